This design comes from an exercise in tuning for small area on the open sky130 flow, not from production work. RTL that was checked went through simulation tests only; none was proved equivalent to the original. Runs are listed by start time; runs that overlapped did not see each other's results, and the first one shown may already differ from the original design. Some runs may be left out. An edit can pass the tests and still lose a function that they never use. Function not checked in runs 3 and 4: the RTL went through the layout flow alone. Power figures rest on the tool's default switching activity, not on a simulated workload.

==> design/flow/config.mk <==
export PLATFORM = sky130hd
export DESIGN_NAME = sha256_msg_packer
export DESIGN_NICKNAME = sha256_msg_packer
export VERILOG_FILES = /design/flow/design.v
export SDC_FILE = /design/flow/constraint.sdc
export NUM_CORES = 4
export LEC_CHECK = 0
export CAP_MARGIN = 20
export CORE_AREA = 5 5 355 355
export DIE_AREA = 0 0 360 360
export SLEW_MARGIN = 20
==> design/flow/constraint.sdc <==
create_clock -name core_clock -period 5.0 [get_ports {clk_i}]
set_input_delay 1.0000 -clock core_clock [delete_from_list [all_inputs] [get_ports {clk_i}]]
set_output_delay 1.0000 -clock core_clock [all_outputs]
set_load 0.01 [all_outputs]
==> design/flow/design.v <==
module sha256_msg_packer (
  input  logic         clk_i,
  input  logic         rst_ni,
  input  logic         in_valid_i,
  input  logic [7:0]   in_data_i,
  input  logic         in_last_i,
  output logic         in_ready_o,
  input  logic         start_empty_i,
  output logic         msg_valid_o,
  output logic [5:0]   byte_valid_o,
  output logic [439:0] msg_word_o,
  input  logic         hash_done_i,
  input  logic [255:0] fin_hash_i,
  output logic         digest_valid_o,
  output logic [255:0] digest_o,
  output logic         busy_o
);
  localparam int unsigned MaxBytes = 55;
  localparam int unsigned WordW    = 8 * MaxBytes;
  typedef enum logic [2:0] {
    StIdle,
    StFill,
    StSend,
    StGap,
    StTerm,
    StWaitHash
  } state_e;
  state_e             state_q;
  logic [5:0]         cnt_q;
  logic               last_q;
  logic [WordW-1:0]   buf_q;
  logic               in_ready_q;
  logic               msg_valid_q;
  logic [5:0]         byte_valid_q;
  logic [WordW-1:0]   msg_word_q;
  logic               digest_valid_q;
  logic [255:0]       digest_q;
  logic               busy_q;
  logic               accept;
  logic [5:0]         cnt_inc;
  logic               chunk_full;
  logic [8:0]         shamt;
  logic [WordW-1:0]   buf_wr;
  always_comb begin
    accept     = in_valid_i & in_ready_q;
    cnt_inc    = cnt_q + 6'd1;
    chunk_full = (cnt_inc == 6'(MaxBytes));
    shamt      = 9'(8 * (MaxBytes - 1)) - {cnt_q, 3'b000};
    buf_wr     = buf_q | (WordW'(in_data_i) << shamt);
  end
  always_ff @(posedge clk_i or negedge rst_ni) begin
    if (!rst_ni) begin
      state_q        <= StIdle;
      cnt_q          <= '0;
      last_q         <= 1'b0;
      buf_q          <= '0;
      in_ready_q     <= 1'b0;
      msg_valid_q    <= 1'b0;
      byte_valid_q   <= '0;
      msg_word_q     <= '0;
      digest_valid_q <= 1'b0;
      digest_q       <= '0;
      busy_q         <= 1'b0;
    end else begin
      msg_valid_q    <= 1'b0;
      digest_valid_q <= 1'b0;
      unique case (state_q)
        StIdle, StFill: begin
          in_ready_q <= 1'b1;
          if (accept) begin
            buf_q  <= buf_wr;
            cnt_q  <= cnt_inc;
            busy_q <= 1'b1;
            if (in_last_i || chunk_full) begin
              state_q      <= StSend;
              in_ready_q   <= 1'b0;
              last_q       <= in_last_i;
              msg_valid_q  <= 1'b1;
              byte_valid_q <= cnt_inc;
              msg_word_q   <= buf_wr;
            end else begin
              state_q <= StFill;
            end
          end else if (state_q == StIdle && start_empty_i && !in_valid_i) begin
            state_q    <= StGap;
            in_ready_q <= 1'b0;
            last_q     <= 1'b1;
            busy_q     <= 1'b1;
          end
        end
        StSend: begin
          state_q <= StGap;
          buf_q   <= '0;
          cnt_q   <= '0;
        end
        StGap: begin
          if (last_q) begin
            state_q      <= StTerm;
            msg_valid_q  <= 1'b1;
            byte_valid_q <= '0;
            msg_word_q   <= '0;
          end else begin
            state_q    <= StFill;
            in_ready_q <= 1'b1;
          end
        end
        StTerm: begin
          state_q <= StWaitHash;
          last_q  <= 1'b0;
        end
        StWaitHash: begin
          if (hash_done_i) begin
            state_q        <= StIdle;
            digest_q       <= fin_hash_i;
            digest_valid_q <= 1'b1;
            in_ready_q     <= 1'b1;
            busy_q         <= 1'b0;
          end
        end
        default: begin
          state_q    <= StIdle;
          in_ready_q <= 1'b1;
          busy_q     <= 1'b0;
        end
      endcase
    end
  end
  assign in_ready_o     = in_ready_q;
  assign msg_valid_o    = msg_valid_q;
  assign byte_valid_o   = byte_valid_q;
  assign msg_word_o     = msg_word_q;
  assign digest_valid_o = digest_valid_q;
  assign digest_o       = digest_q;
  assign busy_o         = busy_q;
endmodule
==> design/flow/run.sh <==
#!/bin/bash
# synth_recipe.tcl (not shown) runs the flow's synth.tcl, then flattens the netlist and writes it again
# the make line also repeats each setting of config.mk as NAME=value (left out here)
make -C /OpenROAD-flow-scripts/flow DESIGN_CONFIG=/design/flow/config.mk WORK_HOME=/design/flow/orfs CLKGATE_MAP_FILE= SYNTH_SCRIPT=/design/flow/synth_recipe.tcl finish
==> flow_summary.json, run 1 <==
{
  "mappedNetlistArea_um2": 48300,
  "fillers": 11160,
  "dp_cells": 7023,
  "ys.flop_type": "dfrtp_1",
  "die-area_um2": 130000,
  "syn_area_per_cell_um2": 10.2,
  "wl_per_cell_um": 26.2,
  "crit_path_cell_trace": "ha_1, xor2_4, and3_1, o211a_1, o21ai_4, buf_12, mux2i_1",
  "comb_power_share": 0.344,
  "cts_setup_buffers": 0,
  "multi_input_area_um2": 17100,
  "setup_violations": 0,
  "crit_slowest_cell": "dfrtp_1",
  "p_clk_frac": 0.269,
  "synth_nets": 4982,
  "cts_tree": "built",
  "ys_warn_count": 1,
  "synthCells": 4710,
  "drt-total-wl_mm": 190,
  "crit_path_start_kind": "flop",
  "yosysSeqAreaShare": 0.599,
  "cts_root_buf": "clkbuf_16",
  "leakagePower_nw": 30.8,
  "setup_tns_ps": 0,
  "ant_nets": 0,
  "area_growth_pct": 31.0,
  "die_y_um": 360,
  "synth.distinct_cells": 65,
  "ys_ff_latch": 1156,
  "drt_iter0_drc": 3787,
  "worst_pin_slew_ps": 1230,
  "timing.rr.start": "cnt_q[0]",
  "fin_cells": 7270,
  "finalHoldViolations": 0,
  "ios": 976,
  "period_share": 0.783,
  "overflow": 0,
  "hpwl_mm": 129,
  "seqPwrFrac": 0.387,
  "io_buffer_count": 975,
  "synthArstFlopShare": 1.00,
  "critPathLaunch": "cnt_q[0]",
  "status": "timing/DRC/antenna clean",
  "drive_above_1_share": 0.0569,
  "cpPeakStageDelay_ps": 760,
  "cts_resized": 0,
  "vdd_drop_max_mv": 0.351,
  "routabilityCongestion": 0.876,
  "endpoint_kind": "flop",
  "nets": 5804,
  "path_class": "reg -> reg",
  "cts_buffer_depth": 3,
  "vias": 39243,
  "drv_slew": 0,
  "rsz0062_at_grt": "false",
  "start_util": 0.397,
  "seq_area_um2": 28900,
  "die_w_um": 360,
  "first_pass_iters": 8,
  "hold_buffers": 0,
  "min-delay-path-class": "in -> async",
  "h-tree-depth": 4,
  "switchingPower_mw": 13.0,
  "grt_pass1_vias": 39355,
  "p_per_area_nw_per_um2": 572,
  "worst-path-max-fanout": 114,
  "cts_buffers": 132,
  "rows": 128,
  "fin_util": 0.520,
  "grt_max_degree": 178,
  "antenna_found_initial": 40,
  "internal-power_mw": 23.2,
  "track_usage": 0.285,
  "fmax_mhz": 255,
  "core-area_um2": 122000,
  "grt_pass1_wl_mm": 278,
  "cts.sinks": 1156,
  "synth_edf_count": 0,
  "drc": 0,
  "period_needed_ps": 3910,
  "skew_ps": 22.0,
  "max_slew_margin": 0.178,
  "arrival_ps": 4550,
  "switching_share": 0.359,
  "routed_via_density": 5.40,
  "clkTransAtPathRegs_ps": 60,
  "insertion_delay_ps": 730,
  "cp.required_ps": 5630,
  "cap_violations": 0
}
## flip-flops by register name (all words and copies together) (netlist names)
signal,flops
busy_q,1
digest_valid_q,1
byte_valid_q,6
msg_word_q,440
cnt_q,6
last_q,1
in_ready_q,1
buf_q,440
state_q,3
msg_valid_q,1
digest_q,256
## through the flow
stage / worst slack, ps / total power [mW] / hold WS, ps / area, µm²
floorplan: 2600 / 19.5 / 450 / 48300
global placement: 1250 / 26.4 / 457 / 58900
detailed placement: 1160 / 26.6 / 461 / 58900
CTS: 1140 / 36.4 / 324 / 63200
global route: 926 / 38.1 / 369 / 63200
finish: 1090 / 36.2 / 343 / 63200
## power groups by stage
stage / Clock [mW] / Sequential [mW] / Combinational [mW]
after global placement: 0 / 14.0 / 12.4
after detailed placement: 0 / 14.1 / 12.5
after floorplan: 0 / 14.4 / 5.13
after CTS: 9.90 / 14.0 / 12.6
final: 9.73 / 14.0 / 12.5
after global routing: 10.3 / 14.3 / 13.5
## cell families (layout without fill, tap and decap cells)
group	after synthesis	in the layout	synth area share
AO/OA/AOI/OAI	955	955	0.115
XOR/XNOR	4	4	0.000882
adder cells (fa/ha/maj)	2	2	0.000518
buffers and inverters	378	1294	0.0489
flip-flops	1156	1156	0.599
multiplexers	446	446	0.0925
other	0	19	0
AND/OR/NAND/NOR	1769	1769	0.143
## routing by layer
| layer | track usage | vias up | wire, µm |
|---|---|---|---|
| li1 | - | 17488 | - |
| met1 | 0.348 | 19842 | 73200 |
| met2 | 0.469 | 1543 | 91600 |
| met3 | 0.0819 | 366 | 15700 |
| met4 | 0.135 | 4 | 9770 |
| met5 | 0 | - | 27 |
## layout by cell type, fill, tap and decap left out, types with 45 or more instances in the layout
master,n
dfrtp_1,1156
clkdlybuf4s50_1,966
clkbuf_16,135
buf_4,53
a31oi_1,149
nand2_1,1508
a22o_1,113
o21ai_0,174
mux2i_1,446
nor2_1,156
and3_1,45
a21oi_1,434
## cell usage after synthesis (all sizes together) (2+ instances only)
cell type  instances  area, µm²
nand4              2       12.5
a311oi             2       17.5
nand2b             3       18.8
a211o              2       17.5
nor2b              2       12.5
nor2             161        619
nand2           1515       5690
o21a               2       15.0
o32a               2       20.0
clkbuf           229        860
o21bai             2       15.0
and2               5       31.3
mux2i            446       4460
nand3             14       82.6
nand4b             3       26.3
xor2               2       25.0
nor3b              3       27.5
o2bb2ai            2       17.5
nor3               8       40.0
a31oi            149        932
a32o               6       60.1
buf              144       1480
a2bb2oi            2       17.5
a21oi            441       2220
o21ai            221       1120
and3              45        282
a22o             113        990
ha                 2       25.0
o22ai              2       18.8
inv                4       15.0
o22a               2       17.5
dfrtp           1156      28900
xnor2              2       17.5
## area by class of cell
| type | count | area share |
|---|---|---|
| Antenna cell | 19 | 0.000752 |
| Inverter | 5 | 0.000415 |
| Clock buffer | 196 | 0.0608 |
| Sequential cell | 1156 | 0.457 |
| Timing Repair Buffer | 1061 | 0.170 |
| Tap cell | 1625 | 0.0321 |
| Multi-Input combinational cell | 3176 | 0.271 |
| Clock inverter | 32 | 0.00698 |
## path summary, 6_finish.rpt
check / to / slack, ps / cells after the start
hold reg to reg: digest_q[2] / 470 / 2
min in group core_clock: digest_q[2] / 470 / 2
setup reg to reg: msg_word_q[183] / 1090 / 7
max in group asynchronous: buf_q[177] / 3350 / 2
hold / removal: buf_q[334] / 340 / 1
setup / recovery: msg_word_q[183] / 1090 / 7
## critical path, delay by kind of cell (launching register included)
family	cells	cell delay [ps]
compound gates	2	810
xor+xnor	1	120
fa+ha+maj	1	740
buf+inv	1	550
flops	1	760
mux	1	280
simple gates	1	220
==> run 2: changes to the inputs <==
==> design/flow/design.v (replaced) <==
module sha256_msg_packer (
  input  logic         clk_i,
  input  logic         rst_ni,
  input  logic         in_valid_i,
  input  logic [7:0]   in_data_i,
  input  logic         in_last_i,
  output logic         in_ready_o,
  input  logic         start_empty_i,
  output logic         msg_valid_o,
  output logic [5:0]   byte_valid_o,
  output logic [439:0] msg_word_o,
  input  logic         hash_done_i,
  input  logic [255:0] fin_hash_i,
  output logic         digest_valid_o,
  output logic [255:0] digest_o,
  output logic         busy_o
);
  localparam int unsigned MaxBytes = 55;
  typedef enum logic [2:0] {
    StIdle,
    StFill,
    StSend,
    StGap,
    StTerm,
    StWaitHash
  } state_e;
  state_e             state_q;
  logic [5:0]         cnt_q;
  logic               last_q;
  logic               in_ready_q;
  logic               msg_valid_q;
  logic               digest_valid_q;
  logic [255:0]       digest_q;
  logic               busy_q;
  logic [7:0]         buf_q [MaxBytes];
  logic               accept;
  logic [5:0]         cnt_inc;
  logic               chunk_full;
  logic [MaxBytes-1:0] wr;
  logic [MaxBytes-1:0] hold;
  always_comb begin
    accept     = in_valid_i & in_ready_q;
    cnt_inc    = cnt_q + 6'd1;
    chunk_full = (cnt_q == 6'(MaxBytes - 1));
    for (int k = 0; k < MaxBytes; k++) begin
      wr[k]   = accept & (cnt_q == 6'(k));
      hold[k] = in_ready_q & ~wr[k];
    end
  end
  always_ff @(posedge clk_i) begin
    for (int k = 0; k < MaxBytes; k++) begin
      buf_q[k] <= ({8{wr[k]}} & in_data_i) | ({8{hold[k]}} & buf_q[k]);
    end
  end
  always_ff @(posedge clk_i or negedge rst_ni) begin
    if (!rst_ni) begin
      digest_q <= '0;
    end else if (state_q == StWaitHash && hash_done_i) begin
      digest_q <= fin_hash_i;
    end
  end
  always_ff @(posedge clk_i or negedge rst_ni) begin
    if (!rst_ni) begin
      state_q        <= StIdle;
      cnt_q          <= '0;
      last_q         <= 1'b0;
      in_ready_q     <= 1'b0;
      msg_valid_q    <= 1'b0;
      digest_valid_q <= 1'b0;
      busy_q         <= 1'b0;
    end else begin
      msg_valid_q    <= 1'b0;
      digest_valid_q <= 1'b0;
      unique case (state_q)
        StIdle, StFill: begin
          in_ready_q <= 1'b1;
          if (accept) begin
            cnt_q  <= cnt_inc;
            busy_q <= 1'b1;
            if (in_last_i || chunk_full) begin
              state_q     <= StSend;
              in_ready_q  <= 1'b0;
              last_q      <= in_last_i;
              msg_valid_q <= 1'b1;
            end else begin
              state_q <= StFill;
            end
          end else if (state_q == StIdle && start_empty_i && !in_valid_i) begin
            state_q    <= StGap;
            in_ready_q <= 1'b0;
            last_q     <= 1'b1;
            busy_q     <= 1'b1;
          end
        end
        StSend: begin
          state_q <= StGap;
          cnt_q   <= '0;
        end
        StGap: begin
          if (last_q) begin
            state_q     <= StTerm;
            msg_valid_q <= 1'b1;
          end else begin
            state_q    <= StFill;
            in_ready_q <= 1'b1;
          end
        end
        StTerm: begin
          state_q <= StWaitHash;
          last_q  <= 1'b0;
        end
        StWaitHash: begin
          if (hash_done_i) begin
            state_q        <= StIdle;
            digest_valid_q <= 1'b1;
            in_ready_q     <= 1'b1;
            busy_q         <= 1'b0;
          end
        end
        default: begin
          state_q    <= StIdle;
          in_ready_q <= 1'b1;
          busy_q     <= 1'b0;
        end
      endcase
    end
  end
  always_comb begin
    for (int k = 0; k < MaxBytes; k++) msg_word_o[439-8*k -: 8] = buf_q[k];
  end
  assign in_ready_o     = in_ready_q;
  assign msg_valid_o    = msg_valid_q;
  assign byte_valid_o   = cnt_q;
  assign digest_valid_o = digest_valid_q;
  assign digest_o       = digest_q;
  assign busy_o         = busy_q;
endmodule
==> run 2 against run 1 <==
  * First-iteration DRC count is 43% lower
  * Worst setup slack better by 430 ps
  * Largest power group unchanged
  * Critical path depth is 6 lower
  * Sequential power is 44% lower
  * Worst hold slack worse by 10 ps
  * Register-to-register slack better by 880 ps
  * Highest routed layer unchanged
  * Via count is 34% lower
  * Die area stayed put
  * Still clean on timing, DRC and antenna
  * Critical endpoint is now byte_valid_o[2]
  * Fmax is 12% higher
  * Non-clock buffer count is 33 lower
  * Wire length is 34% lower
  * Total power is 43% lower
==> flow_summary.json, run 2 <==
{
  "grt_pass1_wl_mm": 180,
  "cts_setup_buffers": 0,
  "worst-path-max-fanout": 27,
  "ant_nets": 0,
  "dp_cells": 5596,
  "p_per_area_nw_per_um2": 511,
  "finalHoldViolations": 0,
  "synth.distinct_cells": 47,
  "synth_common_cells": "nand2_1, nand3_1, dfxtp_1",
  "synth_edf_count": 0,
  "layout.cells.most_common_list": "nand2_1, clkdlybuf4s50_1, nand3_1",
  "cts_buffers": 82,
  "regMostFlops": "buf_q",
  "skew_ps": 30.8,
  "endpoint_kind": "output pin",
  "setup_tns_ps": 0,
  "setup_violations": 0,
  "grt_max_degree": 222,
  "largest_reg_flops": 440,
  "start_util": 0.220,
  "use_met2": 0.326,
  "mappedNetlistArea_um2": 26800,
  "leakagePower_nw": 15.9,
  "arrival_ps": 2490,
  "drt_iter0_drc": 2142,
  "p_total_mw": 20.8,
  "core-area_um2": 122000,
  "routed_via_density": 4.50,
  "clkTransAtPathRegs_ps": 60,
  "area_growth_pct": 51.5,
  "rsz0062_at_grt": "false",
  "period_needed_ps": 3490,
  "cts.sinks": 710,
  "ys_ff_latch": 710,
  "antenna_found_initial": 32,
  "die_y_um": 360,
  "critPathBufInv": 1,
  "crit_slowest_cell": "dfrtp_1",
  "min-delay-path-class": "in -> async",
  "drv_slew": 0,
  "cts_tree": "built",
  "ys_top_cells_by_area": "dfxtp_1, dfrtp_1, nand2_1, nand3_1, o21ai_0",
  "max_slew_margin": 0.182,
  "syn_area_per_cell_um2": 8.27,
  "grt_use_met3": 0.0589,
  "wl_per_cell_um": 21.8,
  "fmax_mhz": 287,
  "reg_top3": "buf_q: 440 flops, digest_q: 256 flops, cnt_q: 6 flops",
  "die-area_um2": 130000,
  "track_usage": 0.183,
  "ys.flop_type": "dfxtp_1",
  "cap_violations": 0,
  "vdd_drop_max_mv": 0.357,
  "cts_resized": 0,
  "cts_root_buf": "clkbuf_16",
  "dpl_worst_slack_ps": 1260,
  "first_pass_iters": 7,
  "period_share": 0.697,
  "synthArstFlopShare": 0.380,
  "ios": 976,
  "yosysSeqAreaShare": 0.580,
  "status": "timing/DRC/antenna clean",
  "drc": 0,
  "critical_path.top_delay_family": "flip-flops",
  "final_area_um2": 40600,
  "setup_slack_ps": 1510,
  "cp.required_ps": 4000,
  "vias": 25972,
  "hold_buffers": 0,
  "cpPeakStageDelay_ps": 980,
  "ys_warn_count": 2,
  "worst_pin_slew_ps": 1230,
  "insertion_delay_ps": 660,
  "cts_buffer_depth": 3,
  "crit_path_start_kind": "flop",
  "h-tree-depth": 3,
  "r2r_slack_ps": 1970,
  "io_buffer_count": 975,
  "grtUsageMet1": 0.204,
  "hpwl_mm": 89.5,
  "crit_path_cell_trace": "clkdlybuf4s50_1",
  "synth_top_area_frac": 0.328,
  "layout_commonest_cell": "nand2_1",
  "fin_util": 0.334,
  "die_w_um": 360,
  "grt_pass1_vias": 25207,
  "rows": 128,
  "routabilityCongestion": 0.844,
  "placed_area_um2": 37800,
  "yosysTopAreaCell": "dfxtp_1",
  "path_class": "reg -> out",
  "drive_above_1_share": 0.0526,
  "hold_slack_ps": 333,
  "fillers": 12630,
  "synthCells": 3245,
  "synth_nets": 3519,
  "nets": 4329,
  "drt-total-wl_mm": 125,
  "overflow": 0,
  "top_usage_layer": "met2",
  "synth.most_common_cell": "nand2_1",
  "fin_cells": 5766
}
[run 2: changes by cell type in the layout (fill, tap and decap cells not counted), moves of 20 or more]
| cell | change |
|---|---|
| dfrtp_1 | -887 |
| mux2i_1 | -446 |
| dfxtp_1 | +440 |
| nand3_1 | +431 |
| a21oi_1 | -427 |
| nand2_1 | -294 |
| o21ai_0 | +236 |
| a31oi_1 | -148 |
| nor2_1 | -134 |
| a22o_1 | -113 |
| clkbuf_16 | -52 |
| and3_1 | -43 |
| buf_12 | -25 |
| and2_0 | +20 |
[run 2: cell type report]
cell class,count,area (µm²),area share
diodes,17,42.5,0.00105
clock buffers,120,2380,0.0585
clock inverters,33,449,0.0111
inverters,7,33.8,0.000831
multi-input cells,2226,9910,0.244
flip-flops and latches,710,15600,0.383
well taps,1625,2030,0.0500
repair buffers,1028,10200,0.252
[run 2: per-layer routing]
layer | vias up | share of wire
met1 | 12506 | 0.38
met2 | 1047 | 0.51
li1 | 12206 | -
met4 | 2 | 0.034
met3 | 211 | 0.082
met5 | - | 0.00010
[run 2: path summary, 6_finish.rpt]
check / startpoint / to / cells after the start
worst max-delay path: cnt_q[2] / byte_valid_o[2] / 1
worst min-delay path: rst_ni / digest_q[10] / 1
worst max register to register: in_ready_q / buf_q[54][1] / 4
worst min register to register: buf_q[27][1] / buf_q[27][1] / 2
max in group asynchronous: rst_ni / digest_q[145] / 2
min in group core_clock: buf_q[27][1] / buf_q[27][1] / 2
[run 2: cells by family after synthesis]
logic type,Yosys count,share of synthesized area
DFF,710,0.580
muxes,1,0.000420
AOI/OAI and AO/OA,462,0.0874
adders and majority gates,4,0.00187
buffers and inverters,309,0.0523
and+or+nand+nor,1759,0.278
[run 2: power by group]
part	total, mW	internal (mW)	switching, mW
Sequential	7.85	6.96	0.897
Clock	6.30	3.70	2.60
Combinational	6.61	3.00	3.62
Total	20.8	13.7	7.11
==> run 3: changes to the inputs <==
--- a/design/flow/design.v
+++ b/design/flow/design.v
@@ -47,16 +47,34 @@
       hold[k] = in_ready_q & ~wr[k];
     end
   end
+  logic [7:0] buf_d [MaxBytes];
+  for (genvar k = 0; k < MaxBytes; k++) begin : g_byte
+    for (genvar b = 0; b < 8; b++) begin : g_bit
+      sha256_msg_packer_ao22 u_ao (
+        .a1_i(wr[k]), .a2_i(in_data_i[b]), .b1_i(hold[k]), .b2_i(buf_q[k][b]), .y_o(buf_d[k][b])
+      );
+    end
+  end
   always_ff @(posedge clk_i) begin
     for (int k = 0; k < MaxBytes; k++) begin
-      buf_q[k] <= ({8{wr[k]}} & in_data_i) | ({8{hold[k]}} & buf_q[k]);
+      buf_q[k] <= buf_d[k];
     end
+  end
+  logic         cap;
+  logic         keep;
+  logic [255:0] digest_d;
+  assign cap  = (state_q == StWaitHash) & hash_done_i;
+  assign keep = ~cap;
+  for (genvar b = 0; b < 256; b++) begin : g_dig
+    sha256_msg_packer_ao22 u_ao (
+      .a1_i(cap), .a2_i(fin_hash_i[b]), .b1_i(keep), .b2_i(digest_q[b]), .y_o(digest_d[b])
+    );
   end
   always_ff @(posedge clk_i or negedge rst_ni) begin
     if (!rst_ni) begin
       digest_q <= '0;
-    end else if (state_q == StWaitHash && hash_done_i) begin
-      digest_q <= fin_hash_i;
+    end else begin
+      digest_q <= digest_d;
     end
   end
   always_ff @(posedge clk_i or negedge rst_ni) begin
@@ -135,3 +153,12 @@
   assign digest_o       = digest_q;
   assign busy_o         = busy_q;
 endmodule
+module sha256_msg_packer_ao22 (
+  input  logic a1_i,
+  input  logic a2_i,
+  input  logic b1_i,
+  input  logic b2_i,
+  output logic y_o
+);
+  assign y_o = (a1_i & a2_i) | (b1_i & b2_i);
+endmodule
==> design/flow/flow/run.sh (new file) <==
#!/bin/bash
# The standard layout, with every port buffered by the smallest buffer instead of the one
# buffer_ports picks by default.
set -euo pipefail
export BUFFER_PORTS_ARGS="-buffer_cell sky130_fd_sc_hd__buf_1"
bash standard.sh > standard.log 2>&1
==> design/flow/standard.sh (new file) <==
#!/bin/bash
# synth_recipe.tcl (not shown) runs the flow's synth.tcl, then flattens the netlist and writes it again
# the make line also repeats each setting of config.mk as NAME=value (left out here)
make -C /OpenROAD-flow-scripts/flow DESIGN_CONFIG=/design/flow/config.mk WORK_HOME=/design/flow/orfs CLKGATE_MAP_FILE= SYNTH_SCRIPT=/design/flow/synth_recipe.tcl "${@:-finish}"
--- a/design/flow/config.mk
+++ b/design/flow/config.mk
@@ -5,7 +5,11 @@
 export SDC_FILE = /design/flow/constraint.sdc
 export NUM_CORES = 4
 export LEC_CHECK = 0
+export ABC_AREA = 1
 export CAP_MARGIN = 20
 export CORE_AREA = 5 5 355 355
+export CTS_BUF_LIST = sky130_fd_sc_hd__clkbuf_4
 export DIE_AREA = 0 0 360 360
 export SLEW_MARGIN = 20
+export SYNTH_HIERARCHICAL = 1
+export SYNTH_MINIMUM_KEEP_SIZE = 0
removed: design/flow/run.sh
==> run 3 against run 2 <==
  * Fmax is 14% higher
  * Critical path type unchanged
  * Final cell count increased by 9.5%
  * Sequential power is 2% lower
  * Non-clock buffer count increased by 227
  * Sequential share of layout area up 4.9 points
  * Design area is 11% lower
  * Die area did not move
  * Area after synthesis decreased by 7.4%
  * Still clean on timing, DRC and antenna
  * Combinational power decreased by 22%
==> flow_summary.json, run 3 <==
{
  "cp.required_ps": 4000,
  "crit_path_start_kind": "flop",
  "path_class": "reg -> out",
  "crit_path_cell_trace": "buf_1",
  "synth_edf_count": 0,
  "rows": 128,
  "critical_path.top_delay_family": "flip-flops",
  "synth_fa_ha_area_frac": 0.00201,
  "hold_slack_ps": 215,
  "cap_violations": 0,
  "dp_cells": 5675,
  "drt_iter0_drc": 1862,
  "ys.flop_type": "dfxtp_1",
  "leakagePower_nw": 17.2,
  "largest_reg_flops": 440,
  "seqPwrFrac": 0.418,
  "worst-path-max-fanout": 11,
  "crit_slowest_cell": "dfrtp_1",
  "overflow": 0,
  "nets": 4778,
  "period_needed_ps": 3070,
  "p_clk_frac": 0.303,
  "wl_per_cell_um": 19.5,
  "setup_tns_ps": 0,
  "p_per_area_nw_per_um2": 513,
  "cts_buffer_depth": 3,
  "fin_cells": 6313,
  "synth.most_common_cell": "nand2_1",
  "rsz0062_at_grt": "false",
  "ys_ff_latch": 710,
  "mappedNetlistArea_um2": 24800,
  "ios": 976,
  "status": "timing/DRC/antenna clean",
  "cts_buffers": 199,
  "switchingPower_mw": 7.32,
  "internal-power_mw": 11.2,
  "ys_warn_count": 10,
  "h-tree-depth": 4,
  "routed_via_density": 4.05,
  "arrival_ps": 2070,
  "syn_area_per_cell_um2": 8.13,
  "core-area_um2": 122000,
  "drc": 0,
  "vdd_drop_max_mv": 0.264,
  "skew_ps": 63.1,
  "yosysSeqAreaShare": 0.626,
  "routabilityCongestion": 0.927,
  "fmax_mhz": 326,
  "ys_top_cells_by_area": "dfxtp_1, nand2_1, dfrtp_1, nor2_4, nor2_1",
  "endpoint_kind": "output pin",
  "first_pass_iters": 7,
  "io_buffer_count": 975,
  "synthMuxAreaShare": 0,
  "cts.sinks": 710,
  "synth_compound_area_frac": 0.00358,
  "die-area_um2": 130000,
  "cts_tree": "built",
  "drt-total-wl_mm": 123,
  "period_share": 0.614,
  "synth_common_cells": "nand2_1, dfxtp_1, dfrtp_1",
  "die_w_um": 360,
  "ant_nets": 0,
  "setup_violations": 0,
  "synthArstFlopShare": 0.380,
  "layout_commonest_cell": "nand2_1",
  "antenna_found_initial": 20,
  "switching_share": 0.396,
  "start_util": 0.204,
  "drv_slew": 0,
  "synth_nets": 3332,
  "grt_max_degree": 152,
  "synthXorXnorAreaFrac": 0,
  "cts_root_buf": "clkbuf_4",
  "cpPeakStageDelay_ps": 590,
  "reg_top3": "buf_q: 440 flops, digest_q: 256 flops, cnt_q: 6 flops",
  "cts_setup_buffers": 0,
  "synth_top_area_frac": 0.355,
  "synthSimpleGateAreaFrac": 0.357,
  "regMostFlops": "buf_q",
  "area_growth_pct": 45.1,
  "synthCells": 3058,
  "finalHoldViolations": 0,
  "comb_power_share": 0.278,
  "hpwl_mm": 91.8,
  "min-delay-path-class": "in -> reg",
  "insertion_delay_ps": 1150,
  "layout.cells.most_common_list": "nand2_1, buf_1, dfxtp_1",
  "max_slew_margin": 0.347,
  "drive_above_1_share": 0.0883,
  "synth.distinct_cells": 29,
  "critPathBufInv": 1,
  "die_y_um": 360,
  "grt_pass1_vias": 25579,
  "clkTransAtPathRegs_ps": 60,
  "grt_pass1_wl_mm": 177,
  "worst_pin_slew_ps": 979,
  "synth_comb_area_leader": "simple AND/OR/NAND/NOR gates",
  "yosysTopAreaCell": "dfxtp_1",
  "vias": 25571,
  "track_usage": 0.184
}
-- run 3: changes by cell type in the layout (fill, tap and decap cells not counted), sizes merged, moves of 35 or more --
| cell | before | now |
|---|---|---|
| clkdlybuf4s50 | 966 | 0 |
| clkinv | 18 | 57 |
| nand3 | 446 | 13 |
| buf | 62 | 997 |
| and2 | 35 | 0 |
| inv | 12 | 52 |
| clkbuf | 120 | 296 |
| nor2 | 24 | 133 |
| dlygate4sd3 | 0 | 253 |
| o21ai | 447 | 9 |
| nand2 | 1214 | 2115 |
-- run 3: power groups by stage --
| stage | combinational (mW) | sequential (mW) | clock (mW) |
|---|---|---|---|
| 2_1_floorplan | 1.71 | 8.30 | 0 |
| 3_3_place_gp | 5.08 | 7.81 | 0 |
| 3_5_place_dp | 5.13 | 7.82 | 0 |
| 4_1_cts | 5.32 | 7.72 | 5.81 |
| 5_1_grt | 5.62 | 7.87 | 6.17 |
| 6_report | 5.14 | 7.73 | 5.60 |
-- run 3: cell families after synthesis --
family | count (synthesis)
and+or+nand+nor | 2270
DFF | 710
buffers and inverters | 57
AOI/OAI and AO/OA | 17
adders and majority gates | 4
-- run 3: worst paths after layout --
| check | startpoint | to | slack, ps | cells past startpoint |
|---|---|---|---|---|
| worst max-delay path | cnt_q[3] | byte_valid_o[3] | 1930 | 1 |
| worst min-delay path | fin_hash_i[78] | digest_q[78] | 220 | 3 |
| worst max register to register | in_ready_q | buf_q[25][6] | 2240 | 7 |
| worst min register to register | buf_q[27][3] | buf_q[27][3] | 430 | 2 |
| max in group asynchronous | rst_ni | digest_q[41] | 3340 | 3 |
| min in group asynchronous | rst_ni | cnt_q[5] | 510 | 2 |
-- run 3: final cells by class --
type                       count  area (µm²)
tap                         1625        2030
clock buffer                 291        2180
inverter                      47         201
fill                       13198       85700
clock inverter                72         467
timing repair buffer        1255        6510
sequential                   710       15600
multi-input combinational   2291        9030
antenna                       22        55.1
-- run 3: modules after synthesis (local to each module, per instance) --
| module | cell area (µm²) | cells |
|---|---|---|
| sha256_msg_packer_ao22 | 11.3 | 3 |
| sha256_msg_packer | 17000 | 970 |
-- run 3: stage by stage --
stage	cell area, µm²	utilization	setup slack (ps)	power, mW
2_1_floorplan	24900	-	-10000	10.0
3_5_place_dp	30800	0.253	1800	13.0
6_report	36000	0.296	1930	18.5
5_1_grt	36000	0.296	1700	19.7
3_3_place_gp	30800	0.253	1790	12.9
4_1_cts	36000	0.296	1670	18.9
-- run 3: what timing repair did --
item,in CTS,in global routing
hold endpoints to repair,290,0
gates resized for setup,0,0
hold buffers,253,0
-- run 3: metal layers --
metal  up-vias  track usage  part of all wire
li1      12360            -                 -
met1     11912        0.195              0.37
met2      1051        0.316              0.49
met3       244       0.0643             0.078
met4         4        0.111             0.063
met5         -            0           0.00018
==> run 4: changes to the inputs <==
==> design/flow/flow/run.sh (replaced) <==
#!/bin/bash
# The standard layout, with every port buffered by the smallest buffer instead of the one
# buffer_ports picks by default, and a clock tree of small clusters without dummy loads.
set -euo pipefail
C=sky130_fd_sc_hd__clkbuf_
export BUFFER_PORTS_ARGS="-buffer_cell sky130_fd_sc_hd__buf_1"
export CTS_ARGS="-sink_clustering_enable -repair_clock_nets -dont_use_dummy_load -buf_list ${C}8 -root_buf ${C}16 -tree_buf ${C}8 -sink_clustering_buffer ${C}4 -sink_clustering_size 16 -sink_clustering_max_diameter 40"
bash standard.sh > standard.log 2>&1
==> design/flow/config.mk (replaced) <==
export PLATFORM = sky130hd
export DESIGN_NAME = sha256_msg_packer
export DESIGN_NICKNAME = sha256_msg_packer
export VERILOG_FILES = /design/flow/design.v
export SDC_FILE = /design/flow/constraint.sdc
export NUM_CORES = 4
export LEC_CHECK = 0
export CAP_MARGIN = 20
export CORE_AREA = 5 5 235 235
export DIE_AREA = 0 0 240 240
export SLEW_MARGIN = 20
export SYNTH_HIERARCHICAL = 1
export SYNTH_MINIMUM_KEEP_SIZE = 0
==> run 4 against run 3 <==
  * The flow now stops in 3_2_place_iop
  * Synthesized cell count decreased by 47%
  * Area after synthesis is 7.6% lower
==> flow_summary.json, run 4 <==
{
  "ys_ff_latch": 710,
  "die_y_um": 240,
  "mappedNetlistArea_um2": 23000,
  "ys_top_cells_by_area": "dfxtp_1, dfrtp_1, a22o_1, nor2b_1, nor2_1",
  "synth.most_common_cell": "a22o_1",
  "synthArstFlopShare": 0.380,
  "ys_warn_count": 10,
  "die_w_um": 240,
  "start_util": 0.438,
  "syn_area_per_cell_um2": 14.1,
  "ys.flop_type": "dfxtp_1",
  "status": "did not finish",
  "yosysSeqAreaShare": 0.678,
  "synth_edf_count": 0,
  "yosysTopAreaCell": "dfxtp_1",
  "haltStage": "3_2_place_iop",
  "synth_nets": 1900,
  "synth_common_cells": "a22o_1, dfxtp_1, dfrtp_1",
  "rows": 84,
  "synth_top_area_frac": 0.384,
  "tool.error": "[ERROR PPL-0024] Number of IO pins (976) exceeds maximum number of available positions (864). Increase the die perimeter from 960.00um to 1327.36um.",
  "synthCells": 1626,
  "synth.distinct_cells": 44
}
==> run 4: modules after synthesis, one instance, submodules excluded <==
module / copies in the design / cell area (µm²)
sha256_msg_packer: 1 / 16900
sha256_msg_packer_ao22: 696 / 8.76
==> run 4: kinds of logic after synthesis <==
| kind of cell | share of synthesized area |
|---|---|
| AOI/OAI and AO/OA | 0.272 |
| xor gates and xnor gates | 0.00153 |
| adders and majority gates | 0.00218 |
| buffers and inverters | 0.00616 |
| DFF | 0.678 |
| and+or+nand+nor | 0.0406 |
==> run 5: changes to the inputs <==
==> design/flow/design.v (replaced) <==
module sha256_msg_packer (
  input  logic         clk_i,
  input  logic         rst_ni,
  input  logic         in_valid_i,
  input  logic [7:0]   in_data_i,
  input  logic         in_last_i,
  output logic         in_ready_o,
  input  logic         start_empty_i,
  output logic         msg_valid_o,
  output logic [5:0]   byte_valid_o,
  output logic [439:0] msg_word_o,
  input  logic         hash_done_i,
  input  logic [255:0] fin_hash_i,
  output logic         digest_valid_o,
  output logic [255:0] digest_o,
  output logic         busy_o
);
  localparam int unsigned MaxBytes = 55;
  logic               in_ready_q;
  logic               busy_q;
  logic               msg_valid_q;
  logic               digest_valid_q;
  logic               last_q;
  logic               phase_q;
  logic [5:0]         cnt_q;
  logic [255:0]       digest_q;
  logic [7:0]         buf_q [MaxBytes];
  logic [7:0]         buf_d [MaxBytes];
  logic               accept;
  logic               close;
  logic               start_empty;
  logic               waiting;
  logic               cap;
  logic               keep;
  logic [MaxBytes-1:0] wr;
  logic [255:0]       digest_d;
  always_comb begin
    accept      = in_valid_i & in_ready_q;
    close       = accept & (in_last_i | (cnt_q == 6'(MaxBytes - 1)));
    start_empty = ~busy_q & start_empty_i & ~in_valid_i;
    waiting     = busy_q & ~in_ready_q & ~msg_valid_q & phase_q;
    cap         = waiting & hash_done_i;
    keep        = ~cap;
    for (int k = 0; k < MaxBytes; k++) wr[k] = accept & (cnt_q == 6'(k));
  end
  for (genvar k = 0; k < MaxBytes; k++) begin : g_byte
    for (genvar b = 0; b < 8; b++) begin : g_bit
      sha256_msg_packer_ao22 u_ao (
        .a1_i(wr[k]), .a2_i(in_data_i[b]), .b1_i(in_ready_q), .b2_i(buf_q[k][b]),
        .y_o(buf_d[k][b])
      );
    end
  end
  always_ff @(posedge clk_i) begin
    for (int k = 0; k < MaxBytes; k++) buf_q[k] <= buf_d[k];
  end
  for (genvar b = 0; b < 256; b++) begin : g_dig
    sha256_msg_packer_ao22 u_ao (
      .a1_i(cap), .a2_i(fin_hash_i[b]), .b1_i(keep), .b2_i(digest_q[b]), .y_o(digest_d[b])
    );
  end
  always_ff @(posedge clk_i or negedge rst_ni) begin
    if (!rst_ni) begin
      digest_q <= '0;
    end else begin
      digest_q <= digest_d;
    end
  end
  always_ff @(posedge clk_i or negedge rst_ni) begin
    if (!rst_ni) begin
      in_ready_q     <= 1'b0;
      busy_q         <= 1'b0;
      msg_valid_q    <= 1'b0;
      digest_valid_q <= 1'b0;
      last_q         <= 1'b0;
      phase_q        <= 1'b0;
      cnt_q          <= '0;
    end else begin
      msg_valid_q    <= 1'b0;
      digest_valid_q <= 1'b0;
      if (in_ready_q || !busy_q) begin
        in_ready_q <= 1'b1;
        if (accept) begin
          cnt_q  <= cnt_q + 6'd1;
          busy_q <= 1'b1;
          if (close) begin
            in_ready_q  <= 1'b0;
            msg_valid_q <= 1'b1;
            phase_q     <= 1'b0;
            last_q      <= in_last_i;
          end
        end else if (start_empty) begin
          in_ready_q <= 1'b0;
          busy_q     <= 1'b1;
          phase_q    <= 1'b0;
          last_q     <= 1'b1;
        end
      end else if (msg_valid_q) begin
        cnt_q <= '0;
      end else if (!phase_q) begin
        if (last_q) begin
          msg_valid_q <= 1'b1;
          phase_q     <= 1'b1;
        end else begin
          in_ready_q <= 1'b1;
        end
      end else if (hash_done_i) begin
        in_ready_q     <= 1'b1;
        busy_q         <= 1'b0;
        digest_valid_q <= 1'b1;
      end
    end
  end
  always_comb begin
    for (int k = 0; k < MaxBytes; k++) msg_word_o[439-8*k -: 8] = buf_q[k];
  end
  assign in_ready_o     = in_ready_q;
  assign msg_valid_o    = msg_valid_q;
  assign byte_valid_o   = cnt_q;
  assign digest_valid_o = digest_valid_q;
  assign digest_o       = digest_q;
  assign busy_o         = busy_q;
endmodule
module sha256_msg_packer_ao22 (
  input  logic a1_i,
  input  logic a2_i,
  input  logic b1_i,
  input  logic b2_i,
  output logic y_o
);
  assign y_o = (a1_i & a2_i) | (b1_i & b2_i);
endmodule
==> design/flow/flow/run.sh (replaced) <==
#!/bin/bash
# The standard layout, with every port buffered by the smallest buffer instead of the one
# buffer_ports picks by default, and a clock tree of small clusters without dummy loads.
set -euo pipefail
C=sky130_fd_sc_hd__clkbuf_
export BUFFER_PORTS_ARGS="-buffer_cell sky130_fd_sc_hd__buf_1"
export CTS_ARGS="-sink_clustering_enable -repair_clock_nets -dont_use_dummy_load -buf_list ${C}8 -root_buf ${C}16 -tree_buf ${C}8 -sink_clustering_buffer ${C}4 -sink_clustering_size 8 -sink_clustering_max_diameter 50"
bash standard.sh > standard.log 2>&1
--- a/design/flow/config.mk
+++ b/design/flow/config.mk
@@ -6,8 +6,8 @@
 export NUM_CORES = 4
 export LEC_CHECK = 0
 export CAP_MARGIN = 20
-export CORE_AREA = 5 5 235 235
-export DIE_AREA = 0 0 240 240
+export CORE_AREA = 5 5 355 355
+export DIE_AREA = 0 0 360 360
 export SLEW_MARGIN = 20
 export SYNTH_HIERARCHICAL = 1
 export SYNTH_MINIMUM_KEEP_SIZE = 0
==> run 5 against run 4 <==
  * Now clean on timing, DRC and antenna
  * Synthesized cell count shrank 4.9%
  * Area after synthesis shrank 2.5%
==> flow_summary.json, run 5 <==
{
  "path_class": "reg -> reg",
  "track_usage": 0.167,
  "synth_top_area_frac": 0.393,
  "grt_pass1_vias": 19069,
  "insertion_delay_ps": 650,
  "worst_pin_slew_ps": 1170,
  "internal-power_mw": 9.38,
  "dp_cells": 4161,
  "layout_commonest_cell": "buf_1",
  "largest_reg_flops": 440,
  "setup_slack_ps": 2090,
  "routabilityCongestion": 0.903,
  "seqPwrFrac": 0.487,
  "synth_common_cells": "a22o_1, dfxtp_1, dfrtp_1",
  "synth.distinct_cells": 35,
  "switchingPower_mw": 6.03,
  "overflow": 0,
  "cts_root_buf": "clkbuf_16",
  "max_slew_margin": 0.217,
  "synth_edf_count": 0,
  "grt_pass1_wl_mm": 156,
  "arrival_ps": 3440,
  "switching_share": 0.391,
  "rsz0062_at_grt": "false",
  "ys_ff_latch": 708,
  "leakagePower_nw": 11.7,
  "fin_cells": 4279,
  "dpl_worst_slack_ps": 1530,
  "timing.rr.start": "in_ready_q",
  "hpwl_mm": 83.3,
  "rr_worst_depth": 5,
  "ios": 976,
  "cts_buffer_depth": 3,
  "min-delay-path-class": "in -> async",
  "clkTransAtPathRegs_ps": 100,
  "cp.required_ps": 5540,
  "skew_ps": 69.4,
  "rows": 128,
  "synthCells": 1547,
  "reg_top3": "buf_q: 440 flops, digest_q: 256 flops, cnt_q: 6 flops",
  "cts_tree": "built",
  "hold_buffers": 0,
  "die_w_um": 360,
  "area_growth_pct": 30.8,
  "syn_area_per_cell_um2": 14.5,
  "finalHoldViolations": 0,
  "layout.cells.most_common_list": "buf_1, a22o_1, dfxtp_1",
  "cts_resized": 0,
  "r2r_slack_ps": 2090,
  "drc": 0,
  "drv_slew": 0,
  "first_pass_iters": 5,
  "h-tree-depth": 3,
  "antenna_found_initial": 23,
  "drt-total-wl_mm": 115,
  "routed_via_density": 4.42,
  "fmax_mhz": 344,
  "period_needed_ps": 2910,
  "r2r-end": "digest_q[53]",
  "status": "timing/DRC/antenna clean",
  "vdd_drop_max_mv": 0.291,
  "die-area_um2": 130000,
  "nets": 2919,
  "synthArstFlopShare": 0.379,
  "io_buffer_count": 975,
  "cts_buffers": 107,
  "endpoint_kind": "flop",
  "yosysTopAreaCell": "dfxtp_1",
  "crit_path_start_kind": "flop",
  "fin_util": 0.241,
  "drive_above_1_share": 0.0624,
  "synth_nets": 1821,
  "die_y_um": 360,
  "vias": 18897,
  "ys_warn_count": 10,
  "period_share": 0.581,
  "cts_setup_buffers": 0,
  "cts.sinks": 708,
  "setup_violations": 0,
  "ys_top_cells_by_area": "dfxtp_1, dfrtp_1, a22o_1, nor2_1, nor2_2",
  "regMostFlops": "buf_q",
  "critPathLaunch": "in_ready_q",
  "synth.most_common_cell": "a22o_1",
  "start_util": 0.184,
  "wl_per_cell_um": 26.8,
  "drt_iter0_drc": 1344,
  "worst-path-max-fanout": 105,
  "ys.flop_type": "dfxtp_1",
  "yosysSeqAreaShare": 0.693,
  "p_clk_frac": 0.210,
  "core-area_um2": 122000,
  "comb_power_share": 0.304,
  "grt_max_degree": 228,
  "mappedNetlistArea_um2": 22400,
  "p_per_area_nw_per_um2": 526,
  "cap_violations": 0,
  "ant_nets": 0
}
run 5: cell types whose count changed after synthesis, moves of 4 or more:
cell / delta
nor2_4: -10
a21oi_1: -4
nor2_1: -7
nor2_2: +14
clkbuf_1: -6
nor2b_1: -56
run 5: layer usage:
layer  track usage  part of all wire  vias up
met5             0           0.00098        -
met4        0.0581             0.030       18
met3        0.0617             0.092      165
met2         0.277              0.47      909
met1         0.201              0.40     9435
li1              -                 -     8370
run 5: per-module statistics from Yosys, one instance, submodules excluded:
module | cells | flops+latches | area, µm² | copies in the design
sha256_msg_packer | 851 | 708 | 16300 | 1
sha256_msg_packer_ao22 | 1 | 0 | 8.76 | 696
run 5: critical path, stage by stage (launching register included):
cell and delay (ps):
dfrtp_4 780, nand2b_4 260, nor3_4 80, inv_8 420, buf_4 810, a22o_1 240
run 5: per-stage QoR:
step	total power, mW	setup TNS (ps)	hold slack, ps	cell area [µm²]
6_report	15.4	0	413	29300
5_1_grt	16.2	0	417	29300
4_1_cts	15.7	0	350	29300
3_5_place_dp	12.4	0	451	28300
3_3_place_gp	12.4	0	450	28300
2_1_floorplan	9.72	-2181810	481	22400
run 5: cell families (layout without fill, tap and decap cells):
group,Yosys count,after routing,synth area share
simple gates,107,107,0.0226
other cells,0,11,0
fa+ha+maj,4,4,0.00224
buf+inv,16,1112,0.00486
compound gates,710,710,0.276
mux,2,2,0.000894
flops,708,708,0.693
run 5: area by class of cell:
class,instances,area (µm²)
antenna,11,27.5
clock buffer,107,961
fill,13182,92400
inverter,6,30.0
multi-input combinational,823,6790
sequential,708,15500
tap,1625,2030
timing repair buffer,999,3930
run 5: worst max path at each step:
stage / end / slack (ps) / cells past startpoint
after floorplan: digest_q[0] / -8520 / 5
after global placement: buf_q[30][1] / 1480 / 5
after detailed placement: buf_q[46][1] / 1530 / 5
after CTS: buf_q[46][0] / 1920 / 4
after global routing: buf_q[46][0] / 1840 / 4
final: digest_q[53] / 2090 / 5
run 5: power by group through the flow:
stage / registers (mW) / logic, mW / clock network [mW]
after floorplan: 8.26 / 1.46 / 0
after global placement: 7.59 / 4.79 / 0
after detailed placement: 7.60 / 4.80 / 0
after CTS: 7.49 / 4.85 / 3.39
after global routing: 7.63 / 4.99 / 3.57
final: 7.50 / 4.68 / 3.23
==> run 6: changes to the inputs <==
--- a/design/flow/flow/run.sh
+++ b/design/flow/flow/run.sh
@@ -4,5 +4,6 @@
 set -euo pipefail
 C=sky130_fd_sc_hd__clkbuf_
 export BUFFER_PORTS_ARGS="-buffer_cell sky130_fd_sc_hd__buf_1"
+export PLACE_PINS_ARGS="-min_distance 1 -min_distance_in_tracks"
 export CTS_ARGS="-sink_clustering_enable -repair_clock_nets -dont_use_dummy_load -buf_list ${C}8 -root_buf ${C}16 -tree_buf ${C}8 -sink_clustering_buffer ${C}4 -sink_clustering_size 8 -sink_clustering_max_diameter 50"
 bash standard.sh > standard.log 2>&1
--- a/design/flow/config.mk
+++ b/design/flow/config.mk
@@ -6,8 +6,8 @@
 export NUM_CORES = 4
 export LEC_CHECK = 0
 export CAP_MARGIN = 20
-export CORE_AREA = 5 5 355 355
-export DIE_AREA = 0 0 360 360
+export CORE_AREA = 5 5 195 195
+export DIE_AREA = 0 0 200 200
 export SLEW_MARGIN = 20
 export SYNTH_HIERARCHICAL = 1
 export SYNTH_MINIMUM_KEEP_SIZE = 0
==> run 6 against run 5 <==
  * Sequential cell count did not move
  * Largest cell class unchanged
  * Register-to-register slack got worse by 250 ps
  * Core utilization is 54 points higher
  * Total power down 5.3%
  * Worst hold slack gained 55 ps
  * Global-route usage up 23 points
  * Non-clock buffer count is 8 lower
  * Critical endpoint is now buf_q[9][1]
  * Sequential share of layout area increased by 3.0 points
  * Count of clock-buffer cells in the layout shrank 9
  * Critical path depth shrank 1
  * First-iteration DRC count is 40% higher
  * Still clean on timing, DRC and antenna
==> flow_summary.json, run 6 <==
{
  "fin_util": 0.779,
  "grt_max_degree": 257,
  "ys.flop_type": "dfxtp_1",
  "worst_pin_slew_ps": 1210,
  "finalHoldViolations": 0,
  "cpPeakStageDelay_ps": 1100,
  "placed_area_um2": 26700,
  "period_share": 0.631,
  "min-delay-path-class": "reg -> reg",
  "clkTransAtPathRegs_ps": 80,
  "synth_fa_ha_area_frac": 0.00224,
  "fmax_mhz": 317,
  "leakagePower_nw": 11.6,
  "cts_setup_buffers": 0,
  "synthCells": 1547,
  "die_w_um": 200,
  "endpoint_kind": "flop",
  "synthMuxAreaShare": 0.000894,
  "ys_top_cells_by_area": "dfxtp_1, dfrtp_1, a22o_1, nor2_1, nor2_2",
  "crit_path_start_kind": "flop",
  "wl_per_cell_um": 27.5,
  "synth.most_common_cell": "a22o_1",
  "max_slew_margin": 0.196,
  "rows": 69,
  "hpwl_mm": 60.4,
  "routabilityCongestion": 1.00,
  "synth_nets": 1821,
  "arrival_ps": 3630,
  "grt_pass1_vias": 18875,
  "start_util": 0.629,
  "skew_ps": 36.7,
  "routed_via_density": 6.35,
  "cp.required_ps": 5470,
  "h-tree-depth": 3,
  "drc": 0,
  "cts_root_buf": "clkbuf_16",
  "ios": 976,
  "drt_iter0_drc": 1884,
  "cts_buffers": 98,
  "p_per_area_nw_per_um2": 527,
  "ys_warn_count": 10,
  "drt-total-wl_mm": 85.4,
  "period_needed_ps": 3150,
  "rsz0062_at_grt": "false",
  "hold_buffers": 0,
  "core-area_um2": 35600,
  "crit_slowest_cell": "dfrtp_4",
  "reg_top3": "buf_q: 440 flops, digest_q: 256 flops, cnt_q: 6 flops",
  "cts_buffer_depth": 3,
  "setup_tns_ps": 0,
  "first_pass_iters": 6,
  "syn_area_per_cell_um2": 14.5,
  "die-area_um2": 40000,
  "synthArstFlopShare": 0.379,
  "vias": 19727,
  "largest_reg_flops": 440,
  "synthXorXnorAreaFrac": 0,
  "hold_slack_ps": 469,
  "die_y_um": 200,
  "layout_commonest_cell": "buf_1",
  "min_from": "buf_q[9][4]",
  "nets": 2902,
  "drive_above_1_share": 0.0552,
  "status": "timing/DRC/antenna clean",
  "synth.distinct_cells": 35,
  "crit_path_cell_trace": "nand2_2, or3_1, nor2_1, a22o_1",
  "regMostFlops": "buf_q",
  "layout.cells.most_common_list": "buf_1, a22o_1, dfxtp_1",
  "ys_ff_latch": 708,
  "io_buffer_count": 975,
  "timing.rr.start": "in_ready_q",
  "synth_comb_area_leader": "compound AO/OA/AOI/OAI gates",
  "rr_worst_depth": 4,
  "cap_violations": 0,
  "critPathLaunch": "in_ready_q",
  "area_growth_pct": 23.7,
  "track_usage": 0.397,
  "cts_tree": "built",
  "yosysSeqAreaShare": 0.693,
  "critPathBufInv": 0,
  "synthSimpleGateAreaFrac": 0.0226,
  "synth_top_area_frac": 0.393,
  "final_area_um2": 27700,
  "synth_common_cells": "a22o_1, dfxtp_1, dfrtp_1",
  "min_to": "buf_q[9][4]",
  "critical_path.top_delay_family": "simple AND/OR/NAND/NOR gates",
  "hold_depth": 1,
  "yosysTopAreaCell": "dfxtp_1",
  "r2r_slack_ps": 1850,
  "setup_violations": 0,
  "p_total_mw": 14.6,
  "r2r-end": "buf_q[9][1]",
  "synth_edf_count": 0,
  "vdd_drop_max_mv": 0.500,
  "insertion_delay_ps": 570,
  "grt_pass1_wl_mm": 121,
  "mappedNetlistArea_um2": 22400,
  "synth_compound_area_frac": 0.276,
  "worst-path-max-fanout": 101,
  "overflow": 0,
  "path_class": "reg -> reg",
  "antenna_found_initial": 17,
  "cts_resized": 0,
  "ant_nets": 0,
  "drv_slew": 0,
  "cts.sinks": 708
}
==> run 6: cell types whose count changed in the layout (fill, tap and decap cells not counted) <==
cell / before / now
buf_12: 5 / 4
buf_2: 1 / 0
buf_4: 19 / 11
buf_6: 0 / 1
clkbuf_2: 0 / 8
clkbuf_4: 106 / 90
diode_2: 11 / 21
nor2_1: 43 / 44
nor2_2: 15 / 14
or3_1: 0 / 2
or3_2: 2 / 0
==> run 6: cells by family (layout without fill, tap and decap cells) <==
logic type / after synthesis / in the layout
AO/OA/AOI/OAI: 710 / 710
adder cells (fa/ha/maj): 4 / 4
buffers and inverters: 16 / 1095
flip-flops: 708 / 708
multiplexers: 2 / 2
other: 0 / 21
AND/OR/NAND/NOR: 107 / 107
==> run 6: per-stage QoR <==
step,setup WS (ps),instances
after floorplan,-8520,1547
after global placement,2010,2989
after detailed placement,1920,2989
after CTS,1910,3087
after global routing,1640,3099
final,1850,3108
==> run 6: worst max path at each step <==
stage / cells after the start / to
after global routing: 4 / buf_q[9][6]
after floorplan: 5 / digest_q[0]
after global placement: 5 / buf_q[9][3]
after detailed placement: 5 / buf_q[9][1]
final: 4 / buf_q[9][1]
after CTS: 4 / buf_q[9][6]
==> run 6: power by group <==
part           internal (mW)  total, mW  switching, mW
registers               6.73       7.50          0.763
logic                   1.40       4.15           2.75
clock network           1.15       2.94           1.79
==> run 6: routing by layer <==
metal	track usage	part of all wire	vias to the layer above
li1	-	-	8343
met2	0.561	0.43	1380
met3	0.186	0.14	349
met4	0.309	0.084	10
met5	0.0167	0.0017	-
met1	0.467	0.34	9645
==> run 6: worst reg2reg max path: stages (launching register included) <==
cell and delay, ps:
dfrtp_4 1100, nand2_2 260, or3_1 830, nor2_1 640
a22o_1 240
==> run 6: Yosys stat by module (local to each module, per instance) <==
module	cells inside	cell area, µm²	flops+latches	times used
sha256_msg_packer	851	16300	708	1
sha256_msg_packer_ao22	1	8.76	0	696
==> run 6: cell type report <==
cell class              count  area (µm²)
multi-input cells         823        6780
flip-flops and latches    708       15500
well taps                 461         577
fillers                  2420        7870
diodes                     21        52.6
clock buffers              98         893
inverters                   6        30.0
repair buffers            991        3850
==> run 7: changes to the inputs <==
==> design/flow/flow/run.sh (replaced) <==
#!/bin/bash
# The standard layout, with every port buffered by the smallest buffer instead of the one
# buffer_ports picks by default, and a clock tree of small clusters without dummy loads.
set -euo pipefail
C=sky130_fd_sc_hd__clkbuf_
export BUFFER_PORTS_ARGS="-buffer_cell sky130_fd_sc_hd__buf_1"
export PLACE_PINS_ARGS="-min_distance 1 -min_distance_in_tracks"
export CTS_ARGS="-sink_clustering_enable -repair_clock_nets -dont_use_dummy_load -buf_list ${C}4 -root_buf ${C}16 -tree_buf ${C}4 -sink_clustering_buffer ${C}4 -sink_clustering_size 8 -sink_clustering_max_diameter 50"
bash standard.sh > standard.log 2>&1
--- a/design/flow/config.mk
+++ b/design/flow/config.mk
@@ -6,8 +6,8 @@
 export NUM_CORES = 4
 export LEC_CHECK = 0
 export CAP_MARGIN = 20
-export CORE_AREA = 5 5 195 195
-export DIE_AREA = 0 0 200 200
+export CORE_AREA = 5 5 245 245
+export DIE_AREA = 0 0 250 250
 export SLEW_MARGIN = 20
 export SYNTH_HIERARCHICAL = 1
 export SYNTH_MINIMUM_KEEP_SIZE = 0
==> run 7 against run 6 <==
  * Still clean on timing, DRC and antenna
  * Non-clock buffer count is the same
  * Worst hold slack improved by 4.4 ps
  * Critical path depth is 1 higher
  * Clock power rose by 3%
  * Core utilization fell by 29 points
  * Clock skew down 4.5 ps
  * Die area up 56%
  * Fmax grew 5.9%
  * Global-route usage fell by 13 points
  * Highest routed layer unchanged
==> flow_summary.json, run 7 <==
{
  "cts_resized": 0,
  "dp_cells": 3293,
  "ant_nets": 0,
  "hold_depth": 1,
  "synth_edf_count": 0,
  "seq_area_um2": 15500,
  "cts.sinks": 708,
  "reg_top3": "buf_q: 440 flops, digest_q: 256 flops, cnt_q: 6 flops",
  "overflow": 0,
  "syn_area_per_cell_um2": 14.5,
  "synth.most_common_cell": "a22o_1",
  "ios": 976,
  "status": "timing/DRC/antenna clean",
  "synthCells": 1547,
  "cp.required_ps": 5510,
  "mappedNetlistArea_um2": 22400,
  "layout_commonest_cell": "buf_1",
  "multi_input_area_um2": 6780,
  "regMostFlops": "buf_q",
  "fin_util": 0.489,
  "ys.flop_type": "dfxtp_1",
  "fin_cells": 3406,
  "finalHoldViolations": 0,
  "layout.cells.most_common_list": "buf_1, a22o_1, dfxtp_1",
  "ys_top_cells_by_area": "dfxtp_1, dfrtp_1, a22o_1, nor2_1, nor2_2",
  "cts_buffer_depth": 3,
  "clkTransAtPathRegs_ps": 90,
  "synth_nets": 1821,
  "antenna_found_initial": 32,
  "routed_via_density": 5.69,
  "ys_ff_latch": 708,
  "synthArstFlopShare": 0.379,
  "cpPeakStageDelay_ps": 950,
  "wl_per_cell_um": 26.9,
  "skew_ps": 32.2,
  "synth_top_area_frac": 0.393,
  "p_total_mw": 14.7,
  "crit_slowest_cell": "dfrtp_4",
  "leakagePower_nw": 11.6,
  "hold_buffers": 0,
  "p_per_area_nw_per_um2": 525,
  "fillers": 5328,
  "cts_buffers": 99,
  "arrival_ps": 3490,
  "period_share": 0.596,
  "largest_reg_flops": 440,
  "grt_pass1_vias": 18555,
  "die-area_um2": 62500,
  "cts_tree": "built",
  "final_area_um2": 28100,
  "timing.rr.start": "in_ready_q",
  "worst_pin_slew_ps": 1220,
  "cap_violations": 0,
  "drv_slew": 0,
  "track_usage": 0.272,
  "r2r_slack_ps": 2020,
  "h-tree-depth": 3,
  "setup_tns_ps": 0,
  "yosysTopAreaCell": "dfxtp_1",
  "synth.distinct_cells": 35,
  "die_w_um": 250,
  "synth_common_cells": "a22o_1, dfxtp_1, dfrtp_1",
  "crit_path_cell_trace": "nand2b_4, nor3_4, inv_8, buf_4, a22o_1",
  "critPathLaunch": "in_ready_q",
  "core-area_um2": 57400,
  "yosysSeqAreaShare": 0.693,
  "placed_area_um2": 27100,
  "drc": 0,
  "endpoint": "digest_q[227]",
  "vias": 19385,
  "ys_warn_count": 10,
  "routabilityCongestion": 1.00,
  "drive_above_1_share": 0.0556,
  "period_needed_ps": 2980,
  "nets": 2903,
  "endpoint_kind": "flop",
  "r2r-end": "digest_q[227]",
  "drt-total-wl_mm": 91.5,
  "rsz0062_at_grt": "false",
  "vdd_drop_max_mv": 0.399,
  "hpwl_mm": 64.2,
  "cts_root_buf": "clkbuf_16",
  "grt_pass1_wl_mm": 131,
  "path_class": "reg -> reg",
  "rows": 88,
  "min-delay-path-class": "reg -> reg",
  "first_pass_iters": 6,
  "max_slew_margin": 0.188,
  "crit_path_start_kind": "flop",
  "start_util": 0.390,
  "rr_worst_depth": 5,
  "worst-path-max-fanout": 193,
  "cts_setup_buffers": 0,
  "io_buffer_count": 975,
  "die_y_um": 250,
  "area_growth_pct": 25.3,
  "drt_iter0_drc": 1948,
  "insertion_delay_ps": 590,
  "fmax_mhz": 336,
  "grt_max_degree": 257,
  "setup_violations": 0
}
## run 7: cell types whose count changed in the layout (fill, tap and decap cells not counted), sizes merged
cell and delta:
buf +1, diode -7
## run 7: cells by family after synthesis
kind of cell	count (synthesis)	synth area share
muxes	2	0.000894
buffers and inverters	16	0.00486
adders and majority gates	4	0.00224
DFF	708	0.693
AOI/OAI and AO/OA	710	0.276
and+or+nand+nor	107	0.0226
## run 7: worst min path at each step
stage | startpoint | to
2_1_floorplan | last_q | last_q
3_5_place_dp | buf_q[19][6] | buf_q[19][6]
5_1_grt | buf_q[7][4] | buf_q[7][4]
4_1_cts | buf_q[29][4] | buf_q[29][4]
3_3_place_gp | buf_q[52][0] | buf_q[52][0]
6_report | buf_q[30][4] | buf_q[30][4]
## run 7: worst max-delay path, delay by kind of cell, from the launching register on
family                 cells  cell delay, ps
DFF                        1             950
buffers and inverters      2            1320
and+or+nand+nor            2             380
AOI/OAI and AO/OA          1             240
## run 7: per-module statistics from Yosys, one instance, submodules excluded
module	area [µm²]	cells inside	flops+latches	times used
sha256_msg_packer	16300	851	708	1
sha256_msg_packer_ao22	8.76	1	0	696
## run 7: power by group
part           switching [mW]  total [mW]  internal, mW
registers               0.732        7.47          6.74
logic                    2.85        4.24          1.40
clock network            1.86        3.02          1.16
total                    5.44        14.7          9.29
## run 7: layout make-up
class | instances | share of cell area
Inverter | 6 | 0.00107
Timing Repair Buffer | 991 | 0.137
Sequential cell | 708 | 0.553
Multi-Input combinational cell | 823 | 0.242
Tap cell | 765 | 0.0341
Clock buffer | 99 | 0.0321
Antenna cell | 14 | 0.00125
## run 7: routing by layer
metal  GRT usage  vias up  part of all wire
li1            -     8345                 -
met1       0.346     9486              0.39
met2       0.384     1300              0.41
met3       0.161      216              0.15
met4      0.0962       38             0.035
met5           0        -            0.0029
## run 7: stage by stage
stage / setup slack [ps] / hold WS [ps]
after detailed placement: 1860 / 451
after global placement: 1950 / 451
final: 2020 / 473
after CTS: 1900 / 475
after global routing: 1690 / 485
after floorplan: -8520 / 481
==> run 8: changes to the inputs <==
==> design/flow/flow/run.sh (replaced) <==
#!/bin/bash
# The standard layout, with every port buffered by the smallest buffer instead of the one
# buffer_ports picks by default, and a clock tree of small clusters without dummy loads.
set -euo pipefail
C=sky130_fd_sc_hd__clkbuf_
export BUFFER_PORTS_ARGS="-buffer_cell sky130_fd_sc_hd__buf_1"
export PLACE_PINS_ARGS="-min_distance 1 -min_distance_in_tracks"
export CTS_ARGS="-sink_clustering_enable -repair_clock_nets -dont_use_dummy_load -buf_list ${C}8 -root_buf ${C}16 -tree_buf ${C}8 -sink_clustering_buffer ${C}4 -sink_clustering_size 8 -sink_clustering_max_diameter 50"
bash standard.sh > standard.log 2>&1
--- a/design/flow/config.mk
+++ b/design/flow/config.mk
@@ -8,6 +8,7 @@
 export CAP_MARGIN = 20
 export CORE_AREA = 5 5 245 245
 export DIE_AREA = 0 0 250 250
+export PLACE_DENSITY = 0.85
 export SLEW_MARGIN = 20
 export SYNTH_HIERARCHICAL = 1
 export SYNTH_MINIMUM_KEEP_SIZE = 0
==> run 8 against run 7 <==
  * Still clean on timing, DRC and antenna
  * Design area is 0.42% higher
  * Final cell count rose by 0.32%
  * Worst hold slack worse by 5.7 ps
  * Die area is the same
  * Critical endpoint is now in_ready_o
==> flow_summary.json, run 8 <==
{
  "cts.sinks": 708,
  "ys_ff_latch": 708,
  "track_usage": 0.261,
  "multi_input_area_um2": 6780,
  "wl_met1_mm": 32.6,
  "dpl_worst_slack_ps": 1780,
  "setup_violations": 0,
  "layout.cells.most_common_list": "buf_1, a22o_1, dfxtp_1",
  "nets": 2915,
  "ys.flop_type": "dfxtp_1",
  "hpwl_mm": 61.5,
  "yosysTopAreaCell": "dfxtp_1",
  "p_total_mw": 14.8,
  "rows": 88,
  "drive_above_1_share": 0.0599,
  "wl_per_cell_um": 25.7,
  "cts_buffers": 107,
  "routabilityCongestion": 1.01,
  "antenna_found_initial": 18,
  "die-area_um2": 62500,
  "vias": 19643,
  "routed.top_layer": "met5",
  "hold_buffers": 0,
  "period_needed_ps": 3170,
  "area_growth_pct": 25.9,
  "arrival_ps": 2170,
  "grt_pass1_wl_mm": 126,
  "crit_path_start_kind": "flop",
  "largest_reg_flops": 440,
  "synth_nets": 1821,
  "setup_tns_ps": 0,
  "insertion_delay_ps": 610,
  "regMostFlops": "buf_q",
  "synth_edf_count": 0,
  "synth_common_cells": "a22o_1, dfxtp_1, dfrtp_1",
  "worst_pin_slew_ps": 1100,
  "leakagePower_nw": 11.6,
  "grt_pass1_vias": 18968,
  "max_slew_margin": 0.265,
  "cts_setup_buffers": 0,
  "clkTransAtPathRegs_ps": 80,
  "cap_violations": 0,
  "period_share": 0.634,
  "finalHoldViolations": 0,
  "synth_top_area_frac": 0.393,
  "io_buffer_count": 975,
  "drt-total-wl_mm": 87.7,
  "synth.most_common_cell": "a22o_1",
  "die_y_um": 250,
  "skew_ps": 60.9,
  "drc": 0,
  "vdd_drop_max_mv": 0.333,
  "endpoint_kind": "output pin",
  "grt_max_degree": 257,
  "ys_top_cells_by_area": "dfxtp_1, dfrtp_1, a22o_1, nor2_1, nor2_2",
  "cts_root_buf": "clkbuf_16",
  "layout_commonest_cell": "buf_1",
  "min-delay-path-class": "reg -> reg",
  "drv_slew": 0,
  "cts_resized": 0,
  "status": "timing/DRC/antenna clean",
  "start_util": 0.390,
  "ios": 976,
  "ys_warn_count": 10,
  "drt_iter0_drc": 2101,
  "p_per_area_nw_per_um2": 524,
  "synthCells": 1547,
  "wl_met2_mm": 36.5,
  "yosysSeqAreaShare": 0.693,
  "reg_top3": "buf_q: 440 flops, digest_q: 256 flops, cnt_q: 6 flops",
  "cts_buffer_depth": 3,
  "core-area_um2": 57400,
  "cts_tree": "built",
  "routed_via_density": 5.75,
  "path_class": "reg -> out",
  "syn_area_per_cell_um2": 14.5,
  "setup_slack_ps": 1830,
  "synthArstFlopShare": 0.379,
  "cp.required_ps": 4000,
  "h-tree-depth": 3,
  "fillers": 5056,
  "die_w_um": 250,
  "worst-path-max-fanout": 110,
  "rsz0062_at_grt": "false",
  "ant_nets": 0,
  "wl_met3_mm": 13.5,
  "mappedNetlistArea_um2": 22400,
  "first_pass_iters": 16,
  "overflow": 0,
  "fmax_mhz": 315,
  "synth.distinct_cells": 35,
  "seq_area_um2": 15500
}
run 8: logic make-up after synthesis:
family / synth area share
adder cells (fa/ha/maj): 0.00224
AND/OR/NAND/NOR: 0.0226
multiplexers: 0.000894
buffers and inverters: 0.00486
AO/OA/AOI/OAI: 0.276
flip-flops: 0.693
run 8: critical path: stages, from the launching register on:
cell and delay (ps):
dfrtp_4 470, buf_4 830, buf_1 220
run 8: per-stage QoR:
step | hold slack, ps | instances | cell area, µm² | util
detailed placement | 451 | 3296 | 27200 | 0.473
global route | 480 | 3408 | 28200 | 0.491
finish | 467 | 3417 | 28200 | 0.491
floorplan | 481 | 1547 | 22400 | -
CTS | 468 | 3403 | 28100 | 0.490
global placement | 451 | 3296 | 27200 | 0.473
run 8: worst paths after layout:
| path | slack [ps] | startpoint | end | cells after the start |
|---|---|---|---|---|
| max in group asynchronous | 3290 | rst_ni | digest_q[169] | 2 |
| setup / recovery | 1830 | in_ready_q | in_ready_o | 2 |
| hold reg to reg | 470 | buf_q[22][3] | buf_q[22][3] | 1 |
| hold / removal | 470 | buf_q[22][3] | buf_q[22][3] | 1 |
| min in group asynchronous | 480 | rst_ni | digest_q[40] | 1 |
| setup reg to reg | 1970 | in_ready_q | digest_q[236] | 6 |
run 8: area by class of cell:
class | instances | area share
sequential | 708 | 0.551
multi-input combinational | 823 | 0.241
timing repair buffer | 995 | 0.138
clock buffer | 107 | 0.0341
tap | 765 | 0.0340
antenna | 13 | 0.00115
inverter | 6 | 0.00107
run 8: power breakdown:
group          internal [mW]  switching, mW  leakage (nW)
sequential              6.74          0.661          6.91
clock                   1.23           1.85         0.562
combinational           1.42           2.86          4.15
run 8: per-module statistics from Yosys (local to each module, per instance):
module	flops+latches	cell area [µm²]	times used	cells
sha256_msg_packer_ao22	0	8.76	696	1
sha256_msg_packer	708	16300	1	851
run 8: layer usage:
| metal | vias to the layer above | global-route usage |
|---|---|---|
| li1 | 8359 | - |
| met1 | 9474 | 0.325 |
| met3 | 269 | 0.130 |
| met4 | 18 | 0.144 |
| met2 | 1523 | 0.370 |
| met5 | - | 0 |
==> run 9: changes to the inputs <==
--- a/design/flow/config.mk
+++ b/design/flow/config.mk
@@ -8,7 +8,6 @@
 export CAP_MARGIN = 20
 export CORE_AREA = 5 5 245 245
 export DIE_AREA = 0 0 250 250
-export PLACE_DENSITY = 0.85
 export SLEW_MARGIN = 20
 export SYNTH_HIERARCHICAL = 1
 export SYNTH_MINIMUM_KEEP_SIZE = 0
==> run 9 against run 8 <==
  * Still clean
  * Synthesized cell count stayed put
  * First-iteration DRC count shrank 7.3%
  * Fmax is 6.5% higher
  * Sequential cell count unchanged
  * Worst hold slack better by 5.7 ps
  * Sequential power increased by 0.9%
  * Wire length is 4.3% higher
  * Count of clock-buffer cells in the layout is 8 lower
==> flow_summary.json, run 9 <==
{
  "p_clk_frac": 0.205,
  "yosysTopAreaCell": "dfxtp_1",
  "reg_top3": "buf_q: 440 flops, digest_q: 256 flops, cnt_q: 6 flops",
  "die_y_um": 250,
  "layout_commonest_cell": "buf_1",
  "vias": 19385,
  "synth_nets": 1821,
  "drt_iter0_drc": 1948,
  "cap_violations": 0,
  "arrival_ps": 3490,
  "internal-power_mw": 9.29,
  "finalHoldViolations": 0,
  "routabilityCongestion": 1.00,
  "rows": 88,
  "clkTransAtPathRegs_ps": 90,
  "track_usage": 0.272,
  "seqPwrFrac": 0.507,
  "vdd_drop_max_mv": 0.399,
  "dp_cells": 3293,
  "overflow": 0,
  "routed.top_layer": "met5",
  "largest_reg_flops": 440,
  "wl_met1_mm": 36.0,
  "comb_power_share": 0.288,
  "placed_area_um2": 27100,
  "fin_cells": 3406,
  "antenna_found_initial": 32,
  "leakagePower_nw": 11.6,
  "status": "timing/DRC/antenna clean",
  "worst_pin_slew_ps": 1220,
  "wl_met2_mm": 37.8,
  "critPathBufInv": 2,
  "cts_resized": 0,
  "synth_top_area_frac": 0.393,
  "final_area_um2": 28100,
  "synth.most_common_cell": "a22o_1",
  "start_util": 0.390,
  "grt_pass1_vias": 18555,
  "ys.flop_type": "dfxtp_1",
  "yosysSeqAreaShare": 0.693,
  "regMostFlops": "buf_q",
  "syn_area_per_cell_um2": 14.5,
  "ys_ff_latch": 708,
  "drc": 0,
  "io_buffer_count": 975,
  "core-area_um2": 57400,
  "area_growth_pct": 25.3,
  "p_per_area_nw_per_um2": 525,
  "cts.sinks": 708,
  "p_total_mw": 14.7,
  "ys_warn_count": 10,
  "ios": 976,
  "setup_tns_ps": 0,
  "rsz0062_at_grt": "false",
  "cts_buffer_depth": 3,
  "crit_slowest_cell": "dfrtp_4",
  "synth_common_cells": "a22o_1, dfxtp_1, dfrtp_1",
  "h-tree-depth": 3,
  "period_needed_ps": 2980,
  "routed_via_density": 5.69,
  "min-delay-path-class": "reg -> reg",
  "endpoint_kind": "flop",
  "setup_violations": 0,
  "ant_nets": 0,
  "critical_path.top_delay_family": "buffers and inverters",
  "crit_path_cell_trace": "nand2b_4, nor3_4, inv_8, buf_4, a22o_1",
  "die-area_um2": 62500,
  "path_class": "reg -> reg",
  "insertion_delay_ps": 590,
  "layout.cells.most_common_list": "buf_1, a22o_1, dfxtp_1",
  "period_share": 0.596,
  "synthCells": 1547,
  "die_w_um": 250,
  "switching_share": 0.369,
  "switchingPower_mw": 5.44,
  "wl_met3_mm": 14.1,
  "nets": 2903,
  "drt-total-wl_mm": 91.5,
  "hold_slack_ps": 473,
  "grt_max_degree": 257,
  "hold_buffers": 0,
  "fmax_mhz": 336,
  "skew_ps": 32.2,
  "cpPeakStageDelay_ps": 950,
  "drive_above_1_share": 0.0556,
  "mappedNetlistArea_um2": 22400,
  "synth.distinct_cells": 35,
  "synth_edf_count": 0,
  "drv_slew": 0,
  "cts_root_buf": "clkbuf_16",
  "cp.required_ps": 5510,
  "worst-path-max-fanout": 193,
  "fillers": 5328,
  "crit_path_start_kind": "flop",
  "hpwl_mm": 64.2,
  "cts_tree": "built",
  "first_pass_iters": 6,
  "wl_per_cell_um": 26.9,
  "synthArstFlopShare": 0.379,
  "max_slew_margin": 0.188,
  "cts_buffers": 99,
  "cts_setup_buffers": 0,
  "ys_top_cells_by_area": "dfxtp_1, dfrtp_1, a22o_1, nor2_1, nor2_2",
  "r2r_slack_ps": 2020,
  "grt_pass1_wl_mm": 131
}
run 9: changes by cell type in the layout (fill, tap and decap cells not counted):
cell,change
buf_16,-1
clkbuf_4,-8
clkbuf_2,-1
buf_12,-1
diode_2,+1
buf_4,-1
run 9: layer usage:
| metal | track usage | up-vias |
|---|---|---|
| met5 | 0 | - |
| met4 | 0.0962 | 38 |
| met3 | 0.161 | 216 |
| met2 | 0.384 | 1300 |
| met1 | 0.346 | 9486 |
| li1 | - | 8345 |
run 9: power groups by stage:
stage | Sequential, mW | Combinational (mW) | Clock (mW)
after global routing | 7.60 | 4.48 | 3.36
final | 7.47 | 4.24 | 3.02
after detailed placement | 7.58 | 4.19 | 0
after CTS | 7.45 | 4.24 | 3.12
after global placement | 7.54 | 4.16 | 0
after floorplan | 8.26 | 1.46 | 0
run 9: per-stage QoR:
step	util	worst slack, ps
4_1_cts	0.488	1900
2_1_floorplan	-	-8520
3_3_place_gp	0.473	1950
3_5_place_dp	0.473	1860
5_1_grt	0.489	1690
6_report	0.489	2020
run 9: path summary, 6_finish.rpt:
kind                                      end  cells past startpoint          from
worst max-delay path            digest_q[227]                      5    in_ready_q
worst min-delay path             buf_q[30][4]                      1  buf_q[30][4]
worst max register to register  digest_q[227]                      5    in_ready_q
worst min register to register   buf_q[30][4]                      1  buf_q[30][4]
max in group asynchronous       digest_q[250]                      2        rst_ni
min in group asynchronous            cnt_q[0]                      1        rst_ni
run 9: kinds of logic after synthesis:
family	after synthesis	synth area share
fa+ha+maj	4	0.00224
compound gates	710	0.276
flops	708	0.693
buf+inv	16	0.00486
mux	2	0.000894
simple gates	107	0.0226
run 9: final cells by class:
| cell class | count | area (µm²) | area share |
|---|---|---|---|
| repair buffers | 991 | 3830 | 0.137 |
| diodes | 14 | 35.0 | 0.00125 |
| multi-input cells | 823 | 6780 | 0.242 |
| flip-flops and latches | 708 | 15500 | 0.553 |
| inverters | 6 | 30.0 | 0.00107 |
| clock buffers | 99 | 901 | 0.0321 |
| well taps | 765 | 957 | 0.0341 |
run 9: modules after synthesis (local to each module, per instance):
module | cell area, µm² | times used | cells
sha256_msg_packer | 16300 | 1 | 851
sha256_msg_packer_ao22 | 8.76 | 696 | 1
==> run 10: changes to the inputs <==
==> design/flow/flow/run.sh (replaced) <==
#!/bin/bash
# The standard layout, with every port buffered by the smallest buffer instead of the one
# buffer_ports picks by default, and a clock tree of small clusters without dummy loads.
set -euo pipefail
C=sky130_fd_sc_hd__clkbuf_
export BUFFER_PORTS_ARGS="-buffer_cell sky130_fd_sc_hd__buf_1"
export PLACE_PINS_ARGS="-min_distance 1 -min_distance_in_tracks"
export CTS_ARGS="-sink_clustering_enable -repair_clock_nets -dont_use_dummy_load -buf_list ${C}4 -root_buf ${C}4 -tree_buf ${C}4 -sink_clustering_buffer ${C}4 -sink_clustering_size 8 -sink_clustering_max_diameter 50"
bash standard.sh > standard.log 2>&1
--- a/design/flow/config.mk
+++ b/design/flow/config.mk
@@ -5,9 +5,9 @@
 export SDC_FILE = /design/flow/constraint.sdc
 export NUM_CORES = 4
 export LEC_CHECK = 0
-export CAP_MARGIN = 20
+export CAP_MARGIN = 0
 export CORE_AREA = 5 5 245 245
 export DIE_AREA = 0 0 250 250
-export SLEW_MARGIN = 20
+export SLEW_MARGIN = 0
 export SYNTH_HIERARCHICAL = 1
 export SYNTH_MINIMUM_KEEP_SIZE = 0
==> run 10 against run 9 <==
  * Area after synthesis unchanged
  * Final cell count about the same
  * Register-to-register slack worse by 30 ps
  * Worst hold slack worse by 180 ps
  * Non-clock buffer count unchanged
  * Clock skew up 43 ps
  * First-iteration DRC count down 0.51%
  * Highest routed layer unchanged
  * Synthesized cell count unchanged
  * Critical path depth down 4
==> flow_summary.json, run 10 <==
{
  "drive_above_1_share": 0.0556,
  "p_per_area_nw_per_um2": 518,
  "routed_via_density": 5.68,
  "overflow": 0,
  "cts_buffers": 99,
  "drc": 0,
  "mappedNetlistArea_um2": 22400,
  "min-delay-path-class": "in -> async",
  "synth.distinct_cells": 35,
  "critPathBufInv": 1,
  "status": "timing/DRC/antenna clean",
  "synthCells": 1547,
  "antenna_found_initial": 33,
  "ys_top_cells_by_area": "dfxtp_1, dfrtp_1, a22o_1, nor2_1, nor2_2",
  "placed_area_um2": 27100,
  "synth_top_area_frac": 0.393,
  "worst-path-max-fanout": 79,
  "cpPeakStageDelay_ps": 940,
  "dpl_worst_slack_ps": 1860,
  "rows": 88,
  "arrival_ps": 2190,
  "die-area_um2": 62500,
  "critPathLaunch": "in_ready_q",
  "r2r_slack_ps": 1990,
  "final_area_um2": 27900,
  "drt_iter0_drc": 1938,
  "finalHoldViolations": 0,
  "worst_pin_slew_ps": 1270,
  "start_util": 0.390,
  "period_share": 0.638,
  "critical_path.top_delay_family": "flip-flops",
  "reg_top3": "buf_q: 440 flops, digest_q: 256 flops, cnt_q: 6 flops",
  "fmax_mhz": 313,
  "endpoint_kind": "output pin",
  "ys_warn_count": 10,
  "grt_pass1_vias": 18532,
  "cts_buffer_depth": 3,
  "fillers": 5346,
  "synth_common_cells": "a22o_1, dfxtp_1, dfrtp_1",
  "endpoint": "in_ready_o",
  "cap_violations": 0,
  "period_needed_ps": 3190,
  "r2r-end": "digest_q[115]",
  "ys.flop_type": "dfxtp_1",
  "grt_max_degree": 257,
  "path_depth": 1,
  "area_growth_pct": 24.6,
  "yosysTopAreaCell": "dfxtp_1",
  "cts_setup_buffers": 0,
  "hold_buffers": 0,
  "layout.cells.most_common_list": "buf_1, a22o_1, dfxtp_1",
  "crit_path_cell_trace": "buf_1",
  "cts_root_buf": "clkbuf_4",
  "synth_edf_count": 0,
  "die_y_um": 250,
  "leakagePower_nw": 11.5,
  "crit_slowest_cell": "dfrtp_4",
  "io_buffer_count": 975,
  "die_w_um": 250,
  "yosysSeqAreaShare": 0.693,
  "grt_pass1_wl_mm": 131,
  "nets": 2903,
  "insertion_delay_ps": 880,
  "rr_worst_depth": 5,
  "core-area_um2": 57400,
  "routabilityCongestion": 1.00,
  "drt-total-wl_mm": 91.6,
  "cp.required_ps": 4000,
  "wl_per_cell_um": 26.9,
  "skew_ps": 75.5,
  "path_class": "reg -> out",
  "setup_violations": 0,
  "hold_slack_ps": 288,
  "vdd_drop_max_mv": 0.399,
  "hpwl_mm": 64.2,
  "synthArstFlopShare": 0.379,
  "synth.most_common_cell": "a22o_1",
  "first_pass_iters": 5,
  "cts.sinks": 708,
  "cts_tree": "built",
  "ys_ff_latch": 708,
  "clkTransAtPathRegs_ps": 90,
  "syn_area_per_cell_um2": 14.5,
  "max_slew_margin": 0.153,
  "drv_slew": 0,
  "rsz0062_at_grt": "false",
  "crit_path_start_kind": "flop",
  "timing.rr.start": "in_ready_q",
  "cts_resized": 0,
  "layout_commonest_cell": "buf_1",
  "largest_reg_flops": 440,
  "setup_slack_ps": 1810,
  "track_usage": 0.272,
  "vias": 19362,
  "ios": 976,
  "h-tree-depth": 3,
  "ant_nets": 0,
  "synth_nets": 1821,
  "regMostFlops": "buf_q"
}
-- run 10: cell counts after synthesis --
No cell type changed its count.
-- run 10: logic make-up after synthesis --
kind of cell,synth area share
AOI/OAI and AO/OA,0.276
adders and majority gates,0.00224
buffers and inverters,0.00486
DFF,0.693
muxes,0.000894
and+or+nand+nor,0.0226
-- run 10: cell type report --
| type | instances | area [µm²] | share of cell area |
|---|---|---|---|
| Timing Repair Buffer | 991 | 3830 | 0.137 |
| Tap cell | 765 | 957 | 0.0343 |
| Multi-Input combinational cell | 823 | 6780 | 0.243 |
| Clock buffer | 99 | 743 | 0.0266 |
| Sequential cell | 708 | 15500 | 0.556 |
| Antenna cell | 15 | 37.5 | 0.00135 |
| Inverter | 6 | 30.0 | 0.00108 |
-- run 10: how the worst min path moves through the flow --
stage                    start            end  depth (start not counted)
4_1_cts                 rst_ni   digest_q[69]                          1
2_1_floorplan           last_q         last_q                          2
6_report                rst_ni       cnt_q[0]                          1
3_3_place_gp      buf_q[52][0]   buf_q[52][0]                          1
5_1_grt        fin_hash_i[148]  digest_q[148]                          2
3_5_place_dp      buf_q[19][6]   buf_q[19][6]                          1
-- run 10: layer usage --
metal,up-vias,global-route usage,share of wire
met5,-,0,0.0028
met2,1239,0.385,0.42
li1,8346,-,-
met4,36,0.0940,0.035
met3,231,0.160,0.15
met1,9510,0.348,0.39
-- run 10: power by group --
group          leakage, nW  total (mW)  internal (mW)  switching (mW)
Clock                0.456        2.75          0.905            1.84
Combinational         4.12        4.24           1.40            2.85
Sequential            6.91        7.47           6.74           0.730
-- run 10: through the flow --
stage                     cells   util  total power, mW  TNS (ps)
final                      3407  0.486             14.5         0
after global routing       3395  0.486             15.2         0
after CTS                  3392  0.486             14.5         0
after detailed placement   3293  0.473             11.8         0
after global placement     3293  0.473             11.7         0
after floorplan            1547      -             9.72  -2181810
-- run 10: per-module statistics from Yosys (local to each module, per instance) --
module	cells inside	times used	flops+latches
sha256_msg_packer	851	1	708
sha256_msg_packer_ao22	1	696	0
==> run 11: changes to the inputs <==
--- a/design/flow/config.mk
+++ b/design/flow/config.mk
@@ -5,9 +5,9 @@
 export SDC_FILE = /design/flow/constraint.sdc
 export NUM_CORES = 4
 export LEC_CHECK = 0
-export CAP_MARGIN = 0
+export CAP_MARGIN = 5
 export CORE_AREA = 5 5 245 245
 export DIE_AREA = 0 0 250 250
-export SLEW_MARGIN = 0
+export SLEW_MARGIN = 5
 export SYNTH_HIERARCHICAL = 1
 export SYNTH_MINIMUM_KEEP_SIZE = 0
==> run 11 against run 10 <==
  * Critical endpoint unchanged
  * Combinational power barely moved
  * Highest routed layer unchanged
  * Core utilization unchanged
  * Sequential power about the same
  * Non-clock buffer count unchanged
==> flow_summary.json, run 11 <==
{
  "synth_top_area_frac": 0.393,
  "critPathBufInv": 1,
  "critical_path.top_delay_family": "flip-flops",
  "cp.required_ps": 4000,
  "regMostFlops": "buf_q",
  "p_total_mw": 14.5,
  "reg_top3": "buf_q: 440 flops, digest_q: 256 flops, cnt_q: 6 flops",
  "cts_buffer_depth": 3,
  "placed_area_um2": 27100,
  "insertion_delay_ps": 880,
  "first_pass_iters": 5,
  "io_buffer_count": 975,
  "nets": 2903,
  "ys_ff_latch": 708,
  "vias": 19362,
  "top_usage_layer": "met2",
  "synth.most_common_cell": "a22o_1",
  "ios": 976,
  "period_needed_ps": 3190,
  "wl_per_cell_um": 26.9,
  "area_growth_pct": 24.6,
  "mappedNetlistArea_um2": 22400,
  "rr_worst_depth": 5,
  "synthCells": 1547,
  "drive_above_1_share": 0.0556,
  "cts_setup_buffers": 0,
  "synthArstFlopShare": 0.379,
  "h-tree-depth": 3,
  "arrival_ps": 2190,
  "die-area_um2": 62500,
  "grt_use_met3": 0.160,
  "r2r-end": "digest_q[115]",
  "fin_util": 0.486,
  "cts_resized": 0,
  "r2r_slack_ps": 1990,
  "rows": 88,
  "yosysSeqAreaShare": 0.693,
  "grt_max_degree": 257,
  "drt-total-wl_mm": 91.6,
  "drv_slew": 0,
  "synth_common_cells": "a22o_1, dfxtp_1, dfrtp_1",
  "setup_tns_ps": 0,
  "cts_buffers": 99,
  "routed_via_density": 5.68,
  "final_area_um2": 27900,
  "die_y_um": 250,
  "finalHoldViolations": 0,
  "drc": 0,
  "largest_reg_flops": 440,
  "min-delay-path-class": "in -> async",
  "fillers": 5346,
  "grtUsageMet1": 0.348,
  "path_depth": 1,
  "synth_edf_count": 0,
  "grt_pass1_vias": 18532,
  "ys_top_cells_by_area": "dfxtp_1, dfrtp_1, a22o_1, nor2_1, nor2_2",
  "worst_pin_slew_ps": 1270,
  "crit_path_start_kind": "flop",
  "leakagePower_nw": 11.5,
  "setup_violations": 0,
  "track_usage": 0.272,
  "grt_pass1_wl_mm": 131,
  "use_met2": 0.385,
  "ys_warn_count": 10,
  "max_slew_margin": 0.153,
  "start_util": 0.390,
  "layout.cells.most_common_list": "buf_1, a22o_1, dfxtp_1",
  "die_w_um": 250,
  "status": "timing/DRC/antenna clean",
  "hold_buffers": 0,
  "clkTransAtPathRegs_ps": 90,
  "routabilityCongestion": 1.00,
  "critPathLaunch": "in_ready_q",
  "endpoint_kind": "output pin",
  "antenna_found_initial": 33,
  "period_share": 0.638,
  "hold_slack_ps": 288,
  "skew_ps": 75.5,
  "layout_commonest_cell": "buf_1",
  "synth.distinct_cells": 35,
  "hpwl_mm": 64.2,
  "cts.sinks": 708,
  "cts_root_buf": "clkbuf_4",
  "path_class": "reg -> out",
  "ant_nets": 0,
  "ys.flop_type": "dfxtp_1",
  "synth_nets": 1821,
  "crit_path_cell_trace": "buf_1",
  "cts_tree": "built",
  "timing.rr.start": "in_ready_q",
  "fmax_mhz": 313,
  "crit_slowest_cell": "dfrtp_4",
  "p_per_area_nw_per_um2": 518,
  "cpPeakStageDelay_ps": 940,
  "core-area_um2": 57400,
  "overflow": 0,
  "worst-path-max-fanout": 79,
  "drt_iter0_drc": 1938,
  "syn_area_per_cell_um2": 14.5,
  "endpoint": "in_ready_o",
  "cap_violations": 0,
  "yosysTopAreaCell": "dfxtp_1",
  "rsz0062_at_grt": "false",
  "vdd_drop_max_mv": 0.399
}
[run 11: per-stage QoR]
| stage | setup WS [ps] | std cells |
|---|---|---|
| after floorplan | -8520 | 1547 |
| after CTS | 1690 | 3392 |
| after global routing | 1670 | 3395 |
| after detailed placement | 1860 | 3293 |
| final | 1810 | 3407 |
| after global placement | 1950 | 3293 |
[run 11: modules after synthesis, one instance, submodules excluded]
module                  flops+latches  copies in the design  area [µm²]
sha256_msg_packer                 708                     1       16300
sha256_msg_packer_ao22              0                   696        8.76
[run 11: per-layer routing]
| layer | share of wire | wire length, µm |
|---|---|---|
| met2 | 0.42 | 38100 |
| met4 | 0.035 | 3180 |
| met3 | 0.15 | 14100 |
| met5 | 0.0028 | 261 |
| met1 | 0.39 | 36000 |
[run 11: logic make-up after synthesis]
kind of cell,Yosys count,synth area share
flops,708,0.693
fa+ha+maj,4,0.00224
simple gates,107,0.0226
mux,2,0.000894
buf+inv,16,0.00486
compound gates,710,0.276
[run 11: final cells by class]
type | instances | area (µm²) | area share
inverters | 6 | 30.0 | 0.00108
clock buffers | 99 | 743 | 0.0266
diodes | 15 | 37.5 | 0.00135
well taps | 765 | 957 | 0.0343
repair buffers | 991 | 3830 | 0.137
flip-flops and latches | 708 | 15500 | 0.556
multi-input cells | 823 | 6780 | 0.243
[run 11: worst min-delay path by stage]
stage / from / depth (start not counted) / slack (ps) / to
6_report: rst_ni / 1 / 290 / cnt_q[0]
5_1_grt: fin_hash_i[148] / 2 / 270 / digest_q[148]
4_1_cts: rst_ni / 1 / 220 / digest_q[69]
3_5_place_dp: buf_q[19][6] / 1 / 450 / buf_q[19][6]
3_3_place_gp: buf_q[52][0] / 1 / 450 / buf_q[52][0]
2_1_floorplan: last_q / 2 / 480 / last_q
[run 11: power breakdown]
part | total [mW] | internal [mW] | switching [mW] | leakage (nW)
sequential | 7.47 | 6.74 | 0.730 | 6.91
clock | 2.75 | 0.905 | 1.84 | 0.456
combinational | 4.24 | 1.40 | 2.85 | 4.12
total | 14.5 | 9.04 | 5.42 | 11.5
==> run 12: changes to the inputs <==
--- a/design/flow/config.mk
+++ b/design/flow/config.mk
@@ -5,9 +5,9 @@
 export SDC_FILE = /design/flow/constraint.sdc
 export NUM_CORES = 4
 export LEC_CHECK = 0
-export CAP_MARGIN = 5
+export CAP_MARGIN = 20
 export CORE_AREA = 5 5 245 245
 export DIE_AREA = 0 0 250 250
-export SLEW_MARGIN = 5
+export SLEW_MARGIN = 20
 export SYNTH_HIERARCHICAL = 1
 export SYNTH_MINIMUM_KEEP_SIZE = 0
==> run 12 against run 11 <==
  * Combinational power barely moved
  * Core utilization unchanged
  * Final cell count did not move
  * Worst setup slack unchanged
  * Fmax unchanged
  * Largest cell class unchanged
  * Highest routed layer unchanged
==> flow_summary.json, run 12 <==
{
  "status": "timing/DRC/antenna clean",
  "critPathBufInv": 1,
  "cts_root_buf": "clkbuf_4",
  "routabilityCongestion": 1.00,
  "first_pass_iters": 5,
  "drt_iter0_drc": 1938,
  "max_slew_margin": 0.153,
  "routed_via_density": 5.68,
  "arrival_ps": 2190,
  "synth.distinct_cells": 35,
  "setup_tns_ps": 0,
  "ys_ff_latch": 708,
  "vias": 19362,
  "hold_slack_ps": 288,
  "internal-power_mw": 9.04,
  "synthCells": 1547,
  "io_buffer_count": 975,
  "wl_per_cell_um": 26.9,
  "synthMuxAreaShare": 0.000894,
  "yosysSeqAreaShare": 0.693,
  "largest_reg_flops": 440,
  "synth_common_cells": "a22o_1, dfxtp_1, dfrtp_1",
  "cts_resized": 0,
  "vdd_drop_max_mv": 0.399,
  "drive_above_1_share": 0.0556,
  "mappedNetlistArea_um2": 22400,
  "start_util": 0.390,
  "regMostFlops": "buf_q",
  "cap_violations": 0,
  "cts_buffers": 99,
  "ios": 976,
  "fillers": 5346,
  "reg_top3": "buf_q: 440 flops, digest_q: 256 flops, cnt_q: 6 flops",
  "cts.sinks": 708,
  "p_clk_frac": 0.190,
  "finalHoldViolations": 0,
  "ys_warn_count": 10,
  "rows": 88,
  "critical_path.top_delay_family": "flip-flops",
  "switching_share": 0.375,
  "synth_compound_area_frac": 0.276,
  "dpl_worst_slack_ps": 1860,
  "seqPwrFrac": 0.516,
  "min-delay-path-class": "in -> async",
  "overflow": 0,
  "p_per_area_nw_per_um2": 518,
  "nets": 2903,
  "synth_fa_ha_area_frac": 0.00224,
  "period_needed_ps": 3190,
  "synth_comb_area_leader": "compound AO/OA/AOI/OAI gates",
  "antenna_found_initial": 33,
  "cts_setup_buffers": 0,
  "core-area_um2": 57400,
  "setup_slack_ps": 1810,
  "fmax_mhz": 313,
  "hpwl_mm": 64.2,
  "h-tree-depth": 3,
  "layout_commonest_cell": "buf_1",
  "rsz0062_at_grt": "false",
  "cp.required_ps": 4000,
  "die_y_um": 250,
  "setup_violations": 0,
  "worst_pin_slew_ps": 1270,
  "cpPeakStageDelay_ps": 940,
  "leakagePower_nw": 11.5,
  "synth.most_common_cell": "a22o_1",
  "cts_buffer_depth": 3,
  "syn_area_per_cell_um2": 14.5,
  "layout.cells.most_common_list": "buf_1, a22o_1, dfxtp_1",
  "switchingPower_mw": 5.42,
  "grt_max_degree": 257,
  "cts_tree": "built",
  "comb_power_share": 0.294,
  "skew_ps": 75.5,
  "ys_top_cells_by_area": "dfxtp_1, dfrtp_1, a22o_1, nor2_1, nor2_2",
  "drc": 0,
  "grt_pass1_vias": 18532,
  "worst-path-max-fanout": 79,
  "drt-total-wl_mm": 91.6,
  "drv_slew": 0,
  "crit_path_cell_trace": "buf_1",
  "synthArstFlopShare": 0.379,
  "path_class": "reg -> out",
  "insertion_delay_ps": 880,
  "clkTransAtPathRegs_ps": 90,
  "synth_edf_count": 0,
  "track_usage": 0.272,
  "area_growth_pct": 24.6,
  "endpoint_kind": "output pin",
  "synth_top_area_frac": 0.393,
  "grt_pass1_wl_mm": 131,
  "ys.flop_type": "dfxtp_1",
  "period_share": 0.638,
  "crit_path_start_kind": "flop",
  "crit_slowest_cell": "dfrtp_4",
  "synthXorXnorAreaFrac": 0,
  "hold_buffers": 0,
  "yosysTopAreaCell": "dfxtp_1",
  "ant_nets": 0,
  "die-area_um2": 62500,
  "die_w_um": 250,
  "synth_nets": 1821,
  "synthSimpleGateAreaFrac": 0.0226
}
-- run 12: cell counts after synthesis --
No cell type changed its count.
-- run 12: modules after synthesis, one instance, submodules excluded --
| module | cells | area [µm²] | flops+latches | times used |
|---|---|---|---|---|
| sha256_msg_packer_ao22 | 1 | 8.76 | 0 | 696 |
| sha256_msg_packer | 851 | 16300 | 708 | 1 |
-- run 12: metal layers --
layer / vias up / track usage / wire length, µm
li1: 8346 / - / -
met1: 9510 / 0.348 / 36000
met2: 1239 / 0.385 / 38100
met3: 231 / 0.160 / 14100
met4: 36 / 0.0940 / 3180
met5: - / 0 / 261
-- run 12: final cells by class --
type,instances,area [µm²],share of cell area
diodes,15,37.5,0.00135
inverters,6,30.0,0.00108
multi-input cells,823,6780,0.243
flip-flops and latches,708,15500,0.556
well taps,765,957,0.0343
repair buffers,991,3830,0.137
clock buffers,99,743,0.0266
-- run 12: per-stage QoR --
stage,std cells,power [mW],area (µm²),util
CTS,3392,14.5,27900,0.486
global route,3395,15.2,27900,0.486
finish,3407,14.5,27900,0.486
global placement,3293,11.7,27100,0.473
detailed placement,3293,11.8,27100,0.473
floorplan,1547,9.72,22400,-
-- run 12: path summary, 6_finish.rpt --
path	from	to	slack, ps	cells after the start
hold / removal	rst_ni	cnt_q[0]	290	1
min in group core_clock	fin_hash_i[60]	digest_q[60]	340	2
max in group asynchronous	rst_ni	digest_q[250]	3500	2
setup / recovery	in_ready_q	in_ready_o	1810	1
setup reg to reg	in_ready_q	digest_q[115]	1990	5
hold reg to reg	buf_q[30][4]	buf_q[30][4]	470	1
-- run 12: power by group through the flow --
stage               Sequential (mW)  Clock (mW)  Combinational [mW]
global placement               7.54           0                4.16
floorplan                      8.26           0                1.46
CTS                            7.45        2.83                4.24
detailed placement             7.58           0                4.19
finish                         7.47        2.75                4.24
global route                   7.60        3.08                4.48
-- run 12: logic make-up (layout without fill, tap and decap cells) --
logic type	count (synthesis)	in the layout
AOI/OAI and AO/OA	710	710
DFF	708	708
and+or+nand+nor	107	107
buffers and inverters	16	1096
adders and majority gates	4	4
muxes	2	2
other	0	15
==> run 13: changes to the inputs <==
==> design/flow/flow/run.sh (replaced) <==
#!/bin/bash
# The standard layout, with every port buffered by the smallest buffer instead of the one
# buffer_ports picks by default, and a clock tree of small clusters without dummy loads.
set -euo pipefail
C=sky130_fd_sc_hd__clkbuf_
export BUFFER_PORTS_ARGS="-buffer_cell sky130_fd_sc_hd__buf_1"
export PLACE_PINS_ARGS="-min_distance 1 -min_distance_in_tracks"
export CTS_ARGS="-sink_clustering_enable -repair_clock_nets -dont_use_dummy_load -buf_list ${C}4 -root_buf ${C}4 -tree_buf ${C}4 -sink_clustering_buffer ${C}4 -sink_clustering_size 9 -sink_clustering_max_diameter 70"
bash standard.sh > standard.log 2>&1
--- a/design/flow/config.mk
+++ b/design/flow/config.mk
@@ -8,6 +8,7 @@
 export CAP_MARGIN = 20
 export CORE_AREA = 5 5 245 245
 export DIE_AREA = 0 0 250 250
+export GPL_TIMING_DRIVEN = 0
 export SLEW_MARGIN = 20
 export SYNTH_HIERARCHICAL = 1
 export SYNTH_MINIMUM_KEEP_SIZE = 0
==> run 13 against run 12 <==
  * Total power up 0.89%
  * Wire length down 1.4%
  * Sequential power is 2% lower
  * Global-route usage down 0.31 points
  * Largest power group unchanged
  * Final cell count increased by 0.82%
  * Sequential cell count unchanged
==> flow_summary.json, run 13 <==
{
  "worst-path-max-fanout": 63,
  "vias": 19369,
  "leakagePower_nw": 11.9,
  "setup_tns_ps": 0,
  "drt_iter0_drc": 1738,
  "ios": 976,
  "cts_tree": "built",
  "yosysTopAreaCell": "dfxtp_1",
  "synth.most_common_cell": "a22o_1",
  "rsz0062_at_grt": "false",
  "endpoint_kind": "output pin",
  "syn_area_per_cell_um2": 14.5,
  "hpwl_mm": 66.6,
  "drv_slew": 0,
  "setup_violations": 0,
  "track_usage": 0.269,
  "layout_commonest_cell": "buf_1",
  "synth.distinct_cells": 35,
  "setup_slack_ps": 1780,
  "mappedNetlistArea_um2": 22400,
  "crit_path_start_kind": "flop",
  "wl_per_cell_um": 26.3,
  "skew_ps": 81.3,
  "synth_top_area_frac": 0.393,
  "cap_violations": 0,
  "ant_nets": 0,
  "dpl_worst_slack_ps": 1740,
  "synthCells": 1547,
  "largest_reg_flops": 440,
  "path_class": "reg -> out",
  "period_share": 0.645,
  "grt_pass1_wl_mm": 130,
  "cts.sinks": 708,
  "h-tree-depth": 3,
  "first_pass_iters": 7,
  "cts_resized": 0,
  "worst_pin_slew_ps": 815,
  "finalHoldViolations": 0,
  "clkTransAtPathRegs_ps": 100,
  "drt-total-wl_mm": 90.3,
  "p_per_area_nw_per_um2": 508,
  "ys_ff_latch": 708,
  "nets": 2931,
  "ys_top_cells_by_area": "dfxtp_1, dfrtp_1, a22o_1, nor2_1, nor2_2",
  "io_buffer_count": 975,
  "period_needed_ps": 3220,
  "status": "timing/DRC/antenna clean",
  "fmax_mhz": 310,
  "rows": 88,
  "r2r_slack_ps": 1810,
  "routabilityCongestion": 1.02,
  "synth_common_cells": "a22o_1, dfxtp_1, dfrtp_1",
  "synthArstFlopShare": 0.379,
  "regMostFlops": "buf_q",
  "max_slew_margin": 0.455,
  "routed_via_density": 5.64,
  "critPathLaunch": "in_ready_q",
  "area_growth_pct": 28.2,
  "layout.cells.most_common_list": "buf_1, a22o_1, dfxtp_1",
  "rr_worst_depth": 9,
  "core-area_um2": 57400,
  "die_y_um": 250,
  "arrival_ps": 2220,
  "min-delay-path-class": "in -> async",
  "reg_top3": "buf_q: 440 flops, digest_q: 256 flops, cnt_q: 6 flops",
  "ys.flop_type": "dfxtp_1",
  "cts_setup_buffers": 0,
  "vdd_drop_max_mv": 0.277,
  "drc": 0,
  "antenna_found_initial": 25,
  "cts_buffers": 88,
  "overflow": 0,
  "yosysSeqAreaShare": 0.693,
  "start_util": 0.390,
  "hold_buffers": 0,
  "grt_pass1_vias": 18707,
  "grt_max_degree": 131,
  "cts_buffer_depth": 3,
  "cp.required_ps": 4000,
  "die_w_um": 250,
  "drive_above_1_share": 0.0655,
  "synth_edf_count": 0,
  "r2r-end": "digest_q[115]",
  "ys_warn_count": 10,
  "cts_root_buf": "clkbuf_4",
  "timing.rr.start": "in_ready_q",
  "endpoint": "in_ready_o",
  "synth_nets": 1821,
  "die-area_um2": 62500,
  "insertion_delay_ps": 840
}
run 13: cell counts after synthesis:
Identical to the previous run, type by type.
run 13: modules after synthesis (local to each module, per instance):
| module | cell area (µm²) | cells | flip-flops and latches |
|---|---|---|---|
| sha256_msg_packer | 16300 | 851 | 708 |
| sha256_msg_packer_ao22 | 8.76 | 1 | 0 |
run 13: worst min path at each step:
stage | from | to | slack, ps | cells past startpoint
after floorplan | last_q | last_q | 480 | 2
after global placement | buf_q[36][1] | buf_q[36][1] | 450 | 1
after detailed placement | buf_q[42][6] | buf_q[42][6] | 450 | 1
after CTS | rst_ni | cnt_q[1] | 30 | 1
after global routing | rst_ni | msg_valid_q | 90 | 1
final | rst_ni | cnt_q[1] | 140 | 1
run 13: power breakdown:
group	switching (mW)	internal, mW	total (mW)
combinational	2.99	1.64	4.63
sequential	0.618	6.74	7.35
clock	1.79	0.809	2.60
total	5.40	9.19	14.6
run 13: critical path, stage by stage (launching register included):
cell and delay [ps]:
dfrtp_4 600, buf_16 280, buf_12 300, buf_1 190
run 13: metal layers:
layer  GRT usage  vias to the layer above  wire, µm
met5           0                        -       155
met4       0.111                       24      3720
met3       0.143                      200     13200
met2       0.386                     1196     37700
met1       0.341                     9542     35500
li1            -                     8407         -
run 13: logic make-up (layout without fill, tap and decap cells):
group	after synthesis	in the layout	synth area share
compound gates	710	710	0.276
fa+ha+maj	4	4	0.00224
buf+inv	16	1124	0.00486
flops	708	708	0.693
mux	2	2	0.000894
other cells	0	15	0
simple gates	107	107	0.0226
run 13: area by class of cell:
type | instances | area (µm²)
fillers | 5261 | 28700
flip-flops and latches | 708 | 15500
multi-input cells | 823 | 6780
repair buffers | 1020 | 4630
well taps | 765 | 957
clock buffers | 88 | 661
plain buffers | 10 | 86.3
diodes | 15 | 37.5
inverters | 6 | 30.0
run 13: through the flow:
stage / hold slack (ps) / cell area (µm²) / cells / utilization / power (mW)
2_1_floorplan: 481 / 22400 / 1547 / - / 9.72
3_3_place_gp: 452 / 27000 / 3287 / 0.471 / 11.7
3_5_place_dp: 451 / 28000 / 3332 / 0.488 / 12.0
4_1_cts: 27.2 / 28700 / 3420 / 0.500 / 14.7
5_1_grt: 90.0 / 28700 / 3424 / 0.500 / 15.3
6_report: 144 / 28700 / 3435 / 0.500 / 14.6
==> run 14: changes to the inputs <==
--- a/design/flow/config.mk
+++ b/design/flow/config.mk
@@ -8,7 +8,6 @@
 export CAP_MARGIN = 20
 export CORE_AREA = 5 5 245 245
 export DIE_AREA = 0 0 250 250
-export GPL_TIMING_DRIVEN = 0
 export SLEW_MARGIN = 20
 export SYNTH_HIERARCHICAL = 1
 export SYNTH_MINIMUM_KEEP_SIZE = 0
==> run 14 against run 13 <==
  * Still clean
  * Die area stayed put
  * Critical path depth is 2 lower
  * Final cell count is 1.1% lower
  * Fmax is 0.63% higher
  * Wire length is 0.98% higher
  * Register-to-register slack better by 190 ps
  * Worst setup slack better by 20 ps
  * Count of clock-buffer cells in the layout stayed put
  * Via count is 0.11% lower
==> flow_summary.json, run 14 <==
{
  "skew_ps": 67.0,
  "cts_buffer_depth": 3,
  "area_growth_pct": 24.3,
  "synth_nets": 1821,
  "synthArstFlopShare": 0.379,
  "fin_cells": 3397,
  "min-delay-path-class": "in -> async",
  "nets": 2892,
  "track_usage": 0.271,
  "layout.cells.most_common_list": "buf_1, a22o_1, dfxtp_1",
  "insertion_delay_ps": 830,
  "ys_top_cells_by_area": "dfxtp_1, dfrtp_1, a22o_1, nor2_1, nor2_2",
  "synth_common_cells": "a22o_1, dfxtp_1, dfrtp_1",
  "vias": 19348,
  "ant_nets": 0,
  "cts_root_buf": "clkbuf_4",
  "cap_violations": 0,
  "multi_input_area_um2": 6780,
  "status": "timing/DRC/antenna clean",
  "p_per_area_nw_per_um2": 514,
  "seq_area_um2": 15500,
  "p_total_mw": 14.3,
  "period_needed_ps": 3200,
  "drt_iter0_drc": 1863,
  "cts.sinks": 708,
  "die-area_um2": 62500,
  "dp_cells": 3293,
  "cts_tree": "built",
  "reg_top3": "buf_q: 440 flops, digest_q: 256 flops, cnt_q: 6 flops",
  "layout_commonest_cell": "buf_1",
  "finalHoldViolations": 0,
  "max_slew_margin": 0.0931,
  "rsz0062_at_grt": "false",
  "critPathBufInv": 1,
  "wl_per_cell_um": 26.8,
  "cts_setup_buffers": 0,
  "die_w_um": 250,
  "grt_max_degree": 257,
  "hpwl_mm": 64.2,
  "leakagePower_nw": 11.4,
  "grt_pass1_vias": 18493,
  "hold_buffers": 0,
  "io_buffer_count": 975,
  "ys_warn_count": 10,
  "synth_edf_count": 0,
  "ios": 976,
  "drc": 0,
  "critical_path.top_delay_family": "flip-flops",
  "fillers": 5340,
  "arrival_ps": 2200,
  "h-tree-depth": 3,
  "routed_via_density": 5.70,
  "ys_ff_latch": 708,
  "final_area_um2": 27800,
  "cts_buffers": 88,
  "ys.flop_type": "dfxtp_1",
  "start_util": 0.390,
  "crit_slowest_cell": "dfrtp_4",
  "setup_violations": 0,
  "rows": 88,
  "overflow": 0,
  "fin_util": 0.485,
  "synth.most_common_cell": "a22o_1",
  "fmax_mhz": 312,
  "drive_above_1_share": 0.0516,
  "syn_area_per_cell_um2": 14.5,
  "crit_path_start_kind": "flop",
  "routabilityCongestion": 1.00,
  "core-area_um2": 57400,
  "cpPeakStageDelay_ps": 950,
  "first_pass_iters": 5,
  "placed_area_um2": 27100,
  "path_class": "reg -> out",
  "synth_top_area_frac": 0.393,
  "drv_slew": 0,
  "grt_pass1_wl_mm": 130,
  "largest_reg_flops": 440,
  "vdd_drop_max_mv": 0.398,
  "yosysTopAreaCell": "dfxtp_1",
  "cts_resized": 0,
  "antenna_found_initial": 31,
  "drt-total-wl_mm": 91.2,
  "regMostFlops": "buf_q",
  "cp.required_ps": 4000,
  "endpoint_kind": "output pin",
  "synthCells": 1547,
  "die_y_um": 250,
  "period_share": 0.640,
  "worst_pin_slew_ps": 1360,
  "mappedNetlistArea_um2": 22400,
  "clkTransAtPathRegs_ps": 100,
  "synth.distinct_cells": 35,
  "yosysSeqAreaShare": 0.693,
  "crit_path_cell_trace": "buf_1",
  "worst-path-max-fanout": 79
}
==> run 14: cell types whose count changed in the layout (fill, tap and decap cells not counted), sizes merged <==
| cell | previous run | this run |
|---|---|---|
| buf | 1030 | 983 |
| clkbuf | 88 | 96 |
| diode | 15 | 16 |
==> run 14: where the power goes <==
| group | total (mW) | switching [mW] | internal, mW | leakage (nW) |
|---|---|---|---|---|
| Combinational | 4.25 | 2.85 | 1.40 | 4.12 |
| Clock | 2.59 | 1.78 | 0.809 | 0.405 |
| Sequential | 7.47 | 0.731 | 6.73 | 6.91 |
| Total | 14.3 | 5.36 | 8.94 | 11.4 |
==> run 14: layer usage <==
layer	up-vias	GRT usage	part of all wire
met1	9553	0.348	0.40
met4	34	0.0964	0.034
met5	-	0	0.0026
met3	202	0.156	0.15
met2	1241	0.383	0.42
li1	8318	-	-
==> run 14: logic make-up after synthesis <==
group	share of synthesized area
adder cells (fa/ha/maj)	0.00224
buffers and inverters	0.00486
AND/OR/NAND/NOR	0.0226
AO/OA/AOI/OAI	0.276
multiplexers	0.000894
flip-flops	0.693
==> run 14: cell type report <==
cell class / instances / share of cell area
diodes: 16 / 0.00144
clock buffers: 88 / 0.0237
inverters: 6 / 0.00108
multi-input cells: 823 / 0.244
flip-flops and latches: 708 / 0.558
well taps: 765 / 0.0344
repair buffers: 991 / 0.138
==> run 14: through the flow <==
stage	hold WS (ps)	worst slack [ps]	TNS, ps
after global routing	261	1630	0
final	288	1800	0
after floorplan	481	-8520	-2181810
after CTS	193	1660	0
after detailed placement	451	1860	0
after global placement	451	1950	0
==> run 14: per-module statistics from Yosys, one instance, submodules excluded <==
module                  times used  cells  cell area (µm²)  flops+latches
sha256_msg_packer                1    851            16300            708
sha256_msg_packer_ao22         696      1             8.76              0
==> run 14: path summary, 6_finish.rpt <==
kind,startpoint,end,slack (ps),cells past startpoint
max in group asynchronous,rst_ni,digest_q[18],3500,2
worst max-delay path,in_ready_q,in_ready_o,1800,1
worst min register to register,buf_q[40][2],buf_q[40][2],470,1
worst min-delay path,rst_ni,cnt_q[0],290,1
worst max register to register,in_ready_q,digest_q[115],2000,5
min in group core_clock,fin_hash_i[161],digest_q[161],370,2
==> run 14: worst reg2reg max path, delay by kind of cell (launching register included) <==
kind | cells | cell delay [ps]
AOI/OAI and AO/OA | 1 | 260
buffers and inverters | 2 | 1340
and+or+nand+nor | 2 | 380
DFF | 1 | 950
==> run 15: changes to the inputs <==
--- a/design/flow/config.mk
+++ b/design/flow/config.mk
@@ -6,8 +6,8 @@
 export NUM_CORES = 4
 export LEC_CHECK = 0
 export CAP_MARGIN = 20
-export CORE_AREA = 5 5 245 245
-export DIE_AREA = 0 0 250 250
+export CORE_AREA = 5 5 215 215
+export DIE_AREA = 0 0 220 220
 export SLEW_MARGIN = 20
 export SYNTH_HIERARCHICAL = 1
 export SYNTH_MINIMUM_KEEP_SIZE = 0
==> run 15 against run 14 <==
  * Still clean
  * Non-clock buffer count is 3 higher
  * Sequential cell count stayed put
  * Via count hardly changed
  * Total power is 0.76% lower
  * Sequential power is 1% lower
  * Core utilization is 14 points higher
  * Worst setup slack better by 380 ps
  * Count of clock-buffer cells in the layout stayed put
  * Register-to-register slack better by 340 ps
==> flow_summary.json, run 15 <==
{
  "status": "timing/DRC/antenna clean",
  "ys_top_cells_by_area": "dfxtp_1, dfrtp_1, a22o_1, nor2_1, nor2_2",
  "synth_nets": 1821,
  "grt_pass1_vias": 18449,
  "timing.rr.start": "in_ready_q",
  "hold_slack_ps": 196,
  "dp_cells": 3123,
  "synth.distinct_cells": 35,
  "clkTransAtPathRegs_ps": 100,
  "synth_edf_count": 0,
  "ys.flop_type": "dfxtp_1",
  "wl_per_cell_um": 27.1,
  "setup_slack_ps": 2170,
  "setup_violations": 0,
  "overflow": 0,
  "yosysTopAreaCell": "dfxtp_1",
  "p_per_area_nw_per_um2": 513,
  "die_w_um": 220,
  "antenna_found_initial": 16,
  "arrival_ps": 1830,
  "track_usage": 0.335,
  "cap_violations": 0,
  "io_buffer_count": 975,
  "cts_resized": 0,
  "rr_worst_depth": 4,
  "grt_pass1_wl_mm": 123,
  "skew_ps": 47.2,
  "crit_path_start_kind": "flop",
  "yosysSeqAreaShare": 0.693,
  "reg_top3": "buf_q: 440 flops, digest_q: 256 flops, cnt_q: 6 flops",
  "endpoint_kind": "output pin",
  "nets": 2895,
  "fmax_mhz": 354,
  "die-area_um2": 48400,
  "first_pass_iters": 5,
  "critical_path.top_delay_family": "flip-flops",
  "worst_pin_slew_ps": 1220,
  "vias": 19339,
  "crit_slowest_cell": "dfrtp_4",
  "fillers": 3745,
  "leakagePower_nw": 11.5,
  "core-area_um2": 43900,
  "largest_reg_flops": 440,
  "cpPeakStageDelay_ps": 680,
  "path_class": "reg -> out",
  "cp.required_ps": 4000,
  "r2r-end": "buf_q[31][5]",
  "worst-path-max-fanout": 32,
  "cts.sinks": 708,
  "cts_tree": "built",
  "ys_warn_count": 10,
  "rsz0062_at_grt": "false",
  "drv_slew": 0,
  "grt_max_degree": 257,
  "drive_above_1_share": 0.0531,
  "drt_iter0_drc": 1858,
  "synthCells": 1547,
  "h-tree-depth": 3,
  "insertion_delay_ps": 790,
  "synth_common_cells": "a22o_1, dfxtp_1, dfrtp_1",
  "synth.most_common_cell": "a22o_1",
  "period_needed_ps": 2830,
  "syn_area_per_cell_um2": 14.5,
  "start_util": 0.510,
  "hpwl_mm": 61.2,
  "ant_nets": 0,
  "rows": 77,
  "drc": 0,
  "r2r_slack_ps": 2340,
  "vdd_drop_max_mv": 0.635,
  "layout_commonest_cell": "buf_1",
  "cts_buffers": 88,
  "max_slew_margin": 0.186,
  "layout.cells.most_common_list": "buf_1, a22o_1, dfxtp_1",
  "routed_via_density": 6.00,
  "ys_ff_latch": 708,
  "mappedNetlistArea_um2": 22400,
  "cts_root_buf": "clkbuf_4",
  "drt-total-wl_mm": 87.5,
  "die_y_um": 220,
  "finalHoldViolations": 0,
  "routabilityCongestion": 0.974,
  "seq_area_um2": 15500,
  "crit_path_cell_trace": "buf_1",
  "regMostFlops": "buf_q",
  "dpl_worst_slack_ps": 1840,
  "fin_cells": 3225,
  "area_growth_pct": 23.5,
  "multi_input_area_um2": 6780,
  "synthArstFlopShare": 0.379,
  "synth_top_area_frac": 0.393,
  "hold_buffers": 0,
  "ios": 976,
  "endpoint": "in_ready_o",
  "cts_setup_buffers": 0,
  "min-delay-path-class": "in -> async",
  "critPathBufInv": 1,
  "path_depth": 1,
  "cts_buffer_depth": 3,
  "critPathLaunch": "in_ready_q",
  "period_share": 0.565
}
## run 15: cells by family (layout without fill, tap and decap cells)
family                     after synthesis  count (layout)  share of synthesized area
AOI/OAI and AO/OA                      710             710                      0.276
adders and majority gates                4               4                    0.00224
buffers and inverters                   16            1088                    0.00486
DFF                                    708             708                      0.693
muxes                                    2               2                   0.000894
other                                    0              14                          0
and+or+nand+nor                        107             107                     0.0226
## run 15: layout make-up
type                    count  share of cell area
diodes                     14             0.00127
clock buffers              88              0.0239
inverters                   6            0.000996
multi-input cells         823               0.245
flip-flops and latches    708               0.561
well taps                 592              0.0268
repair buffers            994               0.140
## run 15: Yosys stat by module, one instance, submodules excluded
module,flops+latches,times used
sha256_msg_packer,708,1
sha256_msg_packer_ao22,0,696
## run 15: per-stage QoR
step	power [mW]	cell area, µm²	setup TNS, ps	utilization
floorplan	9.72	22400	-2181810	-
global placement	11.6	26900	0	0.613
detailed placement	11.6	26900	0	0.613
CTS	14.2	27600	0	0.628
global route	14.9	27600	0	0.629
finish	14.2	27600	0	0.629
## run 15: how the worst min path moves through the flow
stage	start	endpoint	slack, ps	depth (start not counted)
floorplan	last_q	last_q	480	2
global placement	buf_q[18][0]	buf_q[18][0]	450	1
detailed placement	buf_q[21][5]	buf_q[21][5]	450	1
CTS	rst_ni	digest_q[15]	110	1
global route	rst_ni	digest_q[15]	150	1
finish	rst_ni	digest_q[242]	200	1
## run 15: per-layer routing
metal | track usage | routed length (µm)
met4 | 0.294 | 8540
met3 | 0.137 | 10500
met1 | 0.395 | 31400
met2 | 0.470 | 36900
met5 | 0 | 69
## run 15: power breakdown
part	internal [mW]	switching [mW]
clock	0.810	1.77
sequential	6.73	0.659
combinational	1.41	2.81
total	8.95	5.24
==> run 16: changes to the inputs <==
--- a/design/flow/config.mk
+++ b/design/flow/config.mk
@@ -6,8 +6,9 @@
 export NUM_CORES = 4
 export LEC_CHECK = 0
 export CAP_MARGIN = 20
-export CORE_AREA = 5 5 215 215
-export DIE_AREA = 0 0 220 220
+export CORE_AREA = 5 5 245 245
+export DIE_AREA = 0 0 250 250
+export PLACE_DENSITY = 0.45
 export SLEW_MARGIN = 20
 export SYNTH_HIERARCHICAL = 1
 export SYNTH_MINIMUM_KEEP_SIZE = 0
==> run 16 against run 15 <==
  * Worst hold slack improved by 73 ps
  * Wire length increased by 8.7%
  * Sequential share of layout area decreased by 0.45 points
  * Core utilization decreased by 14 points
  * Synthesized cell count unchanged
  * Largest power group unchanged
  * Worst setup slack got worse by 190 ps
  * Via count decreased by 1.8%
  * Combinational power increased by 2%
  * Count of clock-buffer cells in the layout unchanged
  * Final cell count increased by 5.5%
  * Still clean on timing, DRC and antenna
  * Critical path depth unchanged
==> flow_summary.json, run 16 <==
{
  "crit_slowest_cell": "dfrtp_4",
  "syn_area_per_cell_um2": 14.5,
  "track_usage": 0.284,
  "p_per_area_nw_per_um2": 515,
  "cts_buffers": 88,
  "ys.flop_type": "dfxtp_1",
  "area_growth_pct": 24.5,
  "drc": 0,
  "synth.distinct_cells": 35,
  "cts.sinks": 708,
  "synth.most_common_cell": "a22o_1",
  "switchingPower_mw": 5.40,
  "p_total_mw": 14.3,
  "min-delay-path-class": "in -> async",
  "first_pass_iters": 5,
  "worst_pin_slew_ps": 1060,
  "switching_share": 0.376,
  "synth_top_area_frac": 0.393,
  "largest_reg_flops": 440,
  "endpoint_kind": "output pin",
  "die_y_um": 250,
  "critical_path.top_delay_family": "flip-flops",
  "routabilityCongestion": 1.01,
  "vdd_drop_max_mv": 0.959,
  "skew_ps": 35.8,
  "drive_above_1_share": 0.0534,
  "h-tree-depth": 3,
  "synth_edf_count": 0,
  "cts_buffer_depth": 3,
  "start_util": 0.390,
  "insertion_delay_ps": 860,
  "drv_slew": 0,
  "ant_nets": 0,
  "mappedNetlistArea_um2": 22400,
  "period_needed_ps": 3010,
  "nets": 2897,
  "yosysSeqAreaShare": 0.693,
  "comb_power_share": 0.299,
  "cpPeakStageDelay_ps": 940,
  "ys_top_cells_by_area": "dfxtp_1, dfrtp_1, a22o_1, nor2_1, nor2_2",
  "reg_top3": "buf_q: 440 flops, digest_q: 256 flops, cnt_q: 6 flops",
  "cts_root_buf": "clkbuf_4",
  "hpwl_mm": 67.2,
  "clkTransAtPathRegs_ps": 100,
  "synth_nets": 1821,
  "finalHoldViolations": 0,
  "vias": 18990,
  "max_slew_margin": 0.294,
  "grt_pass1_wl_mm": 134,
  "fin_util": 0.486,
  "layout.cells.most_common_list": "buf_1, a22o_1, dfxtp_1",
  "hold_buffers": 0,
  "crit_path_cell_trace": "buf_1",
  "internal-power_mw": 8.95,
  "antenna_found_initial": 26,
  "yosysTopAreaCell": "dfxtp_1",
  "cp.required_ps": 4000,
  "status": "timing/DRC/antenna clean",
  "crit_path_start_kind": "flop",
  "seqPwrFrac": 0.518,
  "setup_slack_ps": 1990,
  "synth_common_cells": "a22o_1, dfxtp_1, dfrtp_1",
  "cts_setup_buffers": 0,
  "routed_via_density": 5.58,
  "io_buffer_count": 975,
  "ys_ff_latch": 708,
  "synthArstFlopShare": 0.379,
  "rows": 88,
  "path_class": "reg -> out",
  "dpl_worst_slack_ps": 1850,
  "die_w_um": 250,
  "regMostFlops": "buf_q",
  "drt_iter0_drc": 1605,
  "leakagePower_nw": 11.5,
  "p_clk_frac": 0.183,
  "drt-total-wl_mm": 95.0,
  "grt_max_degree": 179,
  "cap_violations": 0,
  "die-area_um2": 62500,
  "wl_per_cell_um": 27.9,
  "critPathBufInv": 1,
  "worst-path-max-fanout": 67,
  "fmax_mhz": 332,
  "core-area_um2": 57400,
  "layout_commonest_cell": "buf_1",
  "synthCells": 1547,
  "arrival_ps": 2010,
  "cts_tree": "built",
  "ios": 976,
  "rsz0062_at_grt": "false",
  "cts_resized": 0,
  "overflow": 0,
  "setup_violations": 0,
  "ys_warn_count": 10,
  "period_share": 0.603,
  "grt_pass1_vias": 18254
}
-- run 16: metal layers --
metal | vias up | track usage | share of wire
met3 | 213 | 0.151 | 0.13
met4 | 38 | 0.125 | 0.048
met1 | 9356 | 0.354 | 0.39
met5 | - | 0.00772 | 0.0028
met2 | 1054 | 0.408 | 0.42
li1 | 8329 | - | -
-- run 16: path summary, 6_finish.rpt --
kind | startpoint | endpoint | slack (ps) | depth (start not counted)
worst max-delay path | in_ready_q | in_ready_o | 1990 | 1
worst min-delay path | rst_ni | digest_q[219] | 270 | 1
worst max register to register | in_ready_q | digest_q[149] | 2030 | 5
worst min register to register | buf_q[7][1] | buf_q[7][1] | 470 | 1
max in group asynchronous | rst_ni | digest_q[173] | 3540 | 2
min in group core_clock | fin_hash_i[45] | digest_q[45] | 350 | 2
-- run 16: logic make-up (layout without fill, tap and decap cells) --
family,count (synthesis),count (layout),share of synthesized area
DFF,708,708,0.693
other,0,16,0
AOI/OAI and AO/OA,710,710,0.276
buffers and inverters,16,1090,0.00486
and+or+nand+nor,107,107,0.0226
adders and majority gates,4,4,0.00224
muxes,2,2,0.000894
-- run 16: power by group through the flow --
| stage | registers (mW) | clock network, mW | logic, mW |
|---|---|---|---|
| 2_1_floorplan | 8.26 | 0 | 1.46 |
| 3_3_place_gp | 7.52 | 0 | 4.23 |
| 3_5_place_dp | 7.55 | 0 | 4.22 |
| 4_1_cts | 7.42 | 2.75 | 4.27 |
| 5_1_grt | 7.57 | 2.95 | 4.52 |
| 6_report | 7.43 | 2.63 | 4.29 |
-- run 16: final cells by class --
cell class / instances / area [µm²]
multi-input cells: 823 / 6780
clock buffers: 88 / 661
fillers: 5479 / 29500
well taps: 765 / 957
repair buffers: 996 / 3880
diodes: 16 / 40.0
flip-flops and latches: 708 / 15500
inverters: 6 / 27.5
-- run 16: stage by stage --
step / cell area (µm²) / instances / TNS [ps] / hold slack, ps
after global routing: 27800 / 3390 / 0 / 271
after floorplan: 22400 / 1547 / -2181810 / 481
after global placement: 27200 / 3298 / 0 / 451
after CTS: 27800 / 3386 / 0 / 267
final: 27900 / 3402 / 0 / 269
after detailed placement: 27200 / 3298 / 0 / 451
-- run 16: per-module statistics from Yosys, one instance, submodules excluded --
module,cells,cell area [µm²],flip-flops and latches
sha256_msg_packer_ao22,1,8.76,0
sha256_msg_packer,851,16300,708

==> port drivers added, routing unchanged <==
In the flow no input, the clock included, has a driving cell. The finished layouts below were timed again as built, in two steps. Step 1: set_driving_cell puts a clkbuf_16 on clk_i and a buf_2 on each other input, an assumption about the parent block. Step 2, shift: input delay + t, output delay - t, t = (earliest + latest rising clock arrival at the registers) / 2. This alone moves slack from input paths to output paths. a / b / c = no drivers / after step 1 / after step 2; a / b = the first two.
run	shift t [ns]	slack for setup (ns)	worst hold slack (ns)	worst data-port slew with drivers (ns)
run 1	0.794	1.086 / 1.086 / 1.086	0.343 / 0.327 / 0.472	0.24
run 2	0.708	1.513 / 1.451 / 1.296	0.333 / 0.331 / 0.459	0.16
run 3	1.174	1.929 / 1.870 / 1.712	0.215 / 0.219 / 0.432	0.13
run 5	0.678	2.093 / 2.093 / 1.658	0.413 / 0.408 / 0.470	0.15
run 6	0.605	1.846 / 1.846 / 1.770	0.469 / 0.469 / 0.469	0.13
run 7	0.615	2.022 / 1.997 / 1.792	0.473 / 0.473 / 0.473	0.13
run 8	0.627	1.828 / 1.765 / 1.792	0.467 / 0.448 / 0.467	0.14
run 9	0.615	2.022 / 1.997 / 1.792	0.473 / 0.473 / 0.473	0.13
run 10	0.877	1.809 / 1.758 / 1.786	0.288 / 0.263 / 0.473	0.13
run 11	0.877	1.809 / 1.758 / 1.786	0.288 / 0.263 / 0.473	0.13
run 12	0.877	1.809 / 1.758 / 1.786	0.288 / 0.263 / 0.473	0.13
run 13	0.857	1.777 / 1.724 / 1.646	0.144 / 0.116 / 0.474	0.13
run 14	0.855	1.798 / 1.746 / 1.806	0.288 / 0.266 / 0.472	0.14
run 15	0.821	2.174 / 2.120 / 1.748	0.196 / 0.193 / 0.473	0.16
run 16	0.894	1.987 / 1.932 / 1.771	0.269 / 0.281 / 0.475	0.16
After both steps every run listed still meets setup and hold. The setup slack of run 5, which loses most, moves by 0.000 ns with the drivers and by -0.435 ns with both steps.
